Context: an optimization exercise on an open-source flow, tuned for small area, a short achievable clock period and few clock cycles per item. The choices shown serve that exercise and are no tape-out recipe. The RTL was checked by simulation tests, not by an equivalence proof against the original design. The runs stand in the order in which they began. Some may have run side by side, so a run need not build on the results above it, and the first need not be the original design. Not every run is shown, and edits may drop behaviour that the tests do not exercise.

==> design.v <==
`default_nettype none
package lpht_pkg;
  localparam int unsigned KEY_W    = 31;
  localparam int unsigned PAY_W    = 32;
  localparam int unsigned SLOT_W   = 6;
  localparam int unsigned STATUS_W = 2;
  typedef enum logic {
    OP_INSERT = 1'b0,
    OP_LOOKUP = 1'b1
  } op_e;
  typedef enum logic [STATUS_W-1:0] {
    ST_INSERTED  = 2'd0,
    ST_FOUND     = 2'd1,
    ST_NOT_FOUND = 2'd2,
    ST_FULL      = 2'd3
  } status_e;
  localparam int unsigned STEP_W = 3;
  typedef logic [STEP_W-1:0] step_t;
  localparam step_t S_IDLE   = 3'd0;
  localparam step_t S_HASH   = 3'd1;
  localparam step_t S_READ   = 3'd2;
  localparam step_t S_TEST   = 3'd3;
  localparam step_t S_ADV    = 3'd4;
  localparam step_t S_MISS   = 3'd5;
  localparam step_t S_FINISH = 3'd6;
  localparam step_t S_CLEAR  = 3'd7;
  typedef enum logic [2:0] {
    C_ALWAYS    = 3'd0,
    C_IN_VALID  = 3'd1,
    C_MOD_DONE  = 3'd2,
    C_HIT       = 3'd3,
    C_PROBE_END = 3'd4,
    C_CLR_END   = 3'd5,
    C_OUT_FREE  = 3'd6
  } cond_e;
  typedef struct packed {
    logic  accept;
    logic  load_pos;
    logic  rd;
    logic  advance;
    logic  mark_miss;
    logic  finish;
    logic  clear;
    cond_e cond;
    step_t jmp;
    step_t nxt;
  } ctrl_t;
  typedef struct packed {
    logic in_valid;
    logic mod_done;
    logic hit;
    logic probe_end;
    logic clr_end;
    logic out_free;
  } flags_t;
endpackage
`default_nettype wire
`default_nettype none
module lpht_mod_unit #(
  parameter int unsigned TABLE_SIZE = 64
) (
  input  logic                              clk_i,
  input  logic                              rst_ni,
  input  logic                              start_i,
  input  logic [lpht_pkg::KEY_W-1:0]        key_i,
  output logic                              busy_o,
  output logic [$clog2(TABLE_SIZE)-1:0]     rem_o
);
  localparam int unsigned IDX_W = $clog2(TABLE_SIZE);
  localparam int unsigned RW    = IDX_W + 1;
  localparam int unsigned DIG   = 4;
  localparam int unsigned NSTEP = (lpht_pkg::KEY_W + DIG - 1) / DIG;
  localparam int unsigned SH_W  = NSTEP * DIG;
  localparam int unsigned CW    = (NSTEP > 1) ? $clog2(NSTEP) : 1;
  logic [SH_W-1:0] sh_q;
  logic [RW-1:0]   r_q, r_d;
  logic [CW-1:0]   cnt_q;
  logic            busy_q;
  always_comb begin
    r_d = r_q;
    for (int i = 0; i < DIG; i++) begin
      r_d = {r_d[RW-2:0], sh_q[SH_W-1-i]};
      if (r_d >= RW'(TABLE_SIZE)) begin
        r_d = r_d - RW'(TABLE_SIZE);
      end
    end
  end
  always_ff @(posedge clk_i or negedge rst_ni) begin
    if (!rst_ni) begin
      busy_q <= 1'b0;
      cnt_q  <= '0;
    end else if (start_i) begin
      busy_q <= 1'b1;
      cnt_q  <= '0;
    end else if (busy_q) begin
      if (cnt_q == CW'(NSTEP - 1)) begin
        busy_q <= 1'b0;
      end
      cnt_q <= cnt_q + 1'b1;
    end
  end
  always_ff @(posedge clk_i) begin
    if (start_i) begin
      sh_q <= SH_W'(key_i);
      r_q  <= '0;
    end else if (busy_q) begin
      sh_q <= {sh_q[SH_W-DIG-1:0], {DIG{1'b0}}};
      r_q  <= r_d;
    end
  end
  assign busy_o = busy_q;
  assign rem_o  = r_q[IDX_W-1:0];
endmodule
`default_nettype wire
`default_nettype none
module lpht_seq (
  input  logic             clk_i,
  input  logic             rst_ni,
  input  lpht_pkg::flags_t flags_i,
  output lpht_pkg::ctrl_t  ctrl_o
);
  lpht_pkg::step_t step_q, step_d;
  lpht_pkg::ctrl_t cw;
  logic  take;
  function automatic lpht_pkg::ctrl_t rom(input lpht_pkg::step_t s);
    lpht_pkg::ctrl_t w;
    w = '0;
    unique case (s)
      lpht_pkg::S_IDLE: begin
        w.accept = 1'b1;   w.cond = lpht_pkg::C_IN_VALID;  w.jmp = lpht_pkg::S_HASH;   w.nxt = lpht_pkg::S_IDLE;
      end
      lpht_pkg::S_HASH: begin
        w.load_pos = 1'b1; w.cond = lpht_pkg::C_MOD_DONE;  w.jmp = lpht_pkg::S_READ;   w.nxt = lpht_pkg::S_HASH;
      end
      lpht_pkg::S_READ: begin
        w.rd = 1'b1;       w.cond = lpht_pkg::C_ALWAYS;    w.jmp = lpht_pkg::S_TEST;   w.nxt = lpht_pkg::S_TEST;
      end
      lpht_pkg::S_TEST: begin
        w.cond = lpht_pkg::C_HIT;                          w.jmp = lpht_pkg::S_FINISH; w.nxt = lpht_pkg::S_ADV;
      end
      lpht_pkg::S_ADV: begin
        w.advance = 1'b1;  w.cond = lpht_pkg::C_PROBE_END; w.jmp = lpht_pkg::S_MISS;   w.nxt = lpht_pkg::S_READ;
      end
      lpht_pkg::S_MISS: begin
        w.mark_miss = 1'b1; w.cond = lpht_pkg::C_ALWAYS;   w.jmp = lpht_pkg::S_FINISH; w.nxt = lpht_pkg::S_FINISH;
      end
      lpht_pkg::S_FINISH: begin
        w.finish = 1'b1;   w.cond = lpht_pkg::C_OUT_FREE;  w.jmp = lpht_pkg::S_IDLE;   w.nxt = lpht_pkg::S_FINISH;
      end
      lpht_pkg::S_CLEAR: begin
        w.clear = 1'b1;    w.cond = lpht_pkg::C_CLR_END;   w.jmp = lpht_pkg::S_IDLE;   w.nxt = lpht_pkg::S_CLEAR;
      end
    endcase
    rom = w;
  endfunction
  assign cw = rom(step_q);
  always_comb begin
    unique case (cw.cond)
      lpht_pkg::C_ALWAYS:    take = 1'b1;
      lpht_pkg::C_IN_VALID:  take = flags_i.in_valid;
      lpht_pkg::C_MOD_DONE:  take = flags_i.mod_done;
      lpht_pkg::C_HIT:       take = flags_i.hit;
      lpht_pkg::C_PROBE_END: take = flags_i.probe_end;
      lpht_pkg::C_CLR_END:   take = flags_i.clr_end;
      lpht_pkg::C_OUT_FREE:  take = flags_i.out_free;
      default:     take = 1'b1;
    endcase
  end
  assign step_d = take ? cw.jmp : cw.nxt;
  always_ff @(posedge clk_i or negedge rst_ni) begin
    if (!rst_ni) begin
      step_q <= lpht_pkg::S_CLEAR;
    end else begin
      step_q <= step_d;
    end
  end
  assign ctrl_o = cw;
endmodule
`default_nettype wire
`default_nettype none
module lpht_datapath #(
  parameter int unsigned TABLE_SIZE = 64
) (
  input  logic             clk_i,
  input  logic             rst_ni,
  input  lpht_pkg::ctrl_t  ctrl_i,
  output lpht_pkg::flags_t flags_o,
  input  logic                          in_valid_i,
  output logic                          in_ready_o,
  input  logic                          in_operation_i,
  input  logic [lpht_pkg::KEY_W-1:0]    in_key_i,
  input  logic [lpht_pkg::PAY_W-1:0]    in_payload_i,
  output logic                          out_valid_o,
  input  logic                          out_ready_i,
  output logic [lpht_pkg::STATUS_W-1:0] out_status_o,
  output logic [lpht_pkg::SLOT_W-1:0]   out_slot_o,
  output logic [lpht_pkg::PAY_W-1:0]    out_found_payload_o
);
  localparam int unsigned IDX_W = $clog2(TABLE_SIZE);
  typedef struct packed {
    logic             used;
    logic [lpht_pkg::KEY_W-1:0] key;
    logic [lpht_pkg::PAY_W-1:0] payload;
  } entry_t;
  logic [1+lpht_pkg::KEY_W+lpht_pkg::PAY_W-1:0] mem [TABLE_SIZE];
  entry_t           rd_q;
  entry_t           wdata;
  logic             we;
  lpht_pkg::op_e              op_q;
  logic [lpht_pkg::KEY_W-1:0] key_q;
  logic [lpht_pkg::PAY_W-1:0] pay_q;
  logic             miss_q;
  logic [IDX_W-1:0] pos_q, pos_nxt;
  logic [IDX_W-1:0] cnt_q;
  logic             out_valid_q;
  lpht_pkg::status_e          status_q, status_d;
  logic [lpht_pkg::SLOT_W-1:0] slot_q, slot_d;
  logic [lpht_pkg::PAY_W-1:0] fpay_q, fpay_d;
  logic [lpht_pkg::SLOT_W+IDX_W-1:0] slot_ext;
  logic             acc_fire, fin_fire, out_free, hit;
  logic             mod_busy;
  logic [IDX_W-1:0] mod_rem;
  lpht_mod_unit #(
    .TABLE_SIZE (TABLE_SIZE)
  ) u_mod (
    .clk_i   (clk_i),
    .rst_ni  (rst_ni),
    .start_i (acc_fire),
    .key_i   (in_key_i),
    .busy_o  (mod_busy),
    .rem_o   (mod_rem)
  );
  assign in_ready_o = ctrl_i.accept;
  assign acc_fire    = ctrl_i.accept & in_valid_i;
  assign out_free    = !out_valid_q | out_ready_i;
  assign fin_fire    = ctrl_i.finish & out_free;
  assign pos_nxt = (pos_q == IDX_W'(TABLE_SIZE - 1)) ? '0 : pos_q + 1'b1;
  assign hit     = !rd_q.used | ((op_q == lpht_pkg::OP_LOOKUP) & (rd_q.key == key_q));
  assign flags_o.in_valid  = in_valid_i;
  assign flags_o.mod_done  = !mod_busy;
  assign flags_o.hit       = hit;
  assign flags_o.probe_end = (cnt_q == IDX_W'(TABLE_SIZE - 1));
  assign flags_o.clr_end   = (pos_q == IDX_W'(TABLE_SIZE - 1));
  assign flags_o.out_free  = out_free;
  assign we    = ctrl_i.clear | (fin_fire & !miss_q & (op_q == lpht_pkg::OP_INSERT));
  assign wdata = ctrl_i.clear ? '0 : {1'b1, key_q, pay_q};
  always_ff @(posedge clk_i) begin
    if (we) begin
      mem[pos_q] <= wdata;
    end
    if (ctrl_i.rd) begin
      rd_q <= mem[pos_q];
    end
  end
  assign slot_ext = {{lpht_pkg::SLOT_W{1'b0}}, pos_q};
  always_comb begin
    status_d = lpht_pkg::ST_FOUND;
    slot_d   = '0;
    fpay_d   = '0;
    priority if (miss_q) begin
      status_d = (op_q == lpht_pkg::OP_INSERT) ? lpht_pkg::ST_FULL : lpht_pkg::ST_NOT_FOUND;
    end else if (op_q == lpht_pkg::OP_INSERT) begin
      status_d = lpht_pkg::ST_INSERTED;
      slot_d   = slot_ext[lpht_pkg::SLOT_W-1:0];
    end else if (!rd_q.used) begin
      status_d = lpht_pkg::ST_NOT_FOUND;
    end else begin
      status_d = lpht_pkg::ST_FOUND;
      slot_d   = slot_ext[lpht_pkg::SLOT_W-1:0];
      fpay_d   = rd_q.payload;
    end
  end
  always_ff @(posedge clk_i or negedge rst_ni) begin
    if (!rst_ni) begin
      pos_q       <= '0;
      cnt_q       <= '0;
      miss_q      <= 1'b0;
      out_valid_q <= 1'b0;
    end else begin
      if (ctrl_i.load_pos) begin
        pos_q <= mod_rem;
        cnt_q <= '0;
      end else if (ctrl_i.advance) begin
        pos_q <= pos_nxt;
        cnt_q <= cnt_q + 1'b1;
      end else if (ctrl_i.clear) begin
        pos_q <= pos_nxt;
      end
      if (acc_fire) begin
        miss_q <= 1'b0;
      end else if (ctrl_i.mark_miss) begin
        miss_q <= 1'b1;
      end
      if (fin_fire) begin
        out_valid_q <= 1'b1;
      end else if (out_ready_i) begin
        out_valid_q <= 1'b0;
      end
    end
  end
  always_ff @(posedge clk_i) begin
    if (acc_fire) begin
      op_q  <= lpht_pkg::op_e'(in_operation_i);
      key_q <= in_key_i;
      pay_q <= in_payload_i;
    end
    if (fin_fire) begin
      status_q <= status_d;
      slot_q   <= slot_d;
      fpay_q   <= fpay_d;
    end
  end
  assign out_valid_o        = out_valid_q;
  assign out_status_o       = status_q;
  assign out_slot_o        = slot_q;
  assign out_found_payload_o = fpay_q;
endmodule
`default_nettype wire
`default_nettype none
module linear_probe_hash_table_core #(
  parameter int unsigned TABLE_SIZE = 64
) (
  input  logic       clk_i,
  input  logic       rst_ni,
  input  logic                          in_valid_i,
  output logic                          in_ready_o,
  input  logic                          in_operation_i,
  input  logic [lpht_pkg::KEY_W-1:0]    in_key_i,
  input  logic [lpht_pkg::PAY_W-1:0]    in_payload_i,
  output logic                          out_valid_o,
  input  logic                          out_ready_i,
  output logic [lpht_pkg::STATUS_W-1:0] out_status_o,
  output logic [lpht_pkg::SLOT_W-1:0]   out_slot_o,
  output logic [lpht_pkg::PAY_W-1:0]    out_found_payload_o
);
  lpht_pkg::ctrl_t  ctrl;
  lpht_pkg::flags_t flags;
  lpht_seq u_seq (
    .clk_i   (clk_i),
    .rst_ni  (rst_ni),
    .flags_i (flags),
    .ctrl_o  (ctrl)
  );
  lpht_datapath #(
    .TABLE_SIZE (TABLE_SIZE)
  ) u_dp (
    .clk_i   (clk_i),
    .rst_ni  (rst_ni),
    .ctrl_i  (ctrl),
    .flags_o (flags),
    .in_valid_i          (in_valid_i),
    .in_ready_o          (in_ready_o),
    .in_operation_i      (in_operation_i),
    .in_key_i            (in_key_i),
    .in_payload_i        (in_payload_i),
    .out_valid_o         (out_valid_o),
    .out_ready_i         (out_ready_i),
    .out_status_o        (out_status_o),
    .out_slot_o          (out_slot_o),
    .out_found_payload_o (out_found_payload_o)
  );
endmodule
`default_nettype wire
==> run.sh <==
#!/bin/bash
# synth_recipe.tcl (not shown) runs the flow's synth.tcl, then flattens the netlist and writes it again
# the make line also repeats each setting of config.mk as NAME=value (left out here)
make -C /OpenROAD-flow-scripts/flow DESIGN_CONFIG=/design/flow/config.mk WORK_HOME=/design/flow/orfs CLKGATE_MAP_FILE= SYNTH_SCRIPT=/design/flow/synth_recipe.tcl finish
==> config.mk <==
export PLATFORM = sky130hd
export DESIGN_NAME = linear_probe_hash_table_core
export DESIGN_NICKNAME = linear_probe_hash_table_core
export VERILOG_FILES = /design/flow/design.v
export SDC_FILE = /design/flow/constraint.sdc
export NUM_CORES = 4
export LEC_CHECK = 0
export CAP_MARGIN = 20
export CORE_MARGIN = 2
export CORE_UTILIZATION = 40
export SLEW_MARGIN = 20
export SYNTH_MEMORY_MAX_BITS = 8192
==> constraint.sdc <==
create_clock -name core_clock -period 10.0 [get_ports {clk_i}]
set_input_delay 2.0000 -clock core_clock [delete_from_list [all_inputs] [get_ports {clk_i}]]
set_output_delay 2.0000 -clock core_clock [all_outputs]
set_load 0.01 [all_outputs]
==> results of run 1 <==
-- worst max-delay path, stage by stage, from the launching register on --
cell and delay, ns:
sky130_fd_sc_hd__dfrtp_4 0.72, sky130_fd_sc_hd__buf_4 0.49, sky130_fd_sc_hd__or2_1 0.44, sky130_fd_sc_hd__buf_4 0.23, sky130_fd_sc_hd__nor2_4 0.09, sky130_fd_sc_hd__buf_4 0.56
sky130_fd_sc_hd__nand2_1 0.76, sky130_fd_sc_hd__nor2_4 1.06, sky130_fd_sc_hd__buf_4 0.90
-- state kept, by name, indices dropped and copies added (netlist names), 3 cells and up --
| register | count |
|---|---|
| u_dp.rd_q | 64 |
| u_dp.cnt_q | 6 |
| u_dp.u_mod.cnt_q | 3 |
| u_dp.u_mod.sh_q | 32 |
| u_dp.fpay_q | 32 |
| u_dp.mem | 4096 |
| u_dp.u_mod.r_q | 6 |
| u_dp.slot_q | 6 |
| u_dp.pos_q | 6 |
| u_dp.key_q | 31 |
| u_seq.step_q | 3 |
| u_dp.pay_q | 32 |
-- cells by family (layout without fill, tap and decap cells) --
| logic type | Yosys count | count (layout) | share of synthesized area |
|---|---|---|---|
| adders and majority gates | 9 | 9 | 0.000683 |
| xor gates and xnor gates | 32 | 32 | 0.00170 |
| other | 0 | 17 | 0 |
| muxes | 987 | 987 | 0.0830 |
| AOI/OAI and AO/OA | 1830 | 1830 | 0.0832 |
| and+or+nand+nor | 958 | 958 | 0.0264 |
| buffers and inverters | 608 | 1241 | 0.0185 |
| DFF | 4323 | 4323 | 0.786 |
-- per-layer routing --
metal  global-route usage  up-vias
li1                     -    36900
met1                0.354    50100
met2                0.418     7517
met3               0.0555     1431
met4                0.154        6
met5             0.000347        -
-- synth_stat cells (all sizes together) (4+ instances only) --
master / number
a221oi: 547
ha: 9
or2: 6
a22o: 73
nand3: 20
nand4b: 6
a222oi: 17
edfxtp: 4295
nand2: 347
xor2: 7
buf: 400
nand4: 45
o21a: 9
o211ai: 20
a21oi: 197
or4: 15
mux4: 270
o21ai: 193
nor2b: 13
nor4: 7
o2bb2ai: 52
and3: 8
nor3: 8
nand2b: 7
o22ai: 180
mux2: 336
o22a: 22
nor3b: 9
a22oi: 323
or3: 7
nor2: 329
and2: 115
mux2i: 381
and3b: 4
a221o: 84
clkbuf: 197
dfrtp: 18
inv: 11
a211oi: 7
o221ai: 49
xnor2: 25
dfxtp: 7
a31oi: 36
-- per-stage QoR --
stage                     hold slack [ns]   util  area [um^2]
final                               0.496  0.457       187000
after global routing                0.526  0.456       187000
after CTS                           0.501  0.456       187000
after detailed placement            0.489  0.424       174000
after global placement              0.472  0.423       174000
after floorplan                     0.452      -       165000
-- final cells by class --
cell class,instances,area share
repair buffers,462,0.0229
clock buffers,541,0.0601
flip-flops and latches,4323,0.692
diodes,17,0.000227
inverters,11,0.000354
multi-input cells,3816,0.176
well taps,5451,0.0364
clock inverters,227,0.0114
-- worst min path at each step --
stage / from / end / slack (ns) / depth (start not counted)
after floorplan: u_dp.cnt_q[5] / u_dp.cnt_q[5] / 0.45 / 1
after detailed placement: u_dp.u_mod.r_q[2] / u_dp.u_mod.r_q[2] / 0.49 / 2
after global placement: u_dp.cnt_q[5] / u_dp.cnt_q[5] / 0.47 / 1
final: u_dp.u_mod.sh_q[9] / u_dp.u_mod.sh_q[13] / 0.50 / 2
after CTS: u_dp.cnt_q[5] / u_dp.cnt_q[5] / 0.50 / 1
after global routing: u_dp.cnt_q[5] / u_dp.cnt_q[5] / 0.53 / 1
==> flow_results.org, run 1 <==
** Drt
- Wire segments on met3 add up to approximately 69,000 um in the final route.
- For this block, wires on met1 add up to 206,000 um.
- The routed design has approximately 580,000 um of wire.
- Dividing the detail-routed via count by the number of cells gives roughly 6.5.
- Length of routed met2 wiring :: between 200,000 and 300,000 um
- After detailed routing, no signal wire sits above met5.
- The first detailed-routing pass ran for 8 iterations.
- Vias after detailed routing :: ~96,000
- Average wire per cell in the routed design :: ~39 um
- Initial detailed-routing violation count :: 17,200
- Antenna Violating Nets Remaining :: 0
- Drc violations :: 0

** Setup path
- Source of the critical timing path :: u_dp.pos_q[1]
- The critical path ends at u_dp.mem[48][21].
- The critical path is of the reg -> reg type.
- Data required time at the worst endpoint :: around 11 ns
- The number of cells on the worst reg-to-reg path is 8.
- Kind of start point of the critical path :: register
- Worst reg2reg path endpoint :: u_dp.mem[48][21]
- Worst endpoint data arrival time :: around 6.4 ns
- Across all register-to-register paths, the minimum setup slack is between 4 and 5 ns.
- Maximum fanout along the worst path :: 41
- Startpoint of the worst register-to-register path :: u_dp.pos_q[1]
- The worst setup path is captured at a register.

** Yosys
- Each instance of the synthesized netlist takes up on average between 15 and 20 um^2.
- Netlist Area Pre-Place :: 165,000 um^2
- Post-synth top area share :: 0.782
- Among all flip-flop cells after synthesis, the most frequent one is sky130_fd_sc_hd__edfxtp_1.
- Number of enable flip-flop cells after synthesis :: between 4,000 and 5,000
- The share of the Yosys chip area taken by registers is 0.786.
- Synthesized flop and latch total :: around 4,300
- Distinct cells, synth :: roughly 70
- Syn. warnings :: 3
- Share of async-settable or async-resettable flops after synthesis :: 0.00486
- The number of nets handed over by synthesis was between 8,000 and 9,000.
- Synthesis handed over a netlist of a little under 9,000 instances.
- The synthesized design spends more area on one cell type than any other, namely sky130_fd_sc_hd__edfxtp_1.
- Top cells by area, synth :: sky130_fd_sc_hd__edfxtp_1 (78%), sky130_fd_sc_hd__mux4_2 (3.7%), sky130_fd_sc_hd__a221oi_1 (2.9%)

** Placement
- Number of cells in the design after placement :: between 10,000 and 15,000
- Count of input and output buffers :: roughly 110
- Worst setup slack after placement :: around 3.6 ns
- Half-perimeter wire length after placement :: 324,000 um
- Global placer's final weighted congestion :: between 0.8 and 0.9

** Layout
- Of the cells placed in the final design, the portion with a size suffix greater than 1 is 0.180.
- Number of inserted filler cells in the final layout :: 34,400
- Final std cells w/o fill :: roughly 15,000
- The area growth from synthesis to layout is 13.6%.
- Sequential cell area in the final layout :: 130,000 um^2
- Nets@finish :: 9,118
- The library cell used most frequently in the layout, excluding fill and tap cells, is sky130_fd_sc_hd__edfxtp_1.
- In the layout the commonest cells are sky130_fd_sc_hd__edfxtp_1 (4,295), sky130_fd_sc_hd__a221oi_1 (544), sky130_fd_sc_hd__clkbuf_16 (432), sky130_fd_sc_hd__mux2i_1 (381), sky130_fd_sc_hd__nand2_1 (342).
- Area taken by multi-input logic gates :: roughly 33,000 um^2

** Floorplan
- For this configuration, the core starts out at a cell density of 0.402.
- I/O Pins :: between 100 and 150
- The initialized floorplan defines approximately 240 standard-cell rows.
- Die area :: between 400,000 and 500,000 um^2
- Floorplan die width :: 646 um
- The floorplan step set the die height to between 600 and 700 um.
- The core region is between 400,000 and 500,000 um^2.

** Timing
- The final max-slew violation count came to 0.
- Max-slew headroom :: 0.167
- The final hold violation count was 0.
- For the pin with the worst max-slew slack, the measured transition is about 1.2 ns.
- Setup total negative slack :: 0 ns
- Static timing analysis puts the maximum clock frequency at 173 MHz.
- Setup repair after global routing left no endpoint under its margin.
- Setup-violating endpoint count in the final report :: 0
- In the post-route analysis, the smallest setup slack over all paths is about 4.2 ns.
- In the finished design, the share of the clock period the worst path needs comes to 0.576.
- Post-route clock skew :: 0.0634 ns
- The smallest clock period supported by the final layout is computed as 5.76 ns.

** CTS
- Once the clock tree was built, the resizer swapped 0 gates to a different size.
- CTS clk-pin slew, worst paths :: approximately 0.06 ns
- TritonCTS built the clock tree.
- Clock buffer depth :: 4
- Clk latency of the worst-skew pair :: between 0.9 and 1 ns
- The number of hold buffers added after CTS was 0.
- The tree is rooted in a sky130_fd_sc_hd__clkbuf_16.
- For this design, the sink count on the clock tree is between 4,000 and 5,000.
- Post-CTS timing repair inserted 0 buffers for setup.
- The H-tree generated during clock tree synthesis spans 5 levels.
- The number of clock buffers added by TritonCTS is ~430.

** GRT
- The via count of the first global-routing pass is ~90,000.
- Antenna violations before repair :: 43
- Total gr overflow :: 0
- Maximum number of pins on one net before global-route repair :: 96
- The first global-routing pass estimated 778,000 um of wire.
- Combined global-route utilization of all metal layers :: 0.270

** Run
- Max Cap Viol :: 0

** Hold path
- Worst hold path type :: reg -> reg

** Status
- Result of the run :: timing/DRC/antenna clean
Testbench counts, summed over its fixed seeds: cycles 48,965, ops 2,560.
Power of run 1 is not shown: the default activity estimate is doubtful for this run.
==> run 2: changes to the inputs <==
==> design.v (replaced) <==
`default_nettype none
package lpht_pkg;
  localparam int unsigned KEY_W    = 31;
  localparam int unsigned PAY_W    = 32;
  localparam int unsigned SLOT_W   = 6;
  localparam int unsigned STATUS_W = 2;
  typedef enum logic {
    OP_INSERT = 1'b0,
    OP_LOOKUP = 1'b1
  } op_e;
  typedef enum logic [STATUS_W-1:0] {
    ST_INSERTED  = 2'd0,
    ST_FOUND     = 2'd1,
    ST_NOT_FOUND = 2'd2,
    ST_FULL      = 2'd3
  } status_e;
endpackage
`default_nettype wire
`default_nettype none
module lpht_mod_unit #(
  parameter int unsigned N = 64
) (
  input  logic [N-1:0]         req_i,
  input  logic [$clog2(N)-1:0] start_i,
  output logic [N-1:0]         gnt_o,
  output logic                 any_o
);
  localparam int unsigned LG = $clog2(N);
  logic [N-1:0] mask;    
  logic [N-1:0] hi;      
  logic [N-1:0] pre_hi [LG+1];
  logic [N-1:0] pre_all [LG+1];
  logic [N-1:0] before_hi, before_all;
  logic         any_hi;
  always_comb begin
    for (int i = 0; i < N; i++) begin
      mask[i] = (i >= start_i);
    end
  end
  assign hi = req_i & mask;
  assign pre_hi[0]  = hi;
  assign pre_all[0] = req_i;
  for (genvar l = 0; l < LG; l++) begin : g_lvl
    for (genvar i = 0; i < N; i++) begin : g_bit
      if (i >= (1 << l)) begin : g_or
        assign pre_hi[l+1][i]  = pre_hi[l][i]  | pre_hi[l][i-(1<<l)];
        assign pre_all[l+1][i] = pre_all[l][i] | pre_all[l][i-(1<<l)];
      end else begin : g_pass
        assign pre_hi[l+1][i]  = pre_hi[l][i];
        assign pre_all[l+1][i] = pre_all[l][i];
      end
    end
  end
  assign before_hi  = {pre_hi[LG][N-2:0], 1'b0};
  assign before_all = {pre_all[LG][N-2:0], 1'b0};
  assign any_hi     = pre_hi[LG][N-1];
  assign gnt_o = req_i & ~(before_hi | (~mask & ({N{any_hi}} | before_all)));
  assign any_o = pre_all[LG][N-1];
endmodule
`default_nettype wire
`default_nettype none
module lpht_seq #(
  parameter int unsigned CAP = 4
) (
  input  logic                          clk_i,
  input  logic                          rst_ni,
  input  logic                          in_valid_i,
  output logic                          in_ready_o,
  output logic                          acc_o,
  input  logic                          res_valid_i,
  input  logic [lpht_pkg::STATUS_W-1:0] res_status_i,
  input  logic [lpht_pkg::SLOT_W-1:0]   res_slot_i,
  output logic [lpht_pkg::SLOT_W-1:0]   rd_slot_o,
  output logic                          rd_en_o,
  input  logic [lpht_pkg::PAY_W-1:0]    rd_payload_i,
  output logic                          out_valid_o,
  input  logic                          out_ready_i,
  output logic [lpht_pkg::STATUS_W-1:0] out_status_o,
  output logic [lpht_pkg::SLOT_W-1:0]   out_slot_o,
  output logic [lpht_pkg::PAY_W-1:0]    out_found_payload_o
);
  localparam int unsigned QD   = CAP - 1;           
  localparam int unsigned QW   = $clog2(QD);
  localparam int unsigned CW   = $clog2(CAP + 1);
  localparam int unsigned EW   = lpht_pkg::STATUS_W + lpht_pkg::SLOT_W;
  logic          rdy_q;
  logic [CW-1:0] cnt_q, cnt_d;
  logic          take, o_free;
  assign in_ready_o = rdy_q;
  assign acc_o      = in_valid_i & rdy_q;
  assign take       = out_valid_o & out_ready_i;
  assign o_free     = !out_valid_o | out_ready_i;
  always_comb begin
    cnt_d = cnt_q;
    if (acc_o && !take) cnt_d = cnt_q + 1'b1;
    if (!acc_o && take) cnt_d = cnt_q - 1'b1;
  end
  always_ff @(posedge clk_i or negedge rst_ni) begin
    if (!rst_ni) begin
      cnt_q <= '0;
      rdy_q <= 1'b0;
    end else begin
      cnt_q <= cnt_d;
      rdy_q <= (cnt_d < CW'(CAP));
    end
  end
  logic [EW-1:0] q_mem [QD];
  logic [QW-1:0] q_wp, q_rp;
  logic [QW:0]   q_n;
  logic          q_empty, push, pop;
  logic [EW-1:0] head, src;
  logic          src_valid;
  assign q_empty   = (q_n == '0);
  assign head      = q_mem[q_rp];
  assign src       = q_empty ? {res_status_i, res_slot_i} : head;
  assign src_valid = !q_empty | res_valid_i;
  assign pop       = !q_empty & o_free;
  assign push      = res_valid_i & !(q_empty & o_free);
  always_ff @(posedge clk_i or negedge rst_ni) begin
    if (!rst_ni) begin
      q_wp <= '0;
      q_rp <= '0;
      q_n  <= '0;
    end else begin
      if (push) q_wp <= (q_wp == QW'(QD - 1)) ? '0 : q_wp + 1'b1;
      if (pop)  q_rp <= (q_rp == QW'(QD - 1)) ? '0 : q_rp + 1'b1;
      if (push && !pop) q_n <= q_n + 1'b1;
      if (!push && pop) q_n <= q_n - 1'b1;
    end
  end
  always_ff @(posedge clk_i) begin
    if (push) q_mem[q_wp] <= {res_status_i, res_slot_i};
  end
  logic                          ov_q;
  logic [lpht_pkg::STATUS_W-1:0] ost_q;
  logic [lpht_pkg::SLOT_W-1:0]   oslot_q;
  logic [lpht_pkg::PAY_W-1:0]    opay_q;
  assign rd_slot_o = src[lpht_pkg::SLOT_W-1:0];
  assign rd_en_o   = (src[EW-1:lpht_pkg::SLOT_W] == lpht_pkg::ST_FOUND);
  always_ff @(posedge clk_i or negedge rst_ni) begin
    if (!rst_ni) begin
      ov_q <= 1'b0;
    end else if (o_free) begin
      ov_q <= src_valid;
    end
  end
  always_ff @(posedge clk_i) begin
    if (o_free) begin
      ost_q   <= src[EW-1:lpht_pkg::SLOT_W];
      oslot_q <= src[lpht_pkg::SLOT_W-1:0];
      opay_q  <= rd_payload_i;
    end
  end
  assign out_valid_o         = ov_q;
  assign out_status_o        = ost_q;
  assign out_slot_o          = oslot_q;
  assign out_found_payload_o = opay_q;
endmodule
`default_nettype wire
`default_nettype none
module lpht_datapath #(
  parameter int unsigned TABLE_SIZE = 64
) (
  input  logic                          clk_i,
  input  logic                          rst_ni,
  input  logic                          acc_i,
  input  logic                          in_operation_i,
  input  logic [lpht_pkg::KEY_W-1:0]    in_key_i,
  input  logic [lpht_pkg::PAY_W-1:0]    in_payload_i,
  output logic                          res_valid_o,
  output logic [lpht_pkg::STATUS_W-1:0] res_status_o,
  output logic [lpht_pkg::SLOT_W-1:0]   res_slot_o,
  input  logic [lpht_pkg::SLOT_W-1:0]   rd_slot_i,
  input  logic                          rd_en_i,
  output logic [lpht_pkg::PAY_W-1:0]    rd_payload_o
);
  localparam int unsigned IDX_W = $clog2(TABLE_SIZE);
  logic                       req_valid_q;
  logic                       req_op_q;
  logic [lpht_pkg::KEY_W-1:0] req_key_q;
  logic [lpht_pkg::PAY_W-1:0] req_pay_q;
  always_ff @(posedge clk_i or negedge rst_ni) begin
    if (!rst_ni) begin
      req_valid_q <= 1'b0;
    end else begin
      req_valid_q <= acc_i;
    end
  end
  always_ff @(posedge clk_i) begin
    req_op_q  <= in_operation_i;
    req_key_q <= in_key_i;
    req_pay_q <= in_payload_i;
  end
  logic [TABLE_SIZE-1:0]      used_q;
  logic [lpht_pkg::KEY_W-1:0] key_q [TABLE_SIZE];
  logic [lpht_pkg::PAY_W-1:0] pay_q [TABLE_SIZE];
  logic [TABLE_SIZE-1:0] stop, gnt;
  logic                  any;
  logic                  ins, found;
  for (genvar i = 0; i < TABLE_SIZE; i++) begin : g_slot
    assign stop[i] = !used_q[i] | (req_op_q & (key_q[i] == req_key_q));
    always_ff @(posedge clk_i) begin
      if (!used_q[i]) begin
        key_q[i] <= req_key_q;
        pay_q[i] <= req_pay_q;
      end
    end
  end
  lpht_mod_unit #(
    .N (TABLE_SIZE)
  ) u_find (
    .req_i   (stop),
    .start_i (req_key_q[IDX_W-1:0]),
    .gnt_o   (gnt),
    .any_o   (any)
  );
  assign ins   = req_valid_q & !req_op_q & any;
  assign found = |(gnt & used_q);
  always_ff @(posedge clk_i or negedge rst_ni) begin
    if (!rst_ni) begin
      used_q <= '0;
    end else if (ins) begin
      used_q <= used_q | gnt;
    end
  end
  logic [IDX_W-1:0]              slot_d;
  logic [lpht_pkg::STATUS_W-1:0] status_d;
  always_comb begin
    slot_d = '0;
    for (int i = 0; i < TABLE_SIZE; i++) begin
      if (gnt[i]) slot_d = slot_d | IDX_W'(i);
    end
    if (req_op_q == lpht_pkg::OP_INSERT) begin
      status_d = any ? lpht_pkg::ST_INSERTED : lpht_pkg::ST_FULL;
    end else begin
      status_d = found ? lpht_pkg::ST_FOUND : lpht_pkg::ST_NOT_FOUND;
      if (!found) slot_d = '0;
    end
  end
  always_ff @(posedge clk_i or negedge rst_ni) begin
    if (!rst_ni) begin
      res_valid_o <= 1'b0;
    end else begin
      res_valid_o <= req_valid_q;
    end
  end
  always_ff @(posedge clk_i) begin
    res_status_o <= status_d;
    res_slot_o   <= lpht_pkg::SLOT_W'(slot_d);
  end
  always_comb begin
    rd_payload_o = '0;
    for (int i = 0; i < TABLE_SIZE; i++) begin
      if (rd_en_i && rd_slot_i == IDX_W'(i)) rd_payload_o = rd_payload_o | pay_q[i];
    end
  end
endmodule
`default_nettype wire
`default_nettype none
module linear_probe_hash_table_core #(
  parameter int unsigned TABLE_SIZE = 64
) (
  input  logic       clk_i,
  input  logic       rst_ni,
  input  logic                          in_valid_i,
  output logic                          in_ready_o,
  input  logic                          in_operation_i,
  input  logic [lpht_pkg::KEY_W-1:0]    in_key_i,
  input  logic [lpht_pkg::PAY_W-1:0]    in_payload_i,
  output logic                          out_valid_o,
  input  logic                          out_ready_i,
  output logic [lpht_pkg::STATUS_W-1:0] out_status_o,
  output logic [lpht_pkg::SLOT_W-1:0]   out_slot_o,
  output logic [lpht_pkg::PAY_W-1:0]    out_found_payload_o
);
  logic                          acc;
  logic                          res_valid;
  logic [lpht_pkg::STATUS_W-1:0] res_status;
  logic [lpht_pkg::SLOT_W-1:0]   res_slot;
  logic [lpht_pkg::SLOT_W-1:0]   rd_slot;
  logic                          rd_en;
  logic [lpht_pkg::PAY_W-1:0]    rd_payload;
  lpht_seq u_seq (
    .clk_i               (clk_i),
    .rst_ni              (rst_ni),
    .in_valid_i          (in_valid_i),
    .in_ready_o          (in_ready_o),
    .acc_o               (acc),
    .res_valid_i         (res_valid),
    .res_status_i        (res_status),
    .res_slot_i          (res_slot),
    .rd_slot_o           (rd_slot),
    .rd_en_o             (rd_en),
    .rd_payload_i        (rd_payload),
    .out_valid_o         (out_valid_o),
    .out_ready_i         (out_ready_i),
    .out_status_o        (out_status_o),
    .out_slot_o          (out_slot_o),
    .out_found_payload_o (out_found_payload_o)
  );
  lpht_datapath #(
    .TABLE_SIZE (TABLE_SIZE)
  ) u_dp (
    .clk_i          (clk_i),
    .rst_ni         (rst_ni),
    .acc_i          (acc),
    .in_operation_i (in_operation_i),
    .in_key_i       (in_key_i),
    .in_payload_i   (in_payload_i),
    .res_valid_o    (res_valid),
    .res_status_o   (res_status),
    .res_slot_o     (res_slot),
    .rd_slot_i      (rd_slot),
    .rd_en_i        (rd_en),
    .rd_payload_o   (rd_payload)
  );
endmodule
`default_nettype wire
==> run 2 against run 1 <==
Clock skew up 0.059 ns; first-iteration DRC count down 2.1%; final cell count up 8.2%.
==> flow_results.org, run 2 <==
** Status
- Result of the run :: timing/DRC/antenna clean

** Layout
- Layout-stage area growth over the synthesis result :: 13.4%
- In the final layout, the share of cells above drive strength 1 is 0.115.
- The library cell used most frequently in the layout, excluding fill and tap cells, is sky130_fd_sc_hd__edfxtp_1.
- Number of flip-flops in the largest register :: just over 2,000
- More flip-flops sit in one register than any other, and that register is u_dp.pay_q.
- After the last flow step, the layout net total stands at around 10,000.
- Number of inserted filler cells in the final layout :: 35,700
- Registers with the highest flip-flop counts :: u_dp.pay_q: 2048 flops, u_dp.key_q: 1984 flops, u_dp.used_q: 64 flops
- Most frequent cells in the layout :: sky130_fd_sc_hd__edfxtp_1 (4,096), sky130_fd_sc_hd__xor2_1 (1,527), sky130_fd_sc_hd__a22o_1 (516), sky130_fd_sc_hd__a221oi_1 (516), sky130_fd_sc_hd__xnor2_1 (438)

** Timing
- Final critical-path share of the clock period :: 0.762
- Maximum achievable frequency :: ~130 MHz
- Worst-Margin Slew :: between 1 and 1.5 ns
- Counting I/O delays and the setup requirement, the final critical path takes around 7.6 ns.
- The final hold violation count was 0.
- The final max-slew violation count came to 0.
- Across the routed clock network, the largest skew measured is around 0.12 ns.
- Setup repair after global routing left no endpoint under its margin.
- In this run the tightest slew margin relative to its limit is 0.148.
- Setup-violating endpoint count in the final report :: 0
- In the final timing run, aggregate negative setup slack is 0 ns.

** Drt
- Average wire per cell in the routed design :: slightly below 40 um
- Antenna Violating Nets Remaining :: 0
- Using the TritonRoute via totals, the vias-per-cell ratio works out to about 6.3.
- Number of iterations in the first detailed-routing pass :: 8
- For this block, the via count after detailed routing is approximately 100k.
- Drc violations :: 0
- Wires add up to 623,000 um.
- Initial detailed-routing violation count :: roughly 17,000

** Setup path
- The largest individual stage delay along the critical path comes from the cell sky130_fd_sc_hd__clkinv_2.
- Total buffers and inverters traversed by the critical path :: 3
- Kind of start point of the critical path :: register
- In this run the critical register-to-register path is captured at u_dp.res_slot_o[4].
- Number of cell instances on the worst register-to-register path :: 16
- Startpoint of the worst register-to-register path :: u_dp.req_op_q
- Data required time at the worst endpoint :: ~11 ns
- Largest stage delay on the critical path :: ~1.0 ns
- Crit path kind :: reg -> reg
- Setup slack of the worst register-to-register path :: approximately 2.4 ns
- Crit path top cell by count :: sky130_fd_sc_hd__nand4_1
- CP delay by family, top :: compound AO/OA/AOI/OAI gates
- Worst endpoint data arrival time :: 8.39 ns
- Capturing element type of the critical path :: register
- In this run the worst path has a maximum fanout of 31.
- Walking the worst path, the cells encountered are buf_4 -> clkinv_2 -> buf_4 -> nor4_1 -> nand4_1 -> o41ai_2 -> a222oi_1 -> and4_1 -> nand4_1 -> nor4_4 -> o211ai_1 -> o32ai_1 -> a2111oi_0 -> nand4_1 -> nor4_4 -> a41oi_1.

** Hold path
- Endpoint of the worst hold path :: u_seq.ov_q
- In this run the most critical hold path is launched from u_dp.res_valid_o.
- Number of instances on the worst hold path :: 1
- Worst hold path type :: reg -> reg

** Run
- Max Cap Viol :: 0

** GRT
- Maximum number of pins on one net before global-route repair :: 76
- The via count of the first global-routing pass came to 95,300.
- The first global-routing pass estimated 833,000 um of wire.
- Summed over all layers, the global routing overflow is 0.
- Antenna violations before repair :: 37
- Combined global-route utilization of all metal layers :: 0.285

** Yosys
- Main synth FF type :: sky130_fd_sc_hd__edfxtp_1
- Netlist Area Pre-Place :: 168,000 um^2
- By area the synthesized netlist is led by sky130_fd_sc_hd__edfxtp_1 (73%), sky130_fd_sc_hd__xor2_1 (8.0%), sky130_fd_sc_hd__a221oi_1 (2.7%).
- Yosys mapped a number of flops with a built-in enable equal to approximately 4,000.
- Register area share after synthesis :: 0.752
- For this run, the number of Yosys warnings is 7.
- Top cells by instance count after synthesis :: sky130_fd_sc_hd__edfxtp_1 (4,096), sky130_fd_sc_hd__xor2_1 (1,527), sky130_fd_sc_hd__a221oi_1 (516), sky130_fd_sc_hd__a22o_1 (516), sky130_fd_sc_hd__xnor2_1 (438)
- Most instantiated library cell after synthesis :: sky130_fd_sc_hd__edfxtp_1
- Most area-hungry cell type in the Yosys netlist :: sky130_fd_sc_hd__edfxtp_1
- Mean instance size in the synthesized netlist :: around 17 um^2
- The share of synthesized area in the top cell type comes to 0.732.
- Counting every net in the synthesized netlist gives 9,826.
- Synthesized flop and latch total :: 4,246
- After synthesis, the share of flip-flops with an asynchronous set or reset is 0.0184.
- In this run, distinct cell masters in the synthesized netlist total about 100.
- The cell count after synthesis came out at slightly below 10,000.

** Floorplan
- Die area :: around 430,000 um^2
- In this run the count of I/O pins placed on the die edge is 110.
- Placeable core area :: roughly 420,000 um^2
- Starting density of the core :: 0.401
- In this run the core area contains ~240 standard-cell rows.
- Floorplan die width :: roughly 650 um
- The floorplan step set the die height to ~650 um.

** Placement
- The congestion estimate from routability-driven global placement came to 0.970.
- Once detailed placement completed, the half-perimeter wirelength came to 350,000 um.
- Count of input and output buffers :: 109

** CTS
- H-tree level count :: 5
- PostCTS Resize Cnt :: 0
- TritonCTS built the clock tree.
- Clock-pin slew was measured on the worst setup and hold paths at 0.06 ns.
- Number of sinks driven by the clock tree :: 4,246
- In this run the deepest clock path goes through 4 buffers.
- # hold bufs at CTS :: 0
- Counting the buffers created by CTS gives 421.
- At the later pin of the worst-skew pair, clock insertion delay measures around 1.1 ns.
- In this run the clock root is driven by a sky130_fd_sc_hd__clkbuf_16.
- Setup Fix Bufs, Post-CTS :: 0
run 2: how the worst max path moves through the flow:
stage / to / slack [ns] / cells after the start / start
detailed placement: u_dp.res_slot_o[1] / 2.58 / 16 / u_dp.req_op_q
CTS: u_dp.res_slot_o[1] / 2.51 / 16 / u_dp.req_op_q
global route: u_dp.res_slot_o[1] / 2.26 / 16 / u_dp.req_op_q
floorplan: u_dp.used_q[30] / 5.00 / 19 / u_dp.req_key_q[25]
finish: u_dp.res_slot_o[4] / 2.38 / 16 / u_dp.req_op_q
global placement: u_dp.res_status_o[0] / 2.56 / 16 / u_dp.req_op_q
run 2: metrics by stage:
| step | setup slack [ns] | hold WS, ns | util | instances | cell area, um^2 |
|---|---|---|---|---|---|
| CTS | 2.51 | 0.489 | 0.454 | 16000 | 191000 |
| global placement | 2.56 | 0.460 | 0.421 | 15300 | 177000 |
| global route | 2.26 | 0.514 | 0.454 | 16000 | 191000 |
| detailed placement | 2.58 | 0.463 | 0.422 | 15300 | 177000 |
| floorplan | 5.00 | 0.379 | - | 9752 | 168000 |
| finish | 2.38 | 0.489 | 0.455 | 16100 | 191000 |
run 2: per-layer routing:
layer  global-route usage  routed length (um)  vias up
li1                     -                   -    39500
met1                0.376              236000    52400
met2                0.459              289000     7105
met3               0.0526               64100     1654
met4                0.130               34600       10
met5                    0                  70        -
run 2: final cells by class:
cell class | count | area, um^2 | area share
Clock inverter | 250 | 2560 | 0.0135
Clock buffer | 531 | 11200 | 0.0586
Multi-Input combinational cell | 4935 | 38500 | 0.202
Tap cell | 5520 | 6910 | 0.0362
Antenna cell | 21 | 52.6 | 0.000276
Inverter | 105 | 559 | 0.00293
Sequential cell | 4246 | 127000 | 0.664
Timing Repair Buffer | 452 | 4260 | 0.0223
run 2: cell families (layout without fill, tap and decap cells):
family                   count (synthesis)  after routing  share of synthesized area
flip-flops                            4246           4246                      0.752
XOR/XNOR                              1965           1965                      0.102
AND/OR/NAND/NOR                       1559           1559                     0.0528
AO/OA/AOI/OAI                         1394           1394                     0.0696
buffers and inverters                  571           1338                     0.0221
multiplexers                            11             11                   0.000663
adder cells (fa/ha/maj)                  6              6                   0.000491
other                                    0             21                          0
Testbench counts for the RTL of run 2, summed over its fixed seeds: cycles 2,592, ops 2,560.
Power of run 2 is not shown: the default activity estimate is doubtful for this run.
==> run 3: changes to the inputs <==
--- a/design.v
+++ b/design.v
@@ -62,3 +62,4 @@
 module lpht_seq #(
-  parameter int unsigned CAP = 4
+  parameter int unsigned TABLE_SIZE = 64,
+  parameter int unsigned CAP        = 4
 ) (
@@ -70,6 +71,7 @@
   input  logic                          res_valid_i,
-  input  logic [lpht_pkg::STATUS_W-1:0] res_status_i,
-  input  logic [lpht_pkg::SLOT_W-1:0]   res_slot_i,
-  output logic [lpht_pkg::SLOT_W-1:0]   rd_slot_o,
-  output logic                          rd_en_o,
+  input  logic                          res_lookup_i,
+  input  logic                          res_any_i,
+  input  logic [TABLE_SIZE-1:0]         res_gnt_i,
+  input  logic [TABLE_SIZE-1:0]         used_i,
+  output logic [TABLE_SIZE-1:0]         rd_sel_o,
   input  logic [lpht_pkg::PAY_W-1:0]    rd_payload_i,
@@ -81,6 +83,7 @@
 );
-  localparam int unsigned QD   = CAP - 1;           
-  localparam int unsigned QW   = $clog2(QD);
-  localparam int unsigned CW   = $clog2(CAP + 1);
-  localparam int unsigned EW   = lpht_pkg::STATUS_W + lpht_pkg::SLOT_W;
+  localparam int unsigned IDX_W = $clog2(TABLE_SIZE);
+  localparam int unsigned QD    = CAP - 1;           
+  localparam int unsigned QW    = $clog2(QD);
+  localparam int unsigned CW    = $clog2(CAP + 1);
+  localparam int unsigned EW    = lpht_pkg::STATUS_W + lpht_pkg::SLOT_W;
   logic          rdy_q;
@@ -106,2 +109,24 @@
   end
+  logic [TABLE_SIZE-1:0]         hit;
+  logic                          found;
+  logic [IDX_W-1:0]              enc;
+  logic [lpht_pkg::STATUS_W-1:0] r_status;
+  logic [lpht_pkg::SLOT_W-1:0]   r_slot;
+  assign hit   = res_gnt_i & used_i & {TABLE_SIZE{res_lookup_i}};
+  assign found = |hit;
+  always_comb begin
+    enc = '0;
+    for (int i = 0; i < TABLE_SIZE; i++) begin
+      if (res_gnt_i[i]) enc = enc | IDX_W'(i);
+    end
+  end
+  always_comb begin
+    if (!res_lookup_i) begin
+      r_status = res_any_i ? lpht_pkg::ST_INSERTED : lpht_pkg::ST_FULL;
+      r_slot   = lpht_pkg::SLOT_W'(enc);
+    end else begin
+      r_status = found ? lpht_pkg::ST_FOUND : lpht_pkg::ST_NOT_FOUND;
+      r_slot   = found ? lpht_pkg::SLOT_W'(enc) : '0;
+    end
+  end
   logic [EW-1:0] q_mem [QD];
@@ -112,5 +137,7 @@
   logic          src_valid;
+  logic          head_found;
+  logic [TABLE_SIZE-1:0] head_sel;
   assign q_empty   = (q_n == '0);
   assign head      = q_mem[q_rp];
-  assign src       = q_empty ? {res_status_i, res_slot_i} : head;
+  assign src       = q_empty ? {r_status, r_slot} : head;
   assign src_valid = !q_empty | res_valid_i;
@@ -118,2 +145,9 @@
   assign push      = res_valid_i & !(q_empty & o_free);
+  assign head_found = (head[EW-1:lpht_pkg::SLOT_W] == lpht_pkg::ST_FOUND);
+  always_comb begin
+    for (int i = 0; i < TABLE_SIZE; i++) begin
+      head_sel[i] = head_found & (head[lpht_pkg::SLOT_W-1:0] == lpht_pkg::SLOT_W'(i));
+    end
+  end
+  assign rd_sel_o = q_empty ? hit : head_sel;
   always_ff @(posedge clk_i or negedge rst_ni) begin
@@ -131,3 +165,3 @@
   always_ff @(posedge clk_i) begin
-    if (push) q_mem[q_wp] <= {res_status_i, res_slot_i};
+    if (push) q_mem[q_wp] <= {r_status, r_slot};
   end
@@ -137,4 +171,2 @@
   logic [lpht_pkg::PAY_W-1:0]    opay_q;
-  assign rd_slot_o = src[lpht_pkg::SLOT_W-1:0];
-  assign rd_en_o   = (src[EW-1:lpht_pkg::SLOT_W] == lpht_pkg::ST_FOUND);
   always_ff @(posedge clk_i or negedge rst_ni) begin
@@ -170,6 +202,7 @@
   output logic                          res_valid_o,
-  output logic [lpht_pkg::STATUS_W-1:0] res_status_o,
-  output logic [lpht_pkg::SLOT_W-1:0]   res_slot_o,
-  input  logic [lpht_pkg::SLOT_W-1:0]   rd_slot_i,
-  input  logic                          rd_en_i,
+  output logic                          res_lookup_o,
+  output logic                          res_any_o,
+  output logic [TABLE_SIZE-1:0]         res_gnt_o,
+  output logic [TABLE_SIZE-1:0]         used_o,
+  input  logic [TABLE_SIZE-1:0]         rd_sel_i,
   output logic [lpht_pkg::PAY_W-1:0]    rd_payload_o
@@ -177,2 +210,5 @@
   localparam int unsigned IDX_W = $clog2(TABLE_SIZE);
+  logic [TABLE_SIZE-1:0]      used_q;
+  logic [lpht_pkg::KEY_W-1:0] key_q [TABLE_SIZE];
+  logic [lpht_pkg::PAY_W-1:0] pay_q [TABLE_SIZE];
   logic                       req_valid_q;
@@ -181,2 +217,8 @@
   logic [lpht_pkg::PAY_W-1:0] req_pay_q;
+  logic [TABLE_SIZE-1:0]      req_stop_q;
+  logic                       req_same_q;    
+  logic [TABLE_SIZE-1:0] stop_in;
+  for (genvar i = 0; i < TABLE_SIZE; i++) begin : g_cmp
+    assign stop_in[i] = !used_q[i] | (in_operation_i & (key_q[i] == in_key_i));
+  end
   always_ff @(posedge clk_i or negedge rst_ni) begin
@@ -189,21 +231,14 @@
   always_ff @(posedge clk_i) begin
-    req_op_q  <= in_operation_i;
-    req_key_q <= in_key_i;
-    req_pay_q <= in_payload_i;
-  end
-  logic [TABLE_SIZE-1:0]      used_q;
-  logic [lpht_pkg::KEY_W-1:0] key_q [TABLE_SIZE];
-  logic [lpht_pkg::PAY_W-1:0] pay_q [TABLE_SIZE];
-  logic [TABLE_SIZE-1:0] stop, gnt;
-  logic                  any;
-  logic                  ins, found;
-  for (genvar i = 0; i < TABLE_SIZE; i++) begin : g_slot
-    assign stop[i] = !used_q[i] | (req_op_q & (key_q[i] == req_key_q));
-    always_ff @(posedge clk_i) begin
-      if (!used_q[i]) begin
-        key_q[i] <= req_key_q;
-        pay_q[i] <= req_pay_q;
-      end
-    end
-  end
+    req_op_q   <= in_operation_i;
+    req_key_q  <= in_key_i;
+    req_pay_q  <= in_payload_i;
+    req_stop_q <= stop_in;
+    req_same_q <= (in_key_i == req_key_q);
+  end
+  logic [TABLE_SIZE-1:0] stop, gnt, newly;
+  logic                  any, ins;
+  logic                  last_ins_q;
+  logic [TABLE_SIZE-1:0] gnt_q;
+  assign newly = gnt_q & {TABLE_SIZE{last_ins_q}};
+  assign stop  = (req_stop_q & ~newly) | (newly & {TABLE_SIZE{req_op_q & req_same_q}});
   lpht_mod_unit #(
@@ -216,23 +251,9 @@
   );
-  assign ins   = req_valid_q & !req_op_q & any;
-  assign found = |(gnt & used_q);
-  always_ff @(posedge clk_i or negedge rst_ni) begin
-    if (!rst_ni) begin
-      used_q <= '0;
-    end else if (ins) begin
-      used_q <= used_q | gnt;
-    end
-  end
-  logic [IDX_W-1:0]              slot_d;
-  logic [lpht_pkg::STATUS_W-1:0] status_d;
-  always_comb begin
-    slot_d = '0;
-    for (int i = 0; i < TABLE_SIZE; i++) begin
-      if (gnt[i]) slot_d = slot_d | IDX_W'(i);
-    end
-    if (req_op_q == lpht_pkg::OP_INSERT) begin
-      status_d = any ? lpht_pkg::ST_INSERTED : lpht_pkg::ST_FULL;
-    end else begin
-      status_d = found ? lpht_pkg::ST_FOUND : lpht_pkg::ST_NOT_FOUND;
-      if (!found) slot_d = '0;
+  assign ins = req_valid_q & (req_op_q == lpht_pkg::OP_INSERT);
+  for (genvar i = 0; i < TABLE_SIZE; i++) begin : g_slot
+    always_ff @(posedge clk_i) begin
+      if (!used_q[i]) begin
+        key_q[i] <= req_key_q;
+        pay_q[i] <= req_pay_q;
+      end
     end
@@ -241,5 +262,9 @@
     if (!rst_ni) begin
+      used_q      <= '0;
       res_valid_o <= 1'b0;
+      last_ins_q  <= 1'b0;
     end else begin
+      used_q      <= used_q | (gnt & {TABLE_SIZE{ins}});
       res_valid_o <= req_valid_q;
+      last_ins_q  <= ins;
     end
@@ -247,5 +272,8 @@
   always_ff @(posedge clk_i) begin
-    res_status_o <= status_d;
-    res_slot_o   <= lpht_pkg::SLOT_W'(slot_d);
+    gnt_q        <= gnt;
+    res_lookup_o <= req_op_q;
+    res_any_o    <= any;
   end
+  assign res_gnt_o = gnt_q;
+  assign used_o    = used_q;
   always_comb begin
@@ -253,3 +281,3 @@
     for (int i = 0; i < TABLE_SIZE; i++) begin
-      if (rd_en_i && rd_slot_i == IDX_W'(i)) rd_payload_o = rd_payload_o | pay_q[i];
+      if (rd_sel_i[i]) rd_payload_o = rd_payload_o | pay_q[i];
     end
@@ -275,10 +303,13 @@
 );
-  logic                          acc;
-  logic                          res_valid;
-  logic [lpht_pkg::STATUS_W-1:0] res_status;
-  logic [lpht_pkg::SLOT_W-1:0]   res_slot;
-  logic [lpht_pkg::SLOT_W-1:0]   rd_slot;
-  logic                          rd_en;
-  logic [lpht_pkg::PAY_W-1:0]    rd_payload;
-  lpht_seq u_seq (
+  logic                       acc;
+  logic                       res_valid;
+  logic                       res_lookup;
+  logic                       res_any;
+  logic [TABLE_SIZE-1:0]      res_gnt;
+  logic [TABLE_SIZE-1:0]      used;
+  logic [TABLE_SIZE-1:0]      rd_sel;
+  logic [lpht_pkg::PAY_W-1:0] rd_payload;
+  lpht_seq #(
+    .TABLE_SIZE (TABLE_SIZE)
+  ) u_seq (
     .clk_i               (clk_i),
@@ -289,6 +320,7 @@
     .res_valid_i         (res_valid),
-    .res_status_i        (res_status),
-    .res_slot_i          (res_slot),
-    .rd_slot_o           (rd_slot),
-    .rd_en_o             (rd_en),
+    .res_lookup_i        (res_lookup),
+    .res_any_i           (res_any),
+    .res_gnt_i           (res_gnt),
+    .used_i              (used),
+    .rd_sel_o            (rd_sel),
     .rd_payload_i        (rd_payload),
@@ -310,6 +342,7 @@
     .res_valid_o    (res_valid),
-    .res_status_o   (res_status),
-    .res_slot_o     (res_slot),
-    .rd_slot_i      (rd_slot),
-    .rd_en_i        (rd_en),
+    .res_lookup_o   (res_lookup),
+    .res_any_o      (res_any),
+    .res_gnt_o      (res_gnt),
+    .used_o         (used),
+    .rd_sel_i       (rd_sel),
     .rd_payload_o   (rd_payload)
--- a/config.mk
+++ b/config.mk
@@ -9,3 +9,4 @@
 export CORE_MARGIN = 2
-export CORE_UTILIZATION = 40
+export CORE_UTILIZATION = 60
+export SETUP_SLACK_MARGIN = 5
 export SLEW_MARGIN = 20
==> run 3 against run 2 <==
Still clean on timing, DRC and antenna; non-clock buffer count down 50; worst hold slack worse by 0.019 ns; first-iteration DRC count up 39%; worst setup slack better by 2.7 ns; critical path depth down 8; final area up 0.57%; utilization up 23 points.
==> flow_results.org, run 3 <==
** Setup path
- Setup slack on the worst reg-to-reg path comes out at about 5.1 ns.
- Master of the slowest instance on the critical path :: sky130_fd_sc_hd__o22ai_4
- Largest stage delay on the critical path :: roughly 1.0 ns
- STA classifies the critical path startpoint as a register.
- Number of cell instances on the worst register-to-register path :: 8
- Total buffers and inverters traversed by the critical path :: 1
- Among the stages of the critical path, the cell type that occurs most often is sky130_fd_sc_hd__nand4_1.
- The startpoint identified for the worst register-to-register timing path is u_seq.q_rp[0].
- Maximum fanout along the worst path :: 21
- STA classifies the critical path endpoint as a register.
- The critical path is of the reg -> reg type.
- CP delay by family, top :: compound AO/OA/AOI/OAI gates
- The signal on the critical path passes through mux2i_1 -> o21ai_1 -> nand4_1 -> o22ai_4 -> buf_4 -> a221oi_1 -> nand4_1 -> or4_1.
- Worst reg2reg path endpoint :: u_seq.opay_q[13]
- STA puts the critical path data arrival time at between 5 and 6 ns.
- Data required time at the worst endpoint :: between 10 and 15 ns

** Yosys
- Top cells by area, synth :: sky130_fd_sc_hd__edfxtp_1 (72%), sky130_fd_sc_hd__xor2_1 (5.5%), sky130_fd_sc_hd__xnor2_1 (4.8%)
- Register area share after synthesis :: 0.758
- Of the total synthesized cell area, the portion taken by full adders, half adders and majority gates is 0.000486.
- Distinct cells, synth :: between 90 and 100
- Dominant combinational cell family by area after synthesis :: XOR/XNOR gates
- Synthesized flop and latch total :: roughly 4,400
- The biggest area contributor in the post-synthesis netlist is sky130_fd_sc_hd__edfxtp_1.
- Synthesis produced between 9,000 and 10,000 cells.
- Parity-gate share of the synthesized area counting xor and xnor cells :: 0.103
- Main synth FF type :: sky130_fd_sc_hd__edfxtp_1
- Mux cell area share after synthesis :: 0.00163
- The mapped netlist covers approximately 170,000 um^2.
- Number of enable flip-flop cells after synthesis :: between 4,000 and 5,000
- Post-synthesis compound-gate area fraction :: 0.0729
- Mean instance size in the synthesized netlist :: ~17 um^2
- Share of async-settable or async-resettable flops after synthesis :: 0.0181
- Number of nets in the synthesized netlist :: 10,000
- By count the netlist is led by sky130_fd_sc_hd__edfxtp_1 (4,096), sky130_fd_sc_hd__xor2_1 (1,064), sky130_fd_sc_hd__xnor2_1 (937).
- Simple-gate share of the synthesized area :: 0.0502
- Syn. warnings :: 7
- Post-synth top area share :: 0.723
- In the post-synthesis netlist, the cell with the most instances is sky130_fd_sc_hd__edfxtp_1.

** Timing
- Post-layout minimum cycle time :: around 5 ns
- The clock arrives with between 0.07 and 0.08 ns of skew.
- In the finished design, the share of the clock period the worst path needs comes to 0.495.
- Derived from the worst setup path, the maximum achievable clock frequency is around 200 MHz.
- Max-slew headroom :: 0.0823
- Setup repair after global routing left no endpoint under its margin.
- The final max-slew violation count is 0.
- Hold violation count in the final report :: 0
- Setup-violating endpoint count in the final report :: 0
- For the final routed database, the setup TNS stands at 0 ns.
- At the pin with the least slew margin, the transition time is approximately 1.4 ns.

** Hold path
- In this run the most critical hold path is launched from u_dp.res_valid_o.
- The worst hold path terminates at u_seq.ov_q.
- Along the worst hold path, the cell count comes to 1.
- Worst hold path type :: reg -> reg

** Layout
- In the final layout, the multi-input gates occupy 39,700 um^2.
- Share of final-layout standard cells stronger than drive strength 1 :: 0.114
- Number of flip-flops in the largest register :: between 2,000 and 2,500
- The library cell used most frequently in the layout, excluding fill and tap cells, is sky130_fd_sc_hd__edfxtp_1.
- The final layout contains slightly above 10,000 nets.
- Sequential cell area in the final layout :: around 130,000 um^2
- Once layout is complete, the cells apart from fillers number ~14,000.
- The largest registers in the layout are u_dp.pay_q: 2048 flops, u_dp.key_q: 1984 flops.
- Most frequent cells in the layout :: sky130_fd_sc_hd__edfxtp_1 (4,096), sky130_fd_sc_hd__xor2_1 (1,064), sky130_fd_sc_hd__xnor2_1 (937), sky130_fd_sc_hd__a221oi_1 (518), sky130_fd_sc_hd__nand4_1 (516)
- Number of inserted filler cells in the final layout :: 18,600
- The area growth from synthesis to layout is 12.7%.
- Ranked by flip-flop count, first place goes to u_dp.pay_q.

** Drt
- Initial detailed-routing violation count :: roughly 23,000
- The routed layout has ~110k vias.
- Number of iterations in the first detailed-routing pass :: 8
- Antenna Violating Nets Remaining :: 0
- After detailed routing, the average wire length per cell comes to 46.3 um.
- Drc violations :: 0
- Ratio of routed vias to standard cells :: 7.55
- Routed WL :: ~670,000 um

** GRT
- Maximum number of pins on one net before global-route repair :: 65
- Total gr overflow :: 0
- The first global-routing pass estimated around 880,000 um of wire.
- For this run, the total global-route usage over all layers was measured as 0.459.
- Vias in the first global route :: about 100k
- The number of antenna violations at the first check in global routing was 49.

** CTS
- TritonCTS clock tree :: done
- For the worst-skew pair, the clock arrives at the later sink with an insertion delay of roughly 1 ns.
- In this run the deepest clock path goes through 4 buffers.
- In this run the number of H-tree levels came out at 5.
- Clock tree synthesis found a total of approximately 4,400 sinks.
- In this run the clock root is driven by a sky130_fd_sc_hd__clkbuf_16.
- TritonCTS created 432 clock buffers.
- After clock tree synthesis, the clock-pin slew on the worst setup and hold paths is roughly 0.060 ns.

** Placement
- Half-perimeter wire length after placement :: 347,000 um
- The count of buffers added on input and output ports is ~110.
- In this run, placement finished with an instance count of 13,600.
- Routability-driven placement finished with a final weighted congestion of slightly above 1.

** Status
- Result of the run :: timing/DRC/antenna clean

** Run
- Across the run, the number of max-cap violations was 0.

** Floorplan
- The floorplan step defined a die boundary enclosing approximately 290,000 um^2.
- Floorplan die width :: roughly 540 um
- I/O Pins :: 110
- Placeable core area :: ~280,000 um^2
- The floorplan has 195 rows.
- The initial utilization of the core area, before any placement, comes to 0.603.
- Measured along the y axis, the die boundary spans between 500 and 600 um.
==> run 3: cell types whose count changed after synthesis, moves of 35 or more <==
cell                       previous run  this run
sky130_fd_sc_hd__xnor2_1            438       937
sky130_fd_sc_hd__xor2_1            1527      1064
sky130_fd_sc_hd__clkbuf_1           210       378
sky130_fd_sc_hd__nand4_1            360       516
sky130_fd_sc_hd__nor4_1             436       310
sky130_fd_sc_hd__dfxtp_1             72       195
sky130_fd_sc_hd__buf_6              103         7
sky130_fd_sc_hd__buf_1                9        90
sky130_fd_sc_hd__buf_4               84         3
sky130_fd_sc_hd__nor2_1             181       107
sky130_fd_sc_hd__nand2_1            245       172
sky130_fd_sc_hd__o22ai_1              7        76
sky130_fd_sc_hd__or4_1               43       106
sky130_fd_sc_hd__nand3_1             56        21
==> run 3: layout make-up <==
class                           instances  share of cell area
Antenna cell                           23            0.000300
Clock inverter                        238              0.0124
Tap cell                             3743              0.0244
Multi-Input combinational cell       4982               0.207
Inverter                              104             0.00287
Sequential cell                      4370               0.673
Clock buffer                          573              0.0615
Timing Repair Buffer                  402              0.0180
==> run 3: stage by stage <==
| step | setup WS, ns | hold slack, ns | utilization | instance area (um^2) |
|---|---|---|---|---|
| 4_1_cts | 5.01 | 0.472 | 0.679 | 191000 |
| 2_1_floorplan | 5.83 | 0.355 | - | 170000 |
| 6_report | 5.05 | 0.470 | 0.680 | 192000 |
| 3_5_place_dp | 4.61 | 0.458 | 0.628 | 177000 |
| 5_1_grt | 5.00 | 0.489 | 0.679 | 192000 |
| 3_3_place_gp | 4.58 | 0.452 | 0.628 | 177000 |
==> run 3: worst max-delay path by stage <==
stage / from / to / slack, ns / depth (start not counted)
finish: u_seq.q_rp[0] / u_seq.opay_q[13] / 5.05 / 8
CTS: u_dp.last_ins_q / u_dp.used_q[56] / 5.01 / 9
global route: u_dp.req_key_q[5] / u_dp.used_q[54] / 5.00 / 10
global placement: in_key_i[4] / u_dp.req_same_q / 4.58 / 6
detailed placement: in_key_i[30] / u_dp.req_stop_q[4] / 4.61 / 7
floorplan: in_key_i[16] / u_dp.req_same_q / 5.83 / 8
==> run 3: logic make-up after synthesis <==
family	count (synthesis)
mux	27
simple gates	1429
fa+ha+maj	6
xor+xnor	2001
buf+inv	601
compound gates	1519
flops	4370
==> run 3: per-layer routing <==
metal | GRT usage | routed length (um) | vias up
met3 | 0.153 | 112000 | 2106
met2 | 0.659 | 284000 | 11200
li1 | - | - | 40200
met5 | 0.00428 | 195 | -
met1 | 0.641 | 234000 | 55500
met4 | 0.208 | 38400 | 20
==> run 3: timing repair <==
action                     CTS  global route
hold buffers                 0             0
pin swaps                    2             1
gates resized for setup      2             3
gates cloned                 0             0
setup buffers                5             4
setup endpoints to repair   29            80
Testbench counts for the RTL of run 3, summed over its fixed seeds: cycles 2,592, ops 2,560.
Power of run 3 is not shown: the default activity estimate is doubtful for this run.
==> run 4: changes to the inputs <==
--- a/design.v
+++ b/design.v
@@ -73,4 +73,3 @@
   input  logic                          res_any_i,
-  input  logic [TABLE_SIZE-1:0]         res_gnt_i,
-  input  logic [TABLE_SIZE-1:0]         used_i,
+  input  logic [TABLE_SIZE-1:0]         res_hit_i,
   output logic [TABLE_SIZE-1:0]         rd_sel_o,
@@ -85,5 +84,5 @@
   localparam int unsigned QD    = CAP - 1;           
-  localparam int unsigned QW    = $clog2(QD);
   localparam int unsigned CW    = $clog2(CAP + 1);
   localparam int unsigned EW    = lpht_pkg::STATUS_W + lpht_pkg::SLOT_W;
+  localparam int unsigned OW    = EW + lpht_pkg::PAY_W;
   logic          rdy_q;
@@ -113,4 +112,4 @@
   logic [lpht_pkg::STATUS_W-1:0] r_status;
-  logic [lpht_pkg::SLOT_W-1:0]   r_slot;
-  assign hit   = res_gnt_i & used_i & {TABLE_SIZE{res_lookup_i}};
+  logic [EW-1:0]                 r_ent;
+  assign hit   = res_hit_i & {TABLE_SIZE{res_lookup_i}};
   assign found = |hit;
@@ -119,3 +118,3 @@
     for (int i = 0; i < TABLE_SIZE; i++) begin
-      if (res_gnt_i[i]) enc = enc | IDX_W'(i);
+      if (res_hit_i[i]) enc = enc | IDX_W'(i);
     end
@@ -125,19 +124,16 @@
       r_status = res_any_i ? lpht_pkg::ST_INSERTED : lpht_pkg::ST_FULL;
-      r_slot   = lpht_pkg::SLOT_W'(enc);
     end else begin
       r_status = found ? lpht_pkg::ST_FOUND : lpht_pkg::ST_NOT_FOUND;
-      r_slot   = found ? lpht_pkg::SLOT_W'(enc) : '0;
     end
   end
-  logic [EW-1:0] q_mem [QD];
-  logic [QW-1:0] q_wp, q_rp;
-  logic [QW:0]   q_n;
-  logic          q_empty, push, pop;
-  logic [EW-1:0] head, src;
-  logic          src_valid;
-  logic          head_found;
+  assign r_ent = {r_status, lpht_pkg::SLOT_W'(enc)};
+  logic [EW-1:0]   q_mem [QD];
+  logic [QD-1:0]   q_vld;
+  logic            q_empty, push, pop;
+  logic [EW-1:0]   src;
+  logic            src_valid;
+  logic            head_found;
   logic [TABLE_SIZE-1:0] head_sel;
-  assign q_empty   = (q_n == '0);
-  assign head      = q_mem[q_rp];
-  assign src       = q_empty ? {r_status, r_slot} : head;
+  assign q_empty   = !q_vld[0];
+  assign src       = q_empty ? r_ent : q_mem[0];
   assign src_valid = !q_empty | res_valid_i;
@@ -145,6 +141,6 @@
   assign push      = res_valid_i & !(q_empty & o_free);
-  assign head_found = (head[EW-1:lpht_pkg::SLOT_W] == lpht_pkg::ST_FOUND);
+  assign head_found = (q_mem[0][EW-1:lpht_pkg::SLOT_W] == lpht_pkg::ST_FOUND);
   always_comb begin
     for (int i = 0; i < TABLE_SIZE; i++) begin
-      head_sel[i] = head_found & (head[lpht_pkg::SLOT_W-1:0] == lpht_pkg::SLOT_W'(i));
+      head_sel[i] = head_found & (q_mem[0][lpht_pkg::SLOT_W-1:0] == lpht_pkg::SLOT_W'(i));
     end
@@ -154,10 +150,12 @@
     if (!rst_ni) begin
-      q_wp <= '0;
-      q_rp <= '0;
-      q_n  <= '0;
+      q_vld <= '0;
     end else begin
-      if (push) q_wp <= (q_wp == QW'(QD - 1)) ? '0 : q_wp + 1'b1;
-      if (pop)  q_rp <= (q_rp == QW'(QD - 1)) ? '0 : q_rp + 1'b1;
-      if (push && !pop) q_n <= q_n + 1'b1;
-      if (!push && pop) q_n <= q_n - 1'b1;
+      for (int k = 0; k < QD; k++) begin
+        if (pop) begin
+          q_vld[k] <= ((k + 1 < QD) ? q_vld[(k + 1) % QD] : 1'b0) |
+                      (push & q_vld[k]);
+        end else begin
+          q_vld[k] <= q_vld[k] | (push & ((k == 0) ? 1'b1 : q_vld[(k + QD - 1) % QD]));
+        end
+      end
     end
@@ -165,8 +163,17 @@
   always_ff @(posedge clk_i) begin
-    if (push) q_mem[q_wp] <= {r_status, r_slot};
+    for (int k = 0; k < QD; k++) begin
+      if (pop) begin
+        if (push && q_vld[k] && !((k + 1 < QD) && q_vld[(k + 1) % QD])) begin
+          q_mem[k] <= r_ent;
+        end else if (k + 1 < QD) begin
+          q_mem[k] <= q_mem[(k + 1) % QD];
+        end
+      end else if (push && !q_vld[k] && ((k == 0) || q_vld[(k + QD - 1) % QD])) begin
+        q_mem[k] <= r_ent;
+      end
+    end
   end
-  logic                          ov_q;
-  logic [lpht_pkg::STATUS_W-1:0] ost_q;
-  logic [lpht_pkg::SLOT_W-1:0]   oslot_q;
-  logic [lpht_pkg::PAY_W-1:0]    opay_q;
+  logic          ov_q;
+  logic [OW-1:0] o_d, o_q, o_copy_q;
+  assign o_d = o_free ? {src, rd_payload_i} : o_copy_q;
   always_ff @(posedge clk_i or negedge rst_ni) begin
@@ -179,6 +186,5 @@
   always_ff @(posedge clk_i) begin
-    if (o_free) begin
-      ost_q   <= src[EW-1:lpht_pkg::SLOT_W];
-      oslot_q <= src[lpht_pkg::SLOT_W-1:0];
-      opay_q  <= rd_payload_i;
+    o_q <= o_d;
+    if (o_free && src_valid) begin
+      o_copy_q <= {src, rd_payload_i};
     end
@@ -186,5 +192,5 @@
   assign out_valid_o         = ov_q;
-  assign out_status_o        = ost_q;
-  assign out_slot_o          = oslot_q;
-  assign out_found_payload_o = opay_q;
+  assign out_status_o        = o_q[OW-1:OW-lpht_pkg::STATUS_W];
+  assign out_slot_o          = o_q[lpht_pkg::PAY_W+lpht_pkg::SLOT_W-1:lpht_pkg::PAY_W];
+  assign out_found_payload_o = o_q[lpht_pkg::PAY_W-1:0];
 endmodule
@@ -204,4 +210,3 @@
   output logic                          res_any_o,
-  output logic [TABLE_SIZE-1:0]         res_gnt_o,
-  output logic [TABLE_SIZE-1:0]         used_o,
+  output logic [TABLE_SIZE-1:0]         res_hit_o,
   input  logic [TABLE_SIZE-1:0]         rd_sel_i,
@@ -231,3 +236,3 @@
   always_ff @(posedge clk_i) begin
-    req_op_q   <= in_operation_i;
+    req_op_q   <= in_operation_i | !acc_i;
     req_key_q  <= in_key_i;
@@ -237,8 +242,6 @@
   end
-  logic [TABLE_SIZE-1:0] stop, gnt, newly;
+  logic [TABLE_SIZE-1:0] stop, gnt, hit;
   logic                  any, ins;
-  logic                  last_ins_q;
-  logic [TABLE_SIZE-1:0] gnt_q;
-  assign newly = gnt_q & {TABLE_SIZE{last_ins_q}};
-  assign stop  = (req_stop_q & ~newly) | (newly & {TABLE_SIZE{req_op_q & req_same_q}});
+  logic [TABLE_SIZE-1:0] hit_q;
+  assign stop = (req_stop_q & ~hit_q) | (hit_q & {TABLE_SIZE{req_op_q & req_same_q}});
   lpht_mod_unit #(
@@ -251,3 +254,4 @@
   );
-  assign ins = req_valid_q & (req_op_q == lpht_pkg::OP_INSERT);
+  assign ins = (req_op_q == lpht_pkg::OP_INSERT);
+  assign hit = gnt & (used_q | {TABLE_SIZE{ins}});
   for (genvar i = 0; i < TABLE_SIZE; i++) begin : g_slot
@@ -264,3 +268,3 @@
       res_valid_o <= 1'b0;
-      last_ins_q  <= 1'b0;
+      hit_q       <= '0;
     end else begin
@@ -268,3 +272,3 @@
       res_valid_o <= req_valid_q;
-      last_ins_q  <= ins;
+      hit_q       <= hit;
     end
@@ -272,3 +276,2 @@
   always_ff @(posedge clk_i) begin
-    gnt_q        <= gnt;
     res_lookup_o <= req_op_q;
@@ -276,4 +279,3 @@
   end
-  assign res_gnt_o = gnt_q;
-  assign used_o    = used_q;
+  assign res_hit_o = hit_q;
   always_comb begin
@@ -307,4 +309,3 @@
   logic                       res_any;
-  logic [TABLE_SIZE-1:0]      res_gnt;
-  logic [TABLE_SIZE-1:0]      used;
+  logic [TABLE_SIZE-1:0]      res_hit;
   logic [TABLE_SIZE-1:0]      rd_sel;
@@ -322,4 +323,3 @@
     .res_any_i           (res_any),
-    .res_gnt_i           (res_gnt),
-    .used_i              (used),
+    .res_hit_i           (res_hit),
     .rd_sel_o            (rd_sel),
@@ -344,4 +344,3 @@
     .res_any_o      (res_any),
-    .res_gnt_o      (res_gnt),
-    .used_o         (used),
+    .res_hit_o      (res_hit),
     .rd_sel_i       (rd_sel),
==> flow/run.sh (new file) <==
#!/bin/bash
# The standard layout, with timing repair aimed well below the clock period:
# the target period leaves several nanoseconds of slack, which repair would
# otherwise not use. The SDC and everything else are the standard flow's own.
set -euo pipefail
bash standard.sh SETUP_SLACK_MARGIN=6.4 finish > std_flow.log 2>&1
==> standard.sh (new file) <==
#!/bin/bash
# synth_recipe.tcl (not shown) runs the flow's synth.tcl, then flattens the netlist and writes it again
# the make line also repeats each setting of config.mk as NAME=value (left out here)
make -C /OpenROAD-flow-scripts/flow DESIGN_CONFIG=/design/flow/config.mk WORK_HOME=/design/flow/orfs CLKGATE_MAP_FILE= SYNTH_SCRIPT=/design/flow/synth_recipe.tcl "${@:-finish}"
--- a/config.mk
+++ b/config.mk
@@ -10,3 +10,4 @@
 export CORE_UTILIZATION = 60
-export SETUP_SLACK_MARGIN = 5
+export CTS_CLUSTER_DIAMETER = 80
+export CTS_CLUSTER_SIZE = 30
 export SLEW_MARGIN = 20
removed: run.sh
==> run 4 against run 3 <==
Clock skew fell by 0.011 ns; global-route usage fell by 0.78 points; flip-flop and latch count rose by 35; critical path type is now in -> reg; area after synthesis rose by 0.74%; still clean on timing, DRC and antenna; largest cell class unchanged; maximum frequency rose by 36%; synthesized cell count fell by 0.14%.
==> flow_results.org, run 4 <==
** Status
- Result of the run :: timing/DRC/antenna clean

** Floorplan
- I/O Pins :: between 100 and 150
- Floorplan die width :: 538 um
- The die is around 540 um tall.
- Die area :: 290,000 um^2
- Placeable core area :: 284,000 um^2
- After floorplanning, the core was divided into between 150 and 200 placement rows.
- The initial utilization of the core area, before any placement, comes to 0.602.

** Placement
- At the end of routability-driven placement, the weighted congestion stood at 0.975.
- The count of buffers added on input and output ports is approximately 110.
- Half-perimeter wire length after placement :: around 350,000 um

** CTS
- TritonCTS built the clock tree.
- Clock buffer depth :: 4
- Number of sinks driven by the clock tree :: ~4,400
- Clock tree synthesis inserted a total of 185 buffers.
- Clk root buf :: sky130_fd_sc_hd__clkbuf_16
- H-tree level count :: 4
- The later pin in the worst-skew pair is clocked with a latency of between 0.9 and 1 ns.
- # hold bufs at CTS :: 0
- CTS clk-pin slew, worst paths :: between 0.1 and 0.15 ns

** Hold path
- Number of instances on the worst hold path :: 0
- Endpoint of the worst hold path :: u_dp.res_valid_o
- Worst hold path type :: reg -> reg
- The startpoint identified for the worst hold timing path is u_dp.req_valid_q.

** Layout
- Nets@finish :: a little over 10,000
- The largest registers in the layout are u_dp.pay_q: 2048 flops, u_dp.key_q: 1984 flops.
- Register with the most flip-flops :: u_dp.pay_q
- Leading cell type in the layout, fill and taps excluded :: sky130_fd_sc_hd__edfxtp_1
- Summing all multi-input logic gate instances after layout gives between 30,000 and 40,000 um^2.
- Relative to the synthesized area, the layout overhead comes to 8.13%.
- Fill cells in the final layout number around 20,000.
- Summing all flip-flop and latch instances after layout gives approximately 130,000 um^2.
- Number of flip-flops in the largest register :: between 2,000 and 2,500
- Share of final-layout standard cells stronger than drive strength 1 :: 0.0982
- The top cell types in the final layout, fill and taps aside, are sky130_fd_sc_hd__edfxtp_1 (4,096), sky130_fd_sc_hd__xor2_1 (1,070), sky130_fd_sc_hd__xnor2_1 (929), sky130_fd_sc_hd__a22o_1 (515), sky130_fd_sc_hd__a221oi_1 (515).

** Drt
- Once detail routing completed, the nets flagged for antenna violations numbered 0.
- Using the TritonRoute via totals, the vias-per-cell ratio works out to 7.59.
- For this run, design rule violations remaining after detail routing come to 0.
- After detailed routing, the average wire length per cell comes to ~48 um.
- The detailed router finished its first iteration with about 23,000 violations.
- For this block, the via count after detailed routing is 106,000.
- The final layout contains routed wiring with a total length of 665,000 um.
- Number of iterations in the first detailed-routing pass :: 6

** Yosys
- The most used flip-flop cell after synthesis is sky130_fd_sc_hd__edfxtp_1.
- Post-synthesis cell count :: 9,939
- Share of async-settable or async-resettable flops after synthesis :: 0.0313
- In this run the mean area of a mapped cell was 17.2 um^2.
- The biggest area contributor in the post-synthesis netlist is sky130_fd_sc_hd__edfxtp_1.
- The commonest cells after synthesis are sky130_fd_sc_hd__edfxtp_1 (4,096), sky130_fd_sc_hd__xor2_1 (1,070), sky130_fd_sc_hd__xnor2_1 (929).
- Most instantiated library cell after synthesis :: sky130_fd_sc_hd__edfxtp_1
- After synthesis the netlist holds a flip-flop and latch count of between 4,000 and 5,000.
- Summing every instance area after synthesis gives between 150,000 and 200,000 um^2.
- Yosys mapped a number of flops with a built-in enable equal to around 4,100.
- Of the synthesized area, sequential elements account for 0.758.
- For this run, the number of Yosys warnings is 8.
- Top cells by area, synth :: sky130_fd_sc_hd__edfxtp_1 (72%), sky130_fd_sc_hd__xor2_1 (5.5%), sky130_fd_sc_hd__xnor2_1 (4.8%)
- Number of nets in the synthesized netlist :: 10,000
- Synthesis instantiated 95 different standard cells from the library.
- Post-synth top area share :: 0.718

** Setup path
- Crit path kind :: in -> reg
- Capturing element type of the critical path :: register
- For the worst setup path, the data arrival time is between 4 and 5 ns.
- Worst reg2reg path endpoint :: u_seq.o_q[31]
- Maximum fanout along the worst path :: 25
- In this run the register-to-register setup slack is between 6 and 7 ns.
- For the worst flop-to-flop path, the logic depth is 11.
- In this run the critical register-to-register path is launched from u_seq.q_vld[0].
- CP Cell Sequence :: buf_6 -> buf_4 -> xnor2_1 -> nand4_1 -> or4_1 -> o21ai_0
- On the critical path, the stage with the largest delay is an instance of sky130_fd_sc_hd__buf_4.
- Largest stage delay on the critical path :: between 0.7 and 0.8 ns
- Data required time at the worst endpoint :: around 11 ns
- STA classifies the critical path startpoint as an input port.

** Timing
- Final critical-path share of the clock period :: 0.364
- Setup violations remaining at the end of the flow were counted as 0.
- At the pin with the least slew margin, the transition time is ~1.3 ns.
- Number of max-slew violations in the final report :: 0
- Max-slew headroom :: 0.126
- Setup total negative slack :: 0 ns
- Post-layout minimum cycle time :: ~3.6 ns
- Hold violation count in the final report :: 0
- The clock arrives with 0.0644 ns of skew.
- Based on the critical path, the design can be clocked at up to 275 MHz.
- Setup repair after global routing could not meet its margin everywhere.

** GRT
- Entering global routing, the biggest net connects between 60 and 70 pins.
- Antenna violations before repair :: 49
- The via count of the first global-routing pass was ~100,000.
- Wire length of the first global-routing pass :: around 870,000 um
- Across every metal layer, demand over resource in global routing totals 0.451.
- After global routing the overflow that remains totals 0.

** Run
- Max Cap Viol :: 0
==> run 4: changes by cell type in the layout (fill, tap and decap cells not counted), moves of 40 or more <==
cell,before,now
sky130_fd_sc_hd__clkbuf_1,106,66
sky130_fd_sc_hd__nand4_1,516,460
sky130_fd_sc_hd__clkinv_2,90,11
sky130_fd_sc_hd__clkinv_1,79,4
sky130_fd_sc_hd__dfrtp_1,78,137
sky130_fd_sc_hd__nand2_1,171,71
sky130_fd_sc_hd__buf_6,36,95
sky130_fd_sc_hd__mux2_2,6,70
sky130_fd_sc_hd__o22ai_4,64,0
sky130_fd_sc_hd__clkdlybuf4s50_1,76,34
sky130_fd_sc_hd__clkbuf_16,441,195
sky130_fd_sc_hd__buf_4,282,212
==> run 4: what timing repair did <==
item	CTS	global route
pin swaps	7	20
gates resized for setup	204	98
setup buffers	24	14
setup endpoints to repair	289	142
cloned	1	1
==> run 4: metrics by stage <==
step	std cells	setup slack [ns]	util	hold slack (ns)	area, um^2
2_1_floorplan	9939	6.40	-	0.331	172000
3_3_place_gp	13600	5.03	0.624	0.333	178000
3_5_place_dp	13600	4.93	0.624	0.336	178000
4_1_cts	13900	6.33	0.649	0.360	185000
5_1_grt	14000	6.39	0.651	0.392	185000
6_report	14000	6.36	0.651	0.362	185000
==> run 4: layer usage <==
layer,vias to the layer above,global-route usage,part of all wire
met2,9938,0.692,0.45
li1,39300,-,-
met5,-,0,0.00034
met4,28,0.253,0.072
met3,2202,0.0981,0.14
met1,54400,0.604,0.34
==> run 4: layout make-up <==
type / count / share of cell area
flip-flops and latches: 4405 / 0.702
multi-input cells: 4921 / 0.215
clock buffers: 264 / 0.0278
well taps: 3762 / 0.0254
repair buffers: 420 / 0.0218
clock inverters: 74 / 0.00515
inverters: 103 / 0.00297
diodes: 14 / 0.000189
==> run 4: kinds of logic (layout without fill, tap and decap cells) <==
| group | after synthesis | after routing | share of synthesized area |
|---|---|---|---|
| flops | 4405 | 4405 | 0.758 |
| mux | 83 | 83 | 0.00554 |
| other cells | 0 | 14 | 0 |
| buf+inv | 613 | 861 | 0.0140 |
| xor+xnor | 1999 | 1999 | 0.102 |
| simple gates | 1291 | 1291 | 0.0454 |
| compound gates | 1544 | 1544 | 0.0744 |
| fa+ha+maj | 4 | 4 | 0.000292 |
==> run 4: worst max-delay path, delay by kind of cell <==
family,cells,cell delay (ns)
buffers and inverters,2,1.01
AND/OR/NAND/NOR,2,0.80
AO/OA/AOI/OAI,1,0.36
XOR/XNOR,1,0.23
==> run 4: how the worst max path moves through the flow <==
stage	cells after the start	startpoint	end	slack, ns
final	6	in_key_i[23]	u_dp.req_stop_q[10]	6.36
after floorplan	7	in_key_i[4]	u_dp.req_stop_q[61]	6.40
after detailed placement	10	u_dp.req_key_q[5]	u_dp.hit_q[29]	4.93
after CTS	8	u_dp.hit_q[60]	u_seq.o_q[38]	6.33
after global routing	13	u_dp.req_same_q	u_dp.hit_q[15]	6.39
after global placement	10	u_dp.req_key_q[5]	u_dp.hit_q[29]	5.03
Testbench counts for the RTL of run 4, summed over its fixed seeds: cycles 2,592, ops 2,560.
Power of run 4 is not shown: the default activity estimate is doubtful for this run.
==> run 5: changes to the inputs <==
--- a/config.mk
+++ b/config.mk
@@ -9,3 +9,3 @@
 export CORE_MARGIN = 2
-export CORE_UTILIZATION = 60
+export CORE_UTILIZATION = 50
 export CTS_CLUSTER_DIAMETER = 80
==> run 5 against run 4 <==
Utilization fell by 10 points; largest cell class unchanged; synthesized cell count unchanged; maximum frequency is 1.9% lower; worst setup slack worse by 0.070 ns; via count is 0.89% lower; clock skew hardly changed; global-route usage fell by 6.4 points; first-iteration DRC count is 8.1% lower; area after synthesis unchanged; flip-flop and latch count is the same; final area is 0.72% higher; non-clock buffer count up 17; critical path type is now reg -> reg.
==> flow_results.org, run 5 <==
** Status
- Result of the run :: timing/DRC/antenna clean

** Drt
- Antenna Violating Nets Remaining :: 0
- After detailed routing, the number of vias per cell comes to about 7.1.
- Average wire per cell in the routed design :: around 46 um
- The first detailed-routing pass ran for 8 iterations.
- After detailed routing, the number of remaining DRC violations is 0.
- The final layout contains routed wiring with a total length of 684,000 um.
- Vias after detailed routing :: about 100k
- The detailed router finished its first iteration with about 21,000 violations.

** Timing
- Setup-violating endpoint count in the final report :: 0
- Hold violation count in the final report :: 0
- The clock arrives with 0.0642 ns of skew.
- Dividing the final minimum period by the clock period gives 0.371.
- Post-layout minimum cycle time :: approximately 3.7 ns
- Headroom to the max-slew limit came out at 0.137.
- Number of max-slew violations in the final report :: 0
- Setup total negative slack :: 0 ns
- Maximum achievable frequency :: between 200 and 300 MHz
- Worst-Margin Slew :: approximately 1.3 ns
- Setup repair after global routing missed its margin :: true

** Setup path
- The critical path in this run is classified as reg -> reg.
- In this design, the largest share of critical-path delay is due to simple AND/OR/NAND/NOR gates.
- Capturing element type of the critical path :: register
- STA puts the critical path data arrival time at around 4.6 ns.
- Worst reg2reg path endpoint :: u_seq.o_q[19]
- In this design, the stage delay of the slowest critical-path cell is between 0.8 and 0.9 ns.
- On the critical path, the stage with the largest delay is an instance of sky130_fd_sc_hd__buf_4.
- In this run the worst path has a maximum fanout of 32.
- Data required time at the worst endpoint :: between 10 and 15 ns
- Total buffers and inverters traversed by the critical path :: 1
- The worst register-to-register path has a depth of 8.
- Setup slack of the worst register-to-register path :: roughly 6.3 ns
- The worst setup path is launched from a register.
- The signal on the critical path passes through or3b_2 -> nor2_1 -> a22o_2 -> buf_4 -> a221oi_1 -> nand4_1 -> or4_4 -> mux2_2.
- In this run the critical register-to-register path is launched from u_seq.q_mem[0][3].
- Path length in cells of the critical path :: 8

** Layout
- Number of flip-flops in the largest register :: between 2,000 and 2,500
- Number of inserted filler cells in the final layout :: roughly 27,000
- Of the cells placed in the final design, the portion with a size suffix greater than 1 is 0.102.
- Layout-stage area growth over the synthesis result :: 8.90%
- Registers with the highest flip-flop counts :: u_dp.pay_q: 2048 flops, u_dp.key_q: 1984 flops
- Area taken by multi-input logic gates :: roughly 40,000 um^2
- Leaving out fill and tap cells, the most frequent cells in the layout are sky130_fd_sc_hd__edfxtp_1 (4,096), sky130_fd_sc_hd__xor2_1 (1,070), sky130_fd_sc_hd__xnor2_1 (929), sky130_fd_sc_hd__a22o_1 (515), sky130_fd_sc_hd__a221oi_1 (514).
- Registers take 130,000 um^2.
- Ranked by flip-flop count, first place goes to u_dp.pay_q.
- For this run, the post-layout net count is approximately 10,000.
- The library cell used most frequently in the layout, excluding fill and tap cells, is sky130_fd_sc_hd__edfxtp_1.

** CTS
- Number of sinks driven by the clock tree :: approximately 4,400
- The number of hold buffers added after CTS was 0.
- TritonCTS clock tree :: done
- In this run the clock root is driven by a sky130_fd_sc_hd__clkbuf_16.
- The clock reaches the later pin of the worst-skew pair after 1.00 ns.
- In this run the number of H-tree levels came out at 4.
- Clock buffer depth :: 4
- Total CTS buffers :: 194
- Clock-pin slew was measured on the worst setup and hold paths at around 0.11 ns.

** Yosys
- Most area-hungry cell type in the Yosys netlist :: sky130_fd_sc_hd__edfxtp_1
- By area the synthesized netlist is led by sky130_fd_sc_hd__edfxtp_1 (72%), sky130_fd_sc_hd__xor2_1 (5.5%), sky130_fd_sc_hd__xnor2_1 (4.8%).
- Top cells by instance count after synthesis :: sky130_fd_sc_hd__edfxtp_1 (4,096), sky130_fd_sc_hd__xor2_1 (1,070), sky130_fd_sc_hd__xnor2_1 (929)
- Number of nets in the synthesized netlist :: 10,000
- Synthesis instantiated between 90 and 100 different standard cells from the library.
- In the synthesized netlist the async set-or-reset flop fraction comes to 0.0313.
- The share of synthesized area in the top cell type comes to 0.718.
- Synthesized flop and latch total :: roughly 4,400
- Syn. warnings :: 8
- Averaged over all synthesized cells, the footprint is 17.2 um^2.
- The most used flip-flop cell after synthesis is sky130_fd_sc_hd__edfxtp_1.
- In the post-synthesis netlist, the cell with the most instances is sky130_fd_sc_hd__edfxtp_1.
- Yosys mapped a number of flops with a built-in enable equal to 4,096.
- In this run the cell area of the synthesized design comes to roughly 170,000 um^2.
- Register area share after synthesis :: 0.758
- Post-synthesis cell count :: 9,939

** Floorplan
- The initial utilization of the core area, before any placement, comes to 0.503.
- Pin placement for this block handled 110 I/O pins.
- The die covers approximately 350,000 um^2.
- Floorplan die width :: 589 um
- In this run the core area contains between 200 and 250 standard-cell rows.
- Placeable core area :: approximately 340,000 um^2
- Measured along the y axis, the die boundary spans 589 um.

** GRT
- The via count of the first global-routing pass is 98,100.
- The number of antenna violations at the first check in global routing was 55.
- Maximum number of pins on one net before global-route repair :: 65
- Total gr overflow :: 0
- Across every metal layer, demand over resource in global routing totals 0.387.
- Wire length of the first global-routing pass :: about 900,000 um

** Hold path
- The worst hold path passes through 0 cells.
- Endpoint of the worst hold path :: u_dp.res_valid_o
- Worst hold start :: u_dp.req_valid_q
- In this run the worst hold path is classified as reg -> reg.

** Placement
- Routability-driven placement finished with a final weighted congestion of around 1.
- The wire-length estimate of the detail-placed layout is ~360,000 um.
- Input and output buffers added on the ports amount to between 100 and 150.

** Run
- The tool flagged a number of max-cap violations equal to 0.
run 5: cell counts after synthesis:
No cell type changed its count.
run 5: metrics by stage:
stage	area [um^2]	util	cells	hold slack [ns]	worst slack, ns
floorplan	172000	-	9939	0.331	6.40
global placement	179000	0.525	14400	0.334	4.96
detailed placement	179000	0.525	14400	0.336	4.87
CTS	186000	0.547	14700	0.358	6.39
global route	187000	0.548	14800	0.373	6.36
finish	187000	0.548	14800	0.354	6.29
run 5: cell families (layout without fill, tap and decap cells):
logic type                 after synthesis  count (layout)  synth area share
DFF                                   4405            4405             0.758
other                                    0              15                 0
AOI/OAI and AO/OA                     1544            1544            0.0744
adders and majority gates                4               4          0.000292
buffers and inverters                  613             894            0.0140
and+or+nand+nor                       1291            1291            0.0454
muxes                                   83              83           0.00554
xor gates and xnor gates              1999            1999             0.102
run 5: how the worst max path moves through the flow:
stage	startpoint	endpoint	slack, ns
after floorplan	in_key_i[4]	u_dp.req_stop_q[61]	6.40
after global placement	in_key_i[17]	u_dp.req_stop_q[31]	4.96
after detailed placement	u_dp.req_key_q[1]	u_dp.hit_q[29]	4.87
after CTS	u_dp.req_same_q	u_dp.hit_q[43]	6.39
after global routing	u_dp.req_same_q	u_dp.hit_q[43]	6.36
final	u_seq.q_mem[0][3]	u_seq.o_q[19]	6.29
run 5: area by class of cell:
type | count | share of cell area
antenna | 15 | 0.000201
tap | 4536 | 0.0304
inverter | 103 | 0.00298
multi-input combinational | 4921 | 0.212
clock buffer | 265 | 0.0280
timing repair buffer | 437 | 0.0224
clock inverter | 89 | 0.00641
sequential | 4405 | 0.697
run 5: what timing repair did:
| action | in CTS | in global routing |
|---|---|---|
| gates cloned | 1 | 1 |
| endpoints found under the setup margin | 253 | 147 |
| pin swaps | 10 | 10 |
| gates resized for setup | 208 | 78 |
| setup buffers | 32 | 15 |
run 5: layer usage:
metal,part of all wire,GRT usage,up-vias
met3,0.12,0.0743,1887
li1,-,-,39400
met1,0.36,0.514,55000
met4,0.062,0.192,26
met5,0.00031,0,-
met2,0.46,0.614,8651
run 5: worst reg2reg max path: stages (launching register included):
cell and delay [ns]:
sky130_fd_sc_hd__edfxtp_1 0.53, sky130_fd_sc_hd__or3b_2 0.57, sky130_fd_sc_hd__nor2_1 0.42, sky130_fd_sc_hd__a22o_2 0.22, sky130_fd_sc_hd__buf_4 0.87, sky130_fd_sc_hd__a221oi_1 0.26
sky130_fd_sc_hd__nand4_1 0.36, sky130_fd_sc_hd__or4_4 0.23, sky130_fd_sc_hd__mux2_2 0.19
Power of run 5 is not shown: the default activity estimate is doubtful for this run.
==> run 6: changes to the inputs <==
--- a/flow/run.sh
+++ b/flow/run.sh
@@ -5,2 +5,2 @@
 set -euo pipefail
-bash standard.sh SETUP_SLACK_MARGIN=6.4 finish > std_flow.log 2>&1
+bash standard.sh SETUP_SLACK_MARGIN=6.7 finish > std_flow.log 2>&1
--- a/config.mk
+++ b/config.mk
@@ -9,3 +9,3 @@
 export CORE_MARGIN = 2
-export CORE_UTILIZATION = 50
+export CORE_UTILIZATION = 60
 export CTS_CLUSTER_DIAMETER = 80
==> run 6 against run 5 <==
Non-clock buffer count increased by 117; worst hold slack improved by 0.016 ns; synthesized cell count unchanged; first-iteration DRC count about the same; worst setup slack improved by 0.21 ns; routed wire length decreased by 1.1%; via count increased by 1.4%; maximum frequency increased by 6.1%; die area decreased by 17%; final cell count decreased by 4.4%; register-to-register slack improved by 0.29 ns; critical endpoint is now out_found_payload_o[3]; largest cell class unchanged; highest routed layer unchanged.
==> flow_results.org, run 6 <==
** Status
- The run finished with no timing, DRC or antenna violations.

** Layout
- Register with the most flip-flops :: u_dp.pay_q
- Leading cell type in the layout, fill and taps excluded :: sky130_fd_sc_hd__edfxtp_1
- The register with the most flip-flops in the layout has around 2,000 of them.
- Number of inserted filler cells in the final layout :: a little under 20,000
- Layout-stage area growth over the synthesis result :: 10.0%
- For this run, the post-layout net count is ~10,000.
- Most frequent cells in the layout :: sky130_fd_sc_hd__edfxtp_1 (4,096), sky130_fd_sc_hd__xor2_1 (1,070), sky130_fd_sc_hd__xnor2_1 (929), sky130_fd_sc_hd__a22o_1 (515), sky130_fd_sc_hd__nand4_1 (460)
- The largest registers in the layout are u_dp.pay_q: 2048 flops, u_dp.key_q: 1984 flops.
- Share of final-layout standard cells stronger than drive strength 1 :: 0.128

** Setup path
- At the worst endpoint, the required time is approximately 8 ns.
- CP delay by family, top :: flip-flops
- The signal on the critical path passes through buf_6.
- Maximum fanout along the worst path :: 1
- For the worst flop-to-flop path, the logic depth is 10.
- Together, buffers and inverters on the worst path number 1.
- Largest stage delay on the critical path :: roughly 0.41 ns
- Master of the slowest instance on the critical path :: sky130_fd_sc_hd__dfxtp_4
- The setup check on the worst reg-to-reg path leaves a slack of ~6.6 ns.
- The worst register-to-register path begins at u_seq.q_vld[0].
- The worst setup path is captured at an output pin.
- At the worst endpoint, the arrival time is ~1.5 ns.
- Kind of start point of the critical path :: register
- The worst setup path is of the reg -> out kind.
- The endpoint identified for the worst register-to-register timing path is u_seq.o_q[25].

** CTS
- The tree is rooted in a sky130_fd_sc_hd__clkbuf_16.
- In this run, post-CTS hold repair placed 0 buffers.
- TritonCTS built the clock tree.
- Clk latency of the worst-skew pair :: around 0.98 ns
- H-tree level count :: 4
- The clock net in this run drives a total of ~4,400 sinks.
- In this run the deepest clock path goes through 4 buffers.
- Clock-pin slew was measured on the worst setup and hold paths at around 0.11 ns.
- Counting the buffers created by CTS gives about 190.

** GRT
- Maximum number of pins on one net before global-route repair :: 65
- Wire length of the first global-routing pass :: 884,000 um
- Combined global-route utilization of all metal layers :: 0.457
- After global routing the overflow that remains totals 0.
- The via count of the first global-routing pass came to just under 100k.
- Antenna violations before repair :: between 40 and 50

** Timing
- Worst-Margin Slew :: 1.31 ns
- The worst path needs roughly 3.5 ns of the cycle, external delays included.
- The final max-slew violation count came to 0.
- The clock arrives with between 0.05 and 0.06 ns of skew.
- Setup violations remaining at the end of the flow were counted as 0.
- Derived from the worst setup path, the maximum achievable clock frequency is approximately 290 MHz.
- In this run the tightest slew margin relative to its limit is 0.126.
- Of the available clock period, the critical path in the final layout requires 0.349.
- Hold violation count in the final report :: 0
- In the final timing run, aggregate negative setup slack is 0 ns.
- Setup slack after layout :: between 6 and 7 ns
- Setup repair after global routing could not meet its margin everywhere.

** Placement
- Count of input and output buffers :: 109
- Routability-driven placement finished with a final weighted congestion of roughly 0.97.
- Prior to clock tree synthesis, the placed netlist has a worst setup slack of approximately 5.1 ns.
- The wire-length estimate of the detail-placed layout is 355,000 um.

** Hold path
- Worst hold start :: u_dp.req_valid_q
- The worst hold path terminates at u_dp.res_valid_o.
- The tightest min-delay check is of the reg -> reg type.
- Along the worst hold path, the cell count comes to 0.

** Floorplan
- Number of rows created at floorplan :: slightly below 200
- The initial utilization of the core area, before any placement, comes to 0.602.
- Floorplan die width :: around 540 um
- The core region is roughly 280,000 um^2.
- From bottom edge to top edge, the die measures approximately 540 um.
- between 100 and 150 I/O pins were placed.
- Die area :: a little under 300,000 um^2

** Drt
- Drc violations :: 0
- After detailed routing, the average wire length per cell comes to about 48 um.
- For this block, the routed nets add up to a little under 700,000 um of wire.
- After detailed routing, the met2 layer carries roughly 300,000 um of wire.
- Length of routed wiring on met1 :: between 200,000 and 250,000 um
- Routed met3 length :: about 96,000 um
- Ratio of routed vias to standard cells :: 7.54
- The count of nets left with antenna violations once routing finished came out at 0.
- Uppermost metal layer occupied by signal nets :: met5
- Vias after detailed routing :: ~110k
- Number of iterations in the first detailed-routing pass :: 7
- The first routing iteration left approximately 21,000 violations.

** Yosys
- Among all cell types in the netlist, the one instantiated most often is sky130_fd_sc_hd__edfxtp_1.
- Counting instances in the post-synthesis netlist gives the leading cell types as sky130_fd_sc_hd__edfxtp_1 (4,096), sky130_fd_sc_hd__xor2_1 (1,070), sky130_fd_sc_hd__xnor2_1 (929).
- The netlist uses 95 different library cells.
- Of all flip-flops after synthesis, the portion carrying an async set or reset was 0.0313.
- Post-synth top area share :: 0.718
- Mean instance size in the synthesized netlist :: around 17 um^2
- Counting every instance in the synthesized netlist gives slightly below 10,000.
- In this run, synthesis produced a sequential element count of between 4,000 and 5,000.
- The synthesized design spends more area on one cell type than any other, namely sky130_fd_sc_hd__edfxtp_1.
- For this run, the register share of the synthesized area comes to 0.758.
- Counting flops with a built-in enable in the synthesized netlist gives between 4,000 and 5,000.
- The mapped netlist covers between 150,000 and 200,000 um^2.
- The number of nets in the synthesized netlist is 10,000.
- During synthesis, Yosys emitted a total of 8 warnings.
- The most used flip-flop cell after synthesis is sky130_fd_sc_hd__edfxtp_1.
- Yosys attributes the largest share of cell area to sky130_fd_sc_hd__edfxtp_1 (72%), sky130_fd_sc_hd__xor2_1 (5.5%), sky130_fd_sc_hd__xnor2_1 (4.8%).

** Run
- Max Cap Viol :: 0
-- run 6: layout make-up --
cell class	count	area [um^2]	share of cell area
antenna	25	62.6	0.000332
clock buffer	269	5280	0.0280
clock inverter	76	987	0.00524
inverter	103	553	0.00293
multi-input combinational	4926	40500	0.215
sequential	4405	130000	0.690
tap	3762	4710	0.0250
timing repair buffer	554	6270	0.0333
-- run 6: cells by family after synthesis --
family,Yosys count,share of synthesized area
flip-flops,4405,0.758
XOR/XNOR,1999,0.102
AO/OA/AOI/OAI,1544,0.0744
AND/OR/NAND/NOR,1291,0.0454
buffers and inverters,613,0.0140
multiplexers,83,0.00554
adder cells (fa/ha/maj),4,0.000292
-- run 6: what timing repair did --
action | 4_1_cts | 5_1_grt
setup endpoints to repair | 319 | 234
setup buffers | 87 | 68
pin swaps | 43 | 61
cloned | 9 | 7
gates resized for setup | 560 | 257
-- run 6: metrics by stage --
step	hold WS, ns	cell area (um^2)	instances	util
floorplan	0.331	173000	9939	-
global placement	0.334	178000	13600	0.625
detailed placement	0.344	178000	13600	0.625
CTS	0.368	186000	14000	0.655
global route	0.386	188000	14100	0.662
finish	0.370	188000	14100	0.663
-- run 6: worst max path at each step --
stage	to	startpoint	depth (start not counted)
finish	out_found_payload_o[3]	u_seq.o_q[3]	1
global route	in_ready_o	u_seq.rdy_q	1
global placement	u_dp.req_stop_q[31]	in_key_i[16]	7
floorplan	u_dp.req_stop_q[28]	in_key_i[13]	8
detailed placement	u_dp.hit_q[29]	u_dp.req_key_q[5]	10
CTS	in_ready_o	u_seq.rdy_q	1
-- run 6: metal layers --
layer	up-vias	track usage
li1	39700	-
met1	54500	0.599
met2	9834	0.697
met3	2406	0.111
met4	22	0.275
met5	-	0
Power of run 6 is not shown: the default activity estimate is doubtful for this run.
==> run 7: changes to the inputs <==
--- a/flow/run.sh
+++ b/flow/run.sh
@@ -5,2 +5,2 @@
 set -euo pipefail
-bash standard.sh SETUP_SLACK_MARGIN=6.7 finish > std_flow.log 2>&1
+bash standard.sh SETUP_SLACK_MARGIN=6.4 finish > std_flow.log 2>&1
--- a/config.mk
+++ b/config.mk
@@ -12,3 +12,3 @@
 export CTS_CLUSTER_SIZE = 30
-export SLEW_MARGIN = 20
+export SLEW_MARGIN = 60
 export SYNTH_MEMORY_MAX_BITS = 8192
==> run 7 against run 6 <==
Non-clock buffer count decreased by 3; sequential share of layout area fell by 0.24 points; first-iteration DRC count grew 4.4%; global-route usage shrank 0.43 points; clock skew grew 0.025 ns; worst setup slack worse by 0.15 ns; critical path type is now reg -> reg.
==> flow_results.org, run 7 <==
** Status
- Result of the run :: timing/DRC/antenna clean

** Yosys
- Of the total synthesized cell area, the portion taken by AND, OR, NAND and NOR gates is 0.0454.
- The synthesized design contains roughly 4,100 enable-type register cells.
- Of the post-synthesis cell area, the dominant cell type holds 0.718.
- Register area share after synthesis :: 0.758
- The biggest area contributor in the post-synthesis netlist is sky130_fd_sc_hd__edfxtp_1.
- Netlist Area Pre-Place :: 171,000 um^2
- Top cells by area, synth :: sky130_fd_sc_hd__edfxtp_1 (72%), sky130_fd_sc_hd__xor2_1 (5.5%), sky130_fd_sc_hd__xnor2_1 (4.8%)
- Adder-cell share of the synthesized area :: 0.000292
- Main synth FF type :: sky130_fd_sc_hd__edfxtp_1
- Top cells by instance count after synthesis :: sky130_fd_sc_hd__edfxtp_1 (4,096), sky130_fd_sc_hd__xor2_1 (1,070), sky130_fd_sc_hd__xnor2_1 (929)
- Yosys instantiated no cell more often than sky130_fd_sc_hd__edfxtp_1.
- Post-synthesis cell count :: just under 10,000
- Number of nets in the synthesized netlist :: approximately 10,000
- In this run, synthesis produced a sequential element count of ~4,400.
- Mean instance size in the synthesized netlist :: 17.2 um^2
- Syn. warnings :: 8
- Of the post-synthesis cell area, the part taken by muxes is 0.00554.
- Post-synthesis compound-gate area fraction :: 0.0744
- Of the total synthesized cell area, the portion taken by XOR and XNOR cells is 0.102.
- Share of async-settable or async-resettable flops after synthesis :: 0.0313
- Distinct cells, synth :: 95
- By area, the combinational part of the netlist is dominated by XOR/XNOR gates.

** Timing
- Timing would allow up to roughly 270 MHz.
- Setup repair after global routing missed its margin :: true
- For the pin with the worst max-slew slack, the measured transition is 0.703 ns.
- Setup violations remaining at the end of the flow were counted as 0.
- The final hold violation count came to 0.
- Post-layout minimum cycle time :: 3.65 ns
- Max-slew headroom :: 0.532
- Final critical-path share of the clock period :: 0.365
- Between clock sinks in the finished design, the worst skew comes to ~0.077 ns.
- Number of max-slew violations in the final report :: 0
- In the final timing run, aggregate negative setup slack is 0 ns.
- After layout, the worst setup slack is between 6 and 7 ns.

** Drt
- Vias after detailed routing :: approximately 110k
- For this block, the initial DRC count from the detailed router was 21,900.
- Average wire per cell in the routed design :: ~47 um
- Drc violations :: 0
- Summed over all layers, the routed wires come to approximately 670,000 um.
- Antenna Violating Nets Remaining :: 0
- The first detailed-routing pass took 8 iterations.
- Ratio of routed vias to standard cells :: ~7.5

** Layout
- The top cell types in the final layout, fill and taps aside, are sky130_fd_sc_hd__edfxtp_1 (4,096), sky130_fd_sc_hd__xor2_1 (1,070), sky130_fd_sc_hd__xnor2_1 (929), sky130_fd_sc_hd__a221oi_1 (517), sky130_fd_sc_hd__a22o_1 (515).
- Measured on the finished design, the core utilization comes to 0.665.
- The register with the most flip-flops in the final layout is u_dp.pay_q.
- The library cell used most frequently in the layout, excluding fill and tap cells, is sky130_fd_sc_hd__edfxtp_1.
- In the final layout, the registers with the most flip-flops are u_dp.pay_q: 2048 flops, u_dp.key_q: 1984 flops.
- Nets@finish :: between 10,000 and 15,000
- The register with the most flip-flops in the layout has about 2,000 of them.
- In the final layout, the share of cells above drive strength 1 is 0.112.
- The filler cells instantiated in the layout total 19,200.
- The area growth from synthesis to layout is 10.4%.

** CTS
- TritonCTS clock tree :: done
- At the later pin of the worst-skew pair, clock insertion delay measures around 1 ns.
- Number of sinks driven by the clock tree :: around 4,400
- The H-tree generated during clock tree synthesis spans 4 levels.
- Clock buffer depth :: 4
- Clock-pin slew was measured on the worst setup and hold paths at approximately 0.11 ns.
- After clock tree synthesis, the flow added hold-fix buffers numbering 0.
- The tree is rooted in a sky130_fd_sc_hd__clkbuf_16.
- Total CTS buffers :: about 190

** Setup path
- Capturing element type of the critical path :: register
- Data required time at the worst endpoint :: around 11 ns
- The cell family contributing the most delay on the critical path is simple AND/OR/NAND/NOR gates.
- The slowest stage of the critical path is the sky130_fd_sc_hd__or4_1 cell.
- Crit path kind :: reg -> reg
- CP Cell Sequence :: and4b_2 -> a22o_4 -> buf_6 -> buf_12 -> a22o_1 -> a221oi_1 -> nand4_1 -> or4_1 -> mux2_2
- Maximum fanout along the worst path :: 16
- For this run, the slowest stage of the critical path takes between 0.6 and 0.7 ns.
- Worst endpoint data arrival time :: between 4 and 5 ns
- The critical path contains buffers and inverters numbering 2 combined.
- STA classifies the critical path startpoint as a register.

** Placement
- Count of input and output buffers :: about 110
- The HPWL after detailed placement is about 370,000 um.
- At the end of routability-driven placement, the weighted congestion stood at between 0.9 and 1.
- Timing analysis after detailed placement gives a worst setup slack of slightly above 5 ns.

** Floorplan
- Placeable core area :: 284,000 um^2
- The floorplan step set the die height to 538 um.
- Starting density of the core :: 0.602
- I/O Pins :: 110
- The floorplan step defined a die boundary enclosing approximately 290,000 um^2.
- Number of rows created at floorplan :: 196
- From left edge to right edge, the die measures about 540 um.

** GRT
- Combined global-route utilization of all metal layers :: 0.452
- Entering global routing, the biggest net connects 65 pins.
- Antenna violations before repair :: 36
- Total gr overflow :: 0
- Wire length of the first global-routing pass :: around 900,000 um
- Vias in the first global route :: between 90,000 and 100k

** Run
- The tool flagged a number of max-cap violations equal to 0.

** Hold path
- The min-delay analysis places its worst path in the category reg -> reg.
run 7: cell counts after synthesis:
Identical to the previous run, type by type.
run 7: kinds of logic (layout without fill, tap and decap cells):
family | Yosys count | count (layout)
compound gates | 1544 | 1544
xor+xnor | 1999 | 1999
fa+ha+maj | 4 | 4
buf+inv | 613 | 995
flops | 4405 | 4405
mux | 83 | 83
other cells | 0 | 15
simple gates | 1291 | 1291
run 7: area by class of cell:
cell class,count,area [um^2],share of cell area
antenna,15,37.5,0.000198
clock buffer,274,5240,0.0277
clock inverter,67,852,0.00450
inverter,103,762,0.00403
multi-input combinational,4921,39800,0.210
sequential,4405,130000,0.688
tap,3762,4710,0.0249
timing repair buffer,551,7650,0.0404
run 7: routing by layer:
metal | routed length [um] | vias to the layer above | share of wire | GRT usage
li1 | - | 39700 | - | -
met1 | 225000 | 54300 | 0.34 | 0.603
met2 | 297000 | 9874 | 0.45 | 0.692
met3 | 95600 | 2248 | 0.14 | 0.107
met4 | 48500 | 16 | 0.073 | 0.251
met5 | 144 | - | 0.00022 | 0
run 7: metrics by stage:
step	area, um^2	hold WS (ns)	cells
after floorplan	172000	0.331	9939
after global placement	178000	0.333	13600
after detailed placement	181000	0.336	13700
after CTS	188000	0.361	14000
after global routing	189000	0.380	14100
final	189000	0.361	14100
run 7: path summary, 6_finish.rpt:
kind                                   start          endpoint  slack [ns]  depth (start not counted)
setup reg to reg           u_seq.q_mem[0][5]     u_seq.o_q[26]        6.35                          9
max in group asynchronous             rst_ni    u_dp.hit_q[31]        8.19                          2
min in group asynchronous             rst_ni    u_seq.cnt_q[2]        0.91                          1
hold reg to reg             u_dp.req_valid_q  u_dp.res_valid_o        0.36                          0
hold / removal              u_dp.req_valid_q  u_dp.res_valid_o        0.36                          0
setup / recovery           u_seq.q_mem[0][5]     u_seq.o_q[26]        6.35                          9
run 7: repair_timing:
item / 4_1_cts / 5_1_grt
endpoints found under the setup margin: 228 / 80
cloned: 3 / 1
resized for setup: 140 / 51
setup buffers: 35 / 14
pin swaps: 17 / 9
Power of run 7 is not shown: the default activity estimate is doubtful for this run.
==> run 8: changes to the inputs <==
==> flow/run.sh (replaced) <==
#!/bin/bash
set -euo pipefail
bash standard.sh SETUP_SLACK_MARGIN=6.7 \
  "CTS_ARGS=-sink_clustering_enable -repair_clock_nets -sink_clustering_size 30 -sink_clustering_max_diameter 80 -dont_use_dummy_load" \
  finish > std_flow.log 2>&1
--- a/config.mk
+++ b/config.mk
@@ -12,3 +12,3 @@
 export CTS_CLUSTER_SIZE = 30
-export SLEW_MARGIN = 60
+export SLEW_MARGIN = 20
 export SYNTH_MEMORY_MAX_BITS = 8192
==> run 8 against run 7 <==
First-iteration DRC count decreased by 2.1%; maximum frequency is 4.3% higher; final cell count shrank 0.84%; flip-flop and latch count is the same; critical endpoint is now out_found_payload_o[27]; critical path type is now reg -> out; critical path depth decreased by 8; synthesized cell count did not move; via count grew 0.73%.
==> flow_results.org, run 8 <==
** Layout
- Once layout is complete, the cells apart from fillers number 14,000.
- Leading cell type in the layout, fill and taps excluded :: sky130_fd_sc_hd__edfxtp_1
- The net count of the finished layout is 10,300.
- The register with the most flip-flops in the layout has 2,048 of them.
- After filler insertion, the fill cell instance count of the layout stands at between 15,000 and 20,000.
- The area growth from synthesis to layout is 9.29%.
- In the layout the commonest cells are sky130_fd_sc_hd__edfxtp_1 (4,096), sky130_fd_sc_hd__xor2_1 (1,070), sky130_fd_sc_hd__xnor2_1 (929), sky130_fd_sc_hd__a22o_1 (514), sky130_fd_sc_hd__a221oi_1 (477).
- More flip-flops sit in one register than any other, and that register is u_dp.pay_q.
- Of the cells placed in the final design, the portion with a size suffix greater than 1 is 0.123.
- Share of the core filled with cells :: 0.658
- Registers with the highest flip-flop counts :: u_dp.pay_q: 2048 flops, u_dp.key_q: 1984 flops

** GRT
- Vias in the first global route :: ~99,000
- Antenna violations before repair :: 44
- Combined global-route utilization of all metal layers :: 0.456
- Wire length of the first global-routing pass :: around 900,000 um
- Entering global routing, the biggest net connects between 60 and 70 pins.
- Total gr overflow :: 0

** Setup path
- Setup slack of the worst register-to-register path :: 6.61 ns
- Path length in cells of the critical path :: 1
- The number of buffers and inverters on the critical path is 1.
- The cell family contributing the most delay on the critical path is flip-flops.
- Capturing element type of the critical path :: output pin
- Number of cell instances on the worst register-to-register path :: 10
- Data arrives at the worst endpoint at approximately 1.5 ns.
- CP Cell Sequence :: buf_6
- Largest stage delay on the critical path :: a little over 0.4 ns
- The slowest stage of the critical path is the sky130_fd_sc_hd__dfxtp_4 cell.
- STA classifies the critical path startpoint as a register.
- In this run the worst path has a maximum fanout of 1.
- Crit path kind :: reg -> out
- Startpoint of the worst register-to-register path :: u_seq.q_vld[0]
- Worst reg2reg path endpoint :: u_seq.o_q[25]
- For the worst setup path, the data required time is 8.00 ns.

** Yosys
- The largest total area in the synthesized netlist belongs to sky130_fd_sc_hd__edfxtp_1.
- Top cells by area, synth :: sky130_fd_sc_hd__edfxtp_1 (72%), sky130_fd_sc_hd__xor2_1 (5.5%), sky130_fd_sc_hd__xnor2_1 (4.8%)
- Post-synthesis cell count :: between 9,000 and 10,000
- Of the total synthesized cell area, the portion taken by XOR and XNOR cells is 0.102.
- Counting every net in the synthesized netlist gives 10,000.
- Register area share after synthesis :: 0.758
- The mapped netlist covers ~170,000 um^2.
- The most common cell in the synthesized netlist is sky130_fd_sc_hd__edfxtp_1.
- After synthesis, the netlist uses 95 different library cells.
- The portion of synthesized area spent on multiplexers is 0.00554.
- Adder-cell share of the synthesized area :: 0.000292
- Yosys mapped a number of flops with a built-in enable equal to approximately 4,100.
- The synthesized design contains between 4,000 and 5,000 register bits.
- Main synth FF type :: sky130_fd_sc_hd__edfxtp_1
- Mean instance size in the synthesized netlist :: between 15 and 20 um^2
- Sorting the synthesized cells by how often they occur yields sky130_fd_sc_hd__edfxtp_1 (4,096), sky130_fd_sc_hd__xor2_1 (1,070), sky130_fd_sc_hd__xnor2_1 (929).
- Syn. warnings :: 8
- After synthesis, the largest family of logic cells by area is XOR/XNOR gates.
- Simple-gate share of the synthesized area :: 0.0454
- Of the post-synthesis cell area, the dominant cell type holds 0.718.
- The compound-cell area share of the yosys netlist came to 0.0744.
- Share of async-settable or async-resettable flops after synthesis :: 0.0313

** Placement
- The congestion estimate from routability-driven global placement came to 0.968.
- The HPWL after detailed placement is about 350,000 um.
- Number of cells in the design after placement :: between 10,000 and 15,000
- Count of input and output buffers :: ~110

** CTS
- H-tree level count :: 4
- Clock tree synthesis found a total of about 4,400 sinks.
- TritonCTS built the clock tree.
- The number of hold buffers added after CTS was 0.
- The tree is rooted in a sky130_fd_sc_hd__clkbuf_16.
- Clock-pin slew was measured on the worst setup and hold paths at about 0.12 ns.
- The clock reaches the later pin of the worst-skew pair after around 0.97 ns.
- Total CTS buffers :: ~190
- Clock buffer depth :: 4

** Drt
- Drc violations :: 0
- Antenna Violating Nets Remaining :: 0
- Initial detailed-routing violation count :: 21,400
- The detailed router placed between 100k and 150k vias in this run.
- In the routed layout, each cell is associated on average with a via count of between 7 and 8.
- Average wire per cell in the routed design :: 48.4 um
- Routed WL :: around 680,000 um
- Number of iterations in the first detailed-routing pass :: 6

** Floorplan
- The initialized floorplan defines ~200 standard-cell rows.
- The die is 538 um wide.
- Placeable core area :: 284,000 um^2
- For this configuration, the core starts out at a cell density of 0.602.
- From bottom edge to top edge, the die measures ~540 um.
- In this run the count of I/O pins placed on the die edge is between 100 and 150.
- Die area :: 290,000 um^2

** Hold path
- Counting instances, the worst hold path has a depth of 0.
- Worst hold start :: u_dp.req_valid_q
- Endpoint of the worst hold path :: u_dp.res_valid_o
- Worst hold path type :: reg -> reg

** Timing
- Setup repair after global routing missed its margin :: true
- In this run the tightest slew margin relative to its limit is 0.124.
- On the final layout, the worst clock skew is 0.107 ns.
- Of the available clock period, the critical path in the final layout requires 0.350.
- Setup-violating endpoint count in the final report :: 0
- After layout, the minimum clock period comes to 3.50 ns.
- For the pin with the worst max-slew slack, the measured transition is between 1 and 1.5 ns.
- For this run, the top clock speed supported by timing is between 200 and 300 MHz.
- Number of max-slew violations in the final report :: 0
- Hold violation count in the final report :: 0
- Setup total negative slack :: 0 ns

** Status
- Result of the run :: timing/DRC/antenna clean

** Run
- Across the run, the number of max-cap violations was 0.
==> run 8: cell families after synthesis <==
family / count (synthesis)
AND/OR/NAND/NOR: 1291
multiplexers: 83
buffers and inverters: 613
XOR/XNOR: 1999
AO/OA/AOI/OAI: 1544
adder cells (fa/ha/maj): 4
flip-flops: 4405
==> run 8: stage by stage <==
stage               setup slack, ns  instance area, um^2  hold WS (ns)
floorplan                      6.68               173000         0.331
global placement               5.14               178000         0.334
detailed placement             5.09               178000         0.344
CTS                            6.49               185000         0.366
global route                   6.50               187000         0.384
finish                         6.50               187000         0.366
==> run 8: area by class of cell <==
class	instances	area (um^2)	share of cell area
sequential	4405	130000	0.695
multi-input combinational	4926	40600	0.217
timing repair buffer	564	6480	0.0346
clock buffer	189	4730	0.0253
tap	3762	4710	0.0251
inverter	103	553	0.00295
antenna	30	75.1	0.000401
==> run 8: worst max-delay path by stage <==
| stage | start | to | slack (ns) |
|---|---|---|---|
| 2_1_floorplan | in_key_i[13] | u_dp.req_stop_q[28] | 6.68 |
| 3_3_place_gp | in_key_i[16] | u_dp.req_stop_q[31] | 5.14 |
| 3_5_place_dp | u_dp.req_key_q[5] | u_dp.hit_q[29] | 5.09 |
| 4_1_cts | u_seq.rdy_q | in_ready_o | 6.49 |
| 5_1_grt | u_seq.rdy_q | in_ready_o | 6.50 |
| 6_report | u_seq.o_q[27] | out_found_payload_o[27] | 6.50 |
==> run 8: layer usage <==
metal  GRT usage  part of all wire  vias up
met4       0.282             0.080       24
li1            -                 -    39600
met2       0.695              0.44     9971
met3       0.106              0.14     2422
met5           0           0.00025        -
met1       0.599              0.34    54900
==> run 8: what timing repair did <==
item,CTS,global route
gates resized for setup,565,285
cloned,8,11
pin swaps,40,63
setup endpoints to repair,319,238
hold endpoints to repair,0,0
setup buffers,87,77
Power of run 8 is not shown: the default activity estimate is doubtful for this run.
==> run 9: changes to the inputs <==
==> flow/run.sh (replaced) <==
#!/bin/bash
# The standard layout, with timing repair aimed well below the clock period:
# the target period leaves several nanoseconds of slack, which repair would
# otherwise not use. The SDC and everything else are the standard flow's own.
set -euo pipefail
bash standard.sh SETUP_SLACK_MARGIN=6.55 finish > std_flow.log 2>&1
==> run 9 against run 8 <==
Still clean; worst hold slack worse by 0.010 ns; synthesized cell count did not move; die area is the same; via count decreased by 0.49%; flip-flop and latch count stayed put; area after synthesis unchanged; worst setup slack lost 0.054 ns; clock skew shrank 0.059 ns.
==> flow_results.org, run 9 <==
** Status
- Result of the run :: timing/DRC/antenna clean

** CTS
- Clk root buf :: sky130_fd_sc_hd__clkbuf_16
- The H-tree was split into 4 levels.
- Total CTS buffers :: 187
- Clock buffer depth :: 4
- Clk latency of the worst-skew pair :: a little under 1 ns
- Number of sinks driven by the clock tree :: around 4,400
- TritonCTS built the clock tree.
- CTS clk-pin slew, worst paths :: roughly 0.11 ns
- # hold bufs at CTS :: 0

** Floorplan
- Number of rows created at floorplan :: about 200
- During I/O placement, the number of pins put on the boundary was 110.
- Die area :: 290,000 um^2
- Starting density of the core :: 0.602
- Y dimension of the die :: around 540 um
- Floorplan die width :: around 540 um
- The floorplan step defined a core boundary enclosing ~280,000 um^2.

** Timing
- Of the available clock period, the critical path in the final layout requires 0.355.
- Setup repair after global routing missed its margin :: true
- Adding up every negative setup slack in the final design gives 0 ns.
- Post-layout minimum cycle time :: around 3.5 ns
- Setup violations remaining at the end of the flow were counted as 0.
- For this run, the top clock speed supported by timing is roughly 280 MHz.
- Post-route clock skew :: approximately 0.048 ns
- Measured against its own limit, the worst slew margin works out to 0.146.
- At the pin with the least slew margin, the transition time is between 1 and 1.5 ns.
- The final hold violation count came to 0.
- The final max-slew violation count came to 0.

** GRT
- Maximum number of pins on one net before global-route repair :: between 60 and 70
- Vias in the first global route :: between 90,000 and 100k
- Wire length of the first global-routing pass :: about 880,000 um
- For this run the aggregate overflow at the end of global routing stands at 0.
- Antenna violations before repair :: 54
- Across every metal layer, demand over resource in global routing totals 0.456.

** Run
- Across the run, the number of max-cap violations was 0.

** Hold path
- The path class of the tightest hold or removal check is reg -> reg.

** Yosys
- In the synthesized netlist, the cells that appear most often are sky130_fd_sc_hd__edfxtp_1 (4,096), sky130_fd_sc_hd__xor2_1 (1,070), sky130_fd_sc_hd__xnor2_1 (929).
- Yosys mapped a number of flops with a built-in enable equal to approximately 4,100.
- The number of nets in the synthesized netlist is about 10,000.
- Most instantiated library cell after synthesis :: sky130_fd_sc_hd__edfxtp_1
- Post-synthesis cell count :: ~10,000
- The share of synthesized area in the top cell type comes to 0.718.
- Top cells by area, synth :: sky130_fd_sc_hd__edfxtp_1 (72%), sky130_fd_sc_hd__xor2_1 (5.5%), sky130_fd_sc_hd__xnor2_1 (4.8%)
- Syn. warnings :: 8
- Mean instance size in the synthesized netlist :: about 17 um^2
- Of the synthesized area, sequential elements account for 0.758.
- Synthesized flop and latch total :: approximately 4,400
- Most area-hungry cell type in the Yosys netlist :: sky130_fd_sc_hd__edfxtp_1
- Netlist Area Pre-Place :: 171,000 um^2
- Share of async-settable or async-resettable flops after synthesis :: 0.0313
- The netlist uses 95 different library cells.
- For this run, the leading register cell type out of synthesis is sky130_fd_sc_hd__edfxtp_1.

** Setup path
- Maximum fanout along the worst path :: 7
- Capture point of the critical path :: u_seq.o_q[36]
- STA classifies the critical path startpoint as a register.
- In this run the worst setup path begins at u_dp.hit_q[30].
- At the worst endpoint, the required time is 10.85 ns.
- Setup slack of the worst register-to-register path :: roughly 6.5 ns
- Number of cell instances on the worst register-to-register path :: 7
- In this run the critical register-to-register path is launched from u_dp.hit_q[30].
- The critical path is of the reg -> reg type.
- In this run the critical register-to-register path is captured at u_seq.o_q[36].
- The worst setup path is captured at a register.
- For the worst setup path, the data arrival time is between 4 and 5 ns.

** Drt
- Vias after detailed routing :: ~110k
- Ratio of routed vias to standard cells :: 7.56
- Drc violations :: 0
- Wires add up to around 670,000 um.
- Number of iterations in the first detailed-routing pass :: 9
- The first routing iteration left 21,900 violations.
- The count of nets left with antenna violations once routing finished came out at 0.
- After detailed routing, the average wire length per cell comes to roughly 48 um.

** Layout
- Layout-stage area growth over the synthesis result :: 8.97%
- Number of flip-flops in the largest register :: 2,048
- In the final layout, the registers with the most flip-flops are u_dp.pay_q: 2048 flops, u_dp.key_q: 1984 flops.
- Ranked by flip-flop count, first place goes to u_dp.pay_q.
- Leading cell type in the layout, fill and taps excluded :: sky130_fd_sc_hd__edfxtp_1
- For this run, the post-layout net count is 10,200.
- Share of final-layout standard cells stronger than drive strength 1 :: 0.113
- Most frequent cells in the layout :: sky130_fd_sc_hd__edfxtp_1 (4,096), sky130_fd_sc_hd__xor2_1 (1,070), sky130_fd_sc_hd__xnor2_1 (929), sky130_fd_sc_hd__a22o_1 (515), sky130_fd_sc_hd__a221oi_1 (509)

** Placement
- Count of input and output buffers :: about 110
- Global placer's final weighted congestion :: approximately 1.0
- Half-perimeter wire length after placement :: approximately 360,000 um
[run 9: cell counts after synthesis]
No cell type changed its count.
[run 9: how the worst min path moves through the flow]
stage	startpoint	endpoint	slack [ns]	depth (start not counted)
floorplan	u_dp.req_valid_q	u_dp.res_valid_o	0.33	0
global placement	u_dp.req_valid_q	u_dp.res_valid_o	0.34	0
detailed placement	u_dp.req_valid_q	u_dp.res_valid_o	0.33	0
CTS	u_dp.req_valid_q	u_dp.res_valid_o	0.36	0
global route	u_dp.req_valid_q	u_dp.res_valid_o	0.37	0
finish	u_dp.req_valid_q	u_dp.res_valid_o	0.36	0
[run 9: stage by stage]
stage               instance area (um^2)   util  worst slack, ns  cells  hold slack [ns]
floorplan                         172000      -             6.54   9939            0.331
detailed placement                178000  0.625             4.81  13600            0.335
finish                            187000  0.656             6.45  14100            0.356
global placement                  178000  0.625             4.62  13600            0.342
CTS                               186000  0.652             6.47  14000            0.360
global route                      187000  0.656             6.47  14000            0.369
[run 9: logic make-up (layout without fill, tap and decap cells)]
logic type	after synthesis	after routing	synth area share
simple gates	1291	1294	0.0454
other cells	0	17	0
flops	4405	4405	0.758
xor+xnor	1999	1999	0.102
buf+inv	613	950	0.0140
fa+ha+maj	4	4	0.000292
mux	83	83	0.00554
compound gates	1544	1544	0.0744
[run 9: final cells by class]
class / instances / area (um^2)
Sequential cell: 4405 / 130000
Clock inverter: 67 / 853
Antenna cell: 17 / 42.5
Multi-Input combinational cell: 4924 / 40000
Fill cell: 19500 / 97800
Clock buffer: 277 / 5280
Timing Repair Buffer: 503 / 5140
Inverter: 103 / 552
Tap cell: 3762 / 4710
[run 9: what timing repair did]
item | 4_1_cts | 5_1_grt
cloned | 8 | 4
setup buffers | 54 | 45
gates resized for setup | 453 | 191
endpoints found under the hold margin | 0 | 0
pin swaps | 26 | 30
endpoints found under the setup margin | 337 | 211
[run 9: critical path: stages (launching register included)]
cell	delay [ns]
sky130_fd_sc_hd__dfrtp_1	0.59
sky130_fd_sc_hd__or2_2	0.42
sky130_fd_sc_hd__nor3_4	0.33
sky130_fd_sc_hd__nand2_1	0.33
sky130_fd_sc_hd__nand4b_1	0.35
sky130_fd_sc_hd__or4_1	0.74
sky130_fd_sc_hd__mux2_2	0.39
sky130_fd_sc_hd__mux2_2	0.27
[run 9: routing by layer]
metal,up-vias,wire (um),GRT usage
li1,39600,-,-
met1,54300,226000,0.606
met2,10100,299000,0.692
met3,2294,98400,0.112
met4,32,49700,0.266
met5,-,258,0
Power of run 9 is not shown: the default activity estimate is doubtful for this run.

afterwards: timing with drivers on the ports:
In the flow no input, the clock included, has a driving cell. The finished layouts below were timed again as built, in two steps.
Step 1 sets driving cells, clkbuf_16 on the clock port and buf_2 on the other inputs (assumed; they add their load-dependent delay and slew).
Step 2 moves the port delays by t, midway between the first and last clock arrival at a register: inputs arrive t later, outputs are due t later. That takes back most of the time a late clock gives input paths.
Three values: no drivers, after step 1, after step 2; two values: the first two.
| run | shift t [ns] | setup WS [ns] | hold WS [ns] | worst setup path after step 2 | worst slew at a driven data input, ns |
|---|---|---|---|---|---|
| run 1 | 1.071 | 4.235 / 4.235 / 3.500 | 0.496 / 0.496 / 0.496 | input to register | 0.08 |
| run 2 | 1.098 | 2.379 / 2.379 / 2.379 | 0.489 / 0.489 / 0.489 | register to register | 0.27 |
| run 3 | 1.068 | 5.052 / 5.052 / 4.318 | 0.470 / 0.470 / 0.470 | input to register | 0.05 |
| run 4 | 1.066 | 6.363 / 6.304 / 5.371 | 0.362 / 0.362 / 0.362 | input to register | 0.07 |
| run 5 | 1.072 | 6.294 / 6.294 / 5.363 | 0.354 / 0.354 / 0.354 | input to register | 0.10 |
| run 6 | 1.074 | 6.508 / 6.382 / 5.620 | 0.370 / 0.370 / 0.370 | input to register | 0.06 |
| run 7 | 1.055 | 6.354 / 6.313 / 5.390 | 0.361 / 0.361 / 0.361 | input to register | 0.08 |
| run 8 | 1.032 | 6.505 / 6.398 / 5.646 | 0.366 / 0.366 / 0.366 | input to register | 0.07 |
| run 9 | 1.059 | 6.450 / 6.378 / 5.463 | 0.356 / 0.356 / 0.356 | input to register | 0.08 |
After both steps every run listed still meets setup and hold. For run 4, which loses most, drivers alone change the setup slack by -0.059 ns; drivers and shift together by -0.992 ns.
